This is an optimization exercise on Yosys and OpenROAD, whose aim is small area and a short achievable clock period, not a production implementation. In this exercise RTL edits were held to simulation tests only and were not proved equivalent to the original. Order is by start time. A run may have started before the one above it ended, and the first run may already hold edits. The series may have gaps, and a smaller design here may also do less where the tests do not look. No driver is modelled on the clock port, so clocking that relies on it looks cheaper here than on a real chip. Power figures rest on the tool's default switching activity, not on a simulated workload.

File: config.mk
export PLATFORM = sky130hd
export DESIGN_NAME = reg_file_sb
export DESIGN_NICKNAME = reg_file_sb
export VERILOG_FILES = /design/flow/design.v
export SDC_FILE = /design/flow/constraint.sdc
export NUM_CORES = 4
export LEC_CHECK = 0
export CAP_MARGIN = 20
export CORE_MARGIN = 2
export CORE_UTILIZATION = 40
export SLEW_MARGIN = 20
File: constraint.sdc
create_clock -name core_clock -period 28.0 [get_ports {clk}]
set_input_delay 5.6000 -clock core_clock [delete_from_list [all_inputs] [get_ports {clk}]]
set_output_delay 5.6000 -clock core_clock [all_outputs]
set_load 0.01 [all_outputs]
File: design.v
module reg_file_sb #(
  parameter int XLEN     = 32,
  parameter int NREGS    = 32,
  parameter int ZERO_REG = 1,
  parameter int ADDR_W   = $clog2(NREGS)
) (
  input  logic              clk,
  input  logic              rst,
  input  logic [ADDR_W-1:0] rs1,
  input  logic [ADDR_W-1:0] rs2,
  input  logic              read_reg_port1,
  input  logic              read_reg_port2,
  output logic [XLEN-1:0]   rs1_data,
  output logic [XLEN-1:0]   rs2_data,
  output logic              rs1_busy,
  output logic              rs2_busy,
  input  logic              issue_valid,
  input  logic [ADDR_W-1:0] issue_rd,
  input  logic              wb_signal,
  input  logic [ADDR_W-1:0] rd,
  input  logic [XLEN-1:0]   wb_data,
  output logic [ADDR_W:0]   busy_count
);
  localparam logic [ADDR_W:0] CNT_ONE = {{ADDR_W{1'b0}}, 1'b1};
  logic [XLEN-1:0]  regs [NREGS];
  logic [NREGS-1:0] busy;
  logic [NREGS-1:0] busy_next;
  logic [ADDR_W:0]  count;
  logic [ADDR_W:0]  count_next;
  logic [ADDR_W:0]  n_set;
  logic [ADDR_W:0]  n_clr;
  logic             set_hit;
  logic             clr_hit;
  logic             rs1_zero;
  logic             rs2_zero;
  logic             rd_zero;
  assign rs1_zero = (ZERO_REG != 0) && (rs1 == {ADDR_W{1'b0}});
  assign rs2_zero = (ZERO_REG != 0) && (rs2 == {ADDR_W{1'b0}});
  assign rd_zero  = (ZERO_REG != 0) && (rd == {ADDR_W{1'b0}});
  always_ff @(posedge clk or posedge rst) begin
    if (rst) begin
      for (int i = 0; i < NREGS; i++) begin
        regs[i] <= {XLEN{1'b0}};
      end
    end else if (wb_signal && !rd_zero) begin
      regs[rd] <= wb_data;
    end
  end
  always_comb begin
    rs1_data = {XLEN{1'b0}};
    rs1_busy = 1'b0;
    if (read_reg_port1 && !rs1_zero) begin
      rs1_data = regs[rs1];
      rs1_busy = busy[rs1];
    end else begin
      rs1_data = {XLEN{1'b0}};
      rs1_busy = 1'b0;
    end
  end
  always_comb begin
    rs2_data = {XLEN{1'b0}};
    rs2_busy = 1'b0;
    if (read_reg_port2 && !rs2_zero) begin
      rs2_data = regs[rs2];
      rs2_busy = busy[rs2];
    end else begin
      rs2_data = {XLEN{1'b0}};
      rs2_busy = 1'b0;
    end
  end
  always_comb begin
    busy_next = busy;
    n_set     = {(ADDR_W + 1){1'b0}};
    n_clr     = {(ADDR_W + 1){1'b0}};
    set_hit   = 1'b0;
    clr_hit   = 1'b0;
    for (int r = 0; r < NREGS; r++) begin
      set_hit = issue_valid && (issue_rd == ADDR_W'(r)) && !((ZERO_REG != 0) && (r == 0));
      clr_hit = wb_signal && (rd == ADDR_W'(r));
      if (set_hit) begin
        busy_next[r] = 1'b1;
        if (!busy[r]) begin
          n_set = n_set + CNT_ONE;
        end else begin
          n_set = n_set;
        end
      end else if (clr_hit) begin
        busy_next[r] = 1'b0;
        if (busy[r]) begin
          n_clr = n_clr + CNT_ONE;
        end else begin
          n_clr = n_clr;
        end
      end else begin
        busy_next[r] = busy[r];
      end
    end
    count_next = count + n_set - n_clr;
  end
  always_ff @(posedge clk or posedge rst) begin
    if (rst) begin
      busy  <= {NREGS{1'b0}};
      count <= {(ADDR_W + 1){1'b0}};
    end else begin
      busy  <= busy_next;
      count <= count_next;
    end
  end
  assign busy_count = count;
endmodule
File: run.sh
#!/bin/bash
# synth_recipe.tcl (not shown) runs the flow's synth.tcl, then flattens the netlist and writes it again
# the make line also repeats each setting of config.mk as NAME=value (left out here)
make -C /OpenROAD-flow-scripts/flow DESIGN_CONFIG=/design/flow/config.mk WORK_HOME=/design/flow/orfs CLKGATE_MAP_FILE= SYNTH_SCRIPT=/design/flow/synth_recipe.tcl finish
==> results.ini, run 1 <==
[global_route]
antenna_found_initial = 10
groute.usage.overall = 0.365
grt_overflow = 0
grt_pass1_vias = 44447
grt_pass1_wl_um = 354000
grt_max_degree = 152

[die]
ioPinCount = 130
die_w_um = 370
start_util = 0.402
die-area_um2 = 137000
rows = 134
fp.dieH_um = 370
core_um2 = 133000

[critical_path]
critPathKind = input pin to flop
rrSetupSlack_ps = 6650
r2r-start = busy[1]
crit_path_top_delay_cell = fa_1
cp-startpoint = issue_rd[1]
worstPathRequired_ps = 28660
rr_endpoint = count[5]
startpoint_type = input pin
crit_family = adder cells
worstPathMaxFanout = 6
crit_buf_inv = 6
cpMostUsedCell = ha_1
crit_path_end_kind = flop
rr_worst_depth = 101
arrival_ps = 27360
critical_path.max_stage_delay_ps = 570

[sta]
fmax_ghz = 0.0374
hold_violations = 0
layout_min_cycle_time_ps = 26710
timing.final.max_slew_violations = 0
setup_violations = 0
setup_tns_ps = 0
grt_setup_unrepaired = false
fin_worst_skew_ps = 61.6
relSlewSlack = 0.199
finalCritPeriodShare = 0.954
worst-slew-pin-transition_ps = 1200

[synthesis]
ys_ff_latch = 1029
synth_ff_type = dfrtp_1
synth_warnings = 2
avgSynthCellArea_um2 = 11.8
synth.area.mux_share = 0.218
synth-compound-area-share = 0.175
async_flop_share = 1.00
syn_inst = 4530
yosys.area_share.simple = 0.0722
synth_edf_count = 0
yosysTopAreaCellShare = 0.481
yosysTopAreaCell = dfrtp_1
synth_comb_area_leader = multiplexers
synth_xor_area_frac = 0.000818
synthAdderAreaFrac = 0.0171
seq_area_frac_synth = 0.481
synth_area_um2 = 53600
yosysMostFrequentCell = dfrtp_1
synth.area.top_cells = dfrtp_1 (48%), mux2_2 (21%), a221oi_1 (5.2%), a22o_1 (5.2%), a22oi_1 (4.7%)
synthTopCellsByCount = dfrtp_1 (1,029), mux2_2 (994), clkbuf_1 (367)
ys_types = 78

[finish]
drive_above_1_share = 0.319
syn_to_final_growth_pct = 13.6
final_cells = 6313
layout.nets = 4576

[pwr]
vdd_drop_max_mv = 0.0600
total_power_mw = 4.27
leakage_nw = 26.6
power.density_nw_per_um2 = 70.1

[clock_network]
post_cts_buffers = 0
cts_sinks = 1029
cts.clk_slew.worst_paths_ps = 50
clockBufferDepth = 3
cts_root_buf = clkbuf_16
htree_num_levels = 3
hold_buffers = 0
insertion_delay_ps = 730
cts_tree = built
numCtsBuffers = 110
post_cts_resized = 0

[routing]
via_per_inst = 7.47
ant_nets = 0
drc = 0
wl_per_cell_um = 40.7
drtIter0Drc = 9489
routed_wl_um = 257000
num_vias = 47160
drt_first_pass_iters = 10

[flow_run]
maxCapViolCount = 0

[place]
dp_cells = 6102
routabilityCongestion = 0.931
dp_hpwl_um = 127000
portBuffers = 129

[worst_hold_path]
holdPathStages = 1
worstHoldStart = count[0]
worstHoldPathType = flop to flop
min_to = count[0]

[status]
status = timing/DRC/antenna clean

-- flip-flops by register name, indices dropped and copies added, names as in the netlist --
signal,count
busy,31
regs,992
count,6
-- how the worst max path moves through the flow --
stage | end | slack, ps | depth (start not counted)
2_1_floorplan | count[5] | 2610 | 104
6_report | count[5] | 1290 | 104
3_3_place_gp | count[5] | 610 | 104
5_1_grt | count[5] | 50 | 103
4_1_cts | count[5] | 1010 | 104
3_5_place_dp | count[5] | 320 | 104
-- logic make-up after synthesis --
logic type | after synthesis
other | 2
flip-flops | 1029
buffers and inverters | 496
XOR/XNOR | 5
adder cells (fa/ha/maj) | 70
AO/OA/AOI/OAI | 1165
multiplexers | 1018
AND/OR/NAND/NOR | 745
-- per-layer routing --
metal | part of all wire | vias to the layer above | global-route usage | wire length (um)
met5 | 0.00023 | - | 0 | 58
met4 | 0.073 | 10 | 0.204 | 18800
met3 | 0.16 | 1212 | 0.155 | 40000
met2 | 0.40 | 4481 | 0.503 | 103000
met1 | 0.37 | 23987 | 0.478 | 95500
li1 | - | 17470 | - | -
-- power breakdown --
part           switching [mW]  total (mW)  internal [mW]
logic                   0.318       0.658          0.340
registers               0.281        2.07           1.78
clock network           0.664        1.55          0.882
-- worst register-to-register path, delay by kind of cell (launching register included) --
| family | cells | cell delay, ps |
|---|---|---|
| AOI/OAI and AO/OA | 29 | 5720 |
| adders and majority gates | 32 | 9430 |
| buffers and inverters | 5 | 330 |
| DFF | 1 | 450 |
| xor gates and xnor gates | 1 | 130 |
| and+or+nand+nor | 32 | 4720 |
| muxes | 2 | 550 |
-- through the flow --
stage                     area [um^2]  setup slack, ps   util  hold WS [ps]
after floorplan                 53600             2610      -           489
after global placement          57000              612  0.428           494
after detailed placement        57000              319  0.428           517
after CTS                       60700             1010  0.456           530
after global routing            60800             46.9  0.457           541
final                           60900             1290  0.457           520
-- cell type report --
cell class,instances,area (um^2)
clock buffer,162,3260
multi-input combinational,3007,26600
antenna,10,25.0
timing repair buffer,248,2240
fill,12288,72300
tap,1768,2210
sequential,1029,25700
inverter,52,199
clock inverter,37,529
-- cell usage in the layout, fill, tap and decap left out, types with 110 or more instances in the layout --
master	Yosys	layout
a22oi_1	332	332
nor2_1	195	118
a22o_1	320	320
nand4_1	141	141
a221oi_1	320	320
clkdlybuf4s50_1	0	125
buf_4	3	115
clkbuf_16	0	110
mux2_2	994	994
dfrtp_1	1029	1029
==> inputs of run 2 (changes only) <==
==> design.v (replaced) <==
module reg_file_sb #(
  parameter int XLEN     = 32,
  parameter int NREGS    = 32,
  parameter int ZERO_REG = 1,
  parameter int ADDR_W   = $clog2(NREGS)
) (
  input  logic              clk,
  input  logic              rst,
  input  logic [ADDR_W-1:0] rs1,
  input  logic [ADDR_W-1:0] rs2,
  input  logic              read_reg_port1,
  input  logic              read_reg_port2,
  output logic [XLEN-1:0]   rs1_data,
  output logic [XLEN-1:0]   rs2_data,
  output logic              rs1_busy,
  output logic              rs2_busy,
  input  logic              issue_valid,
  input  logic [ADDR_W-1:0] issue_rd,
  input  logic              wb_signal,
  input  logic [ADDR_W-1:0] rd,
  input  logic [XLEN-1:0]   wb_data,
  output logic [ADDR_W:0]   busy_count
);
  localparam int LO = (ZERO_REG != 0) ? 1 : 0;
  logic [XLEN-1:0]  rdat  [NREGS];
  logic [NREGS-1:0] valid;
  logic [NREGS-1:0] busy;
  logic [ADDR_W:0]  count;
  logic [NREGS-1:0] wr_sel;
  logic [NREGS-1:0] iss_sel;
  logic [NREGS-1:0] rd1_sel;
  logic [NREGS-1:0] rd2_sel;
  logic             n_set;
  logic             n_clr;
  always_comb begin
    wr_sel  = '0;
    iss_sel = '0;
    rd1_sel = '0;
    rd2_sel = '0;
    for (int r = LO; r < NREGS; r++) begin
      wr_sel[r]  = wb_signal      && (rd       == ADDR_W'(r));
      iss_sel[r] = issue_valid    && (issue_rd == ADDR_W'(r));
      rd1_sel[r] = read_reg_port1 && (rs1      == ADDR_W'(r));
      rd2_sel[r] = read_reg_port2 && (rs2      == ADDR_W'(r));
    end
  end
  for (genvar r = 0; r < NREGS; r++) begin : g_reg
    if (r < LO) begin : g_zero
      assign rdat[r]  = {XLEN{1'b0}};
      assign valid[r] = 1'b0;
      assign busy[r]  = 1'b0;
    end else begin : g_store
      logic [XLEN-1:0] data;
      logic            vld;
      logic            bsy;
      always_ff @(posedge clk) begin
        if (wr_sel[r]) data <= wb_data;
      end
      always_ff @(posedge clk or posedge rst) begin
        if (rst) begin
          vld   <= 1'b0;
          bsy   <= 1'b0;
        end else begin
          vld   <= vld | wr_sel[r];
          bsy   <= iss_sel[r] | (bsy & ~wr_sel[r]);
        end
      end
      assign rdat[r]  = data;
      assign valid[r] = vld;
      assign busy[r]  = bsy;
    end
  end
  logic [NREGS-1:0] dat1_sel;
  logic [NREGS-1:0] dat2_sel;
  assign dat1_sel = rd1_sel & valid;
  assign dat2_sel = rd2_sel & valid;
  for (genvar b = 0; b < XLEN; b++) begin : g_rbit
    logic [NREGS-1:0] col;
    for (genvar r = 0; r < NREGS; r++) begin : g_col
      assign col[r] = rdat[r][b];
    end
    reg_file_sb_rdbit #(.N(NREGS)) u_rd1 (.sel(dat1_sel), .d(col), .o(rs1_data[b]));
    reg_file_sb_rdbit #(.N(NREGS)) u_rd2 (.sel(dat2_sel), .d(col), .o(rs2_data[b]));
  end
  assign rs1_busy = |(rd1_sel & busy);
  assign rs2_busy = |(rd2_sel & busy);
  always_comb begin
    n_set = |(iss_sel & ~busy);
    n_clr = |(wr_sel & ~iss_sel & busy);
  end
  always_ff @(posedge clk or posedge rst) begin
    if (rst) count <= '0;
    else     count <= count + {{ADDR_W{1'b0}}, n_set} - {{ADDR_W{1'b0}}, n_clr};
  end
  assign busy_count = count;
endmodule
module reg_file_sb_rdbit #(
  parameter int N = 32
) (
  input  logic [N-1:0] sel,
  input  logic [N-1:0] d,
  output logic         o
);
  assign o = |(sel & d);
endmodule
--- a/config.mk
+++ b/config.mk
@@ -9,3 +9,5 @@
 export CORE_MARGIN = 2
 export CORE_UTILIZATION = 40
 export SLEW_MARGIN = 20
+export SYNTH_HIERARCHICAL = 1
+export SYNTH_MINIMUM_KEEP_SIZE = 0
==> run 2 against run 1 <==
  * Sequential share of layout area grew 18 points
  * Final area shrank 14%
  * Synthesized area shrank 17%
  * Fmax grew 75%
  * Global-route usage shrank 7.1 points
  * Count of clock-buffer cells in the layout shrank 34
  * Critical path type is now input pin to output pin
  * Critical endpoint is now rs1_data[27]
  * Largest cell class is now registers
  * Largest power group unchanged
  * Highest routed layer is now met4
==> results.ini, run 2 <==
[status]
status = timing/DRC/antenna clean

[critical_path]
crit_buf_inv = 3
worstPathMaxFanout = 19
crit_path_cell_trace = clkdlybuf4s50_1 > nor4b_2 > and3_2 > buf_4 > a22oi_1 > nand4_1 > or4_1 > clkdlybuf4s50_1
worstPathRequired_ps = 22400
crit_path_top_delay_cell = and3_2
cp_num_cells = 8
crit_path_end_kind = output pin
critical_path.max_stage_delay_ps = 850
cpMostUsedCell = clkdlybuf4s50_1
critPathKind = input pin to output pin
crit_family = simple AND/OR/NAND/NOR gates
startpoint_type = input pin
arrival_ps = 9650
rr_worst_depth = 13

[clock_network]
post_cts_resized = 0
cts_sinks = 1060
post_cts_buffers = 0
clockBufferDepth = 3
hold_buffers = 0
htree_num_levels = 3
insertion_delay_ps = 700
cts_root_buf = clkbuf_16
cts_tree = built
numCtsBuffers = 110
cts.clk_slew.worst_paths_ps = 60

[synthesis]
synth_edf_count = 992
seq_area_frac_synth = 0.705
yosysTopAreaCell = edfxtp_1
async_flop_share = 0.0642
synth_ff_type = edfxtp_1
synth_area_um2 = 44600
yosysTopAreaCellShare = 0.667
synth.area.top_cells = edfxtp_1 (67%), a22oi_1 (16%), dfrtp_1 (3.8%), nand4_1 (3.7%), a22oi_2 (1.8%)
synth_warnings = 8
synthTopCellsByCount = edfxtp_1 (992), a22oi_1 (973), nand4_1 (264)
avgSynthCellArea_um2 = 15.4
yosysMostFrequentCell = edfxtp_1
ys_ff_latch = 1060
syn_inst = 2896
ys_types = 71

[global_route]
grt_pass1_wl_um = 237000
grt_util_met3 = 0.0753
antenna_found_initial = 6
groute.usage.overall = 0.294
grt_pass1_vias = 32411
grtUsageMet2 = 0.437
grt_overflow = 0
met1_usage = 0.402
grt_max_degree = 69
busiest_layer = met2

[place]
portBuffers = 129
routabilityCongestion = 0.915
dp_hpwl_um = 93200

[finish]
final_core_util = 0.473
reg.largest.list = g.g_store.data (992), g.g_store.bsy (31), g.g_store.vld (31)
layout_common_cells = edfxtp_1 (992), a22oi_1 (973), nand4_1 (264)
drive_above_1_share = 0.125
regMostFlops = g.g_store.data
layout.nets = 3356
syn_to_final_growth_pct = 17.3
fillers = 9556
largest_reg_flops = 992
multi_input_area_um2 = 13500
final_common_cell = edfxtp_1
seqCellArea_um2 = 31500

[sta]
hold_violations = 0
setup_violations = 0
worst-slew-pin-transition_ps = 1230
layout_min_cycle_time_ps = 15250
fmax_ghz = 0.0656
grt_setup_unrepaired = false
setup_tns_ps = 0
finalCritPeriodShare = 0.545
relSlewSlack = 0.177
timing.final.max_slew_violations = 0
fin_worst_skew_ps = 12.4

[die]
core_um2 = 111000
die-area_um2 = 114000
fp.dieH_um = 338
ioPinCount = 130
rows = 122
die_w_um = 338
start_util = 0.403

[routing]
wl_per_cell_um = 35.0
drc = 0
num_vias = 33992
via_per_inst = 6.97
drtIter0Drc = 5496
routed_wl_um = 171000
ant_nets = 0
drt_first_pass_iters = 6

[pwr]
vdd_drop_max_mv = 0.0569
power.density_nw_per_um2 = 66.9
leakage_nw = 16.4
total_power_mw = 3.50

[worst_hold_path]
holdPathStages = 1
worstHoldPathType = flop to flop

[flow_run]
maxCapViolCount = 0

-- run 2: cell types whose count changed after synthesis, sizes merged, moves of 122 or more --
cell	change
a22oi	+704
dfrtp	-961
nor2	-173
nand4	+122
edfxtp	+992
clkbuf	-334
a221oi	-315
mux2	-991
a22o	-317
-- run 2: per-layer routing --
| metal | share of wire | up-vias |
|---|---|---|
| li1 | - | 13574 |
| met1 | 0.37 | 17109 |
| met2 | 0.43 | 2758 |
| met3 | 0.14 | 551 |
| met4 | 0.057 | 0 |
| met5 | 0 | - |
-- run 2: power breakdown --
part           total, mW  internal, mW  switching [mW]
Sequential          1.82          1.78          0.0450
Clock               1.46         0.824           0.637
Combinational      0.219        0.0889           0.130
-- run 2: final timing paths --
check	start	endpoint	slack [ps]
setup reg to reg	g_reg[5].g_store.bsy	count[5]	24720
max in group asynchronous	rst	g_reg[4].g_store.vld	21860
hold / removal	g_reg[19].g_store.vld	g_reg[19].g_store.vld	480
hold reg to reg	g_reg[19].g_store.vld	g_reg[19].g_store.vld	480
min in group asynchronous	rst	count[2]	5490
setup / recovery	rs1[1]	rs1_data[27]	12750
-- run 2: area by class of cell --
type | count | share of cell area
clock inverters | 78 | 0.0142
flip-flops and latches | 1060 | 0.601
repair buffers | 204 | 0.0352
inverters | 27 | 0.00194
multi-input cells | 1888 | 0.258
clock buffers | 128 | 0.0539
diodes | 2 | 0.0000956
well taps | 1488 | 0.0356
-- run 2: cell families (layout without fill, tap and decap cells) --
logic type	after synthesis	count (layout)	share of synthesized area
fa+ha+maj	7	7	0.00213
compound gates	1165	1165	0.201
buf+inv	75	437	0.00703
other cells	1	130	0.0000840
simple gates	575	575	0.0817
xor+xnor	5	5	0.000981
mux	8	8	0.00216
flops	1060	1060	0.705
-- run 2: through the flow --
| step | cell area (um^2) | worst slack, ps | std cells | hold WS [ps] |
|---|---|---|---|---|
| 2_1_floorplan | 45100 | 14610 | 3023 | 440 |
| 3_3_place_gp | 48800 | 12990 | 4667 | 456 |
| 3_5_place_dp | 48800 | 13000 | 4667 | 470 |
| 4_1_cts | 52400 | 12990 | 4873 | 484 |
| 5_1_grt | 52400 | 12750 | 4873 | 507 |
| 6_report | 52400 | 12750 | 4875 | 480 |
==> inputs of run 3 (changes only) <==
--- a/design.v
+++ b/design.v
@@ -79,8 +79,10 @@
     for (genvar r = 0; r < NREGS; r++) begin : g_col
       assign col[r] = rdat[r][b];
     end
-    reg_file_sb_rdbit #(.N(NREGS)) u_rd1 (.sel(dat1_sel), .d(col), .o(rs1_data[b]));
-    reg_file_sb_rdbit #(.N(NREGS)) u_rd2 (.sel(dat2_sel), .d(col), .o(rs2_data[b]));
+    reg_file_sb_rdbit #(.N(NREGS - LO)) u_rd1 (
+      .sel(dat1_sel[NREGS-1:LO]), .d(col[NREGS-1:LO]), .o(rs1_data[b]));
+    reg_file_sb_rdbit #(.N(NREGS - LO)) u_rd2 (
+      .sel(dat2_sel[NREGS-1:LO]), .d(col[NREGS-1:LO]), .o(rs2_data[b]));
   end
   assign rs1_busy = |(rd1_sel & busy);
   assign rs2_busy = |(rd2_sel & busy);
@@ -101,5 +103,26 @@
   input  logic [N-1:0] d,
   output logic         o
 );
-  assign o = |(sel & d);
+  localparam int NG = (N + 2) / 3;
+  logic [3*NG-1:0] s;
+  logic [3*NG-1:0] x;
+  logic [NG-1:0]   y;
+  assign s = {{(3*NG-N){1'b0}}, sel};
+  assign x = {{(3*NG-N){1'b0}}, d};
+  for (genvar g = 0; g < NG; g++) begin : g_grp
+    if (3*g + 2 < N) begin : g_3
+      reg_file_sb_aoi222 u_aoi (
+        .a0(s[3*g]), .b0(x[3*g]), .a1(s[3*g+1]), .b1(x[3*g+1]),
+        .a2(s[3*g+2]), .b2(x[3*g+2]), .y(y[g]));
+    end else begin : g_rest
+      assign y[g] = ~|(s[3*g +: 3] & x[3*g +: 3]);
+    end
+  end
+  assign o = ~&y;
 endmodule
+module reg_file_sb_aoi222 (
+  input  logic a0, b0, a1, b1, a2, b2,
+  output logic y
+);
+  assign y = ~((a0 & b0) | (a1 & b1) | (a2 & b2));
+endmodule
--- a/config.mk
+++ b/config.mk
@@ -7,7 +7,8 @@
 export LEC_CHECK = 0
 export CAP_MARGIN = 20
 export CORE_MARGIN = 2
-export CORE_UTILIZATION = 40
+export CORE_UTILIZATION = 65
+export CTS_BUF_LIST = sky130_fd_sc_hd__clkbuf_4
 export SLEW_MARGIN = 20
 export SYNTH_HIERARCHICAL = 1
 export SYNTH_MINIMUM_KEEP_SIZE = 0
==> run 3 against run 2 <==
  * Still clean
  * Clock skew up 46 ps
  * Worst hold slack worse by 4.7 ps
  * Fmax down 0.40%
  * Critical endpoint is now rs2_data[4]
==> results.ini, run 3 <==
[finish]
fillers = 3957
drive_above_1_share = 0.191
regMostFlops = g.g_store.data
layout.nets = 2926
multi_input_area_um2 = 11100
syn_to_final_growth_pct = 14.1
final_cells = 3906
final_common_cell = edfxtp_1
reg.largest.list = g.g_store.data (992), g.g_store.bsy (31), g.g_store.vld (31)
largest_reg_flops = 992
layout_common_cells = edfxtp_1 (992), a222oi_1 (642), clkbuf_4 (386)
seqCellArea_um2 = 31500

[place]
dp_cells = 3433
dp_hpwl_um = 86600
routabilityCongestion = 0.932
portBuffers = 129

[pwr]
vdd_drop_max_mv = 0.0600
leakage_nw = 16.4
p_clk_frac = 0.384
p_switching_mw = 0.807
swShare = 0.242
intPower_mw = 2.53
combPwrFrac = 0.067
power.density_nw_per_um2 = 68.4
p_seq_frac = 0.549

[global_route]
grt_overflow = 0
grt_max_degree = 69
antenna_found_initial = 10
grt_pass1_vias = 34128
grt_pass1_wl_um = 229000
groute.usage.overall = 0.486

[synthesis]
synthTopCellsByCount = edfxtp_1 (992), a222oi_1 (642), nand4_1 (136)
yosysTopAreaCell = edfxtp_1
async_flop_share = 0.0642
seq_area_frac_synth = 0.737
avgSynthCellArea_um2 = 17.5
synth_warnings = 8
ys_types = 69
ys_ff_latch = 1060
yosysMostFrequentCell = edfxtp_1
synth.area.top_cells = edfxtp_1 (70%), a222oi_1 (15%), dfrtp_1 (4.0%), nand4_1 (2.0%), a2111o_1 (1.7%)
yosysTopAreaCellShare = 0.697
syn_inst = 2447
synth_ff_type = edfxtp_1
synth_edf_count = 992
synth_area_um2 = 42700

[critical_path]
rr_worst_depth = 13
r2r-start = g_reg[24].g_store.bsy
critPathKind = input pin to output pin
startpoint_type = input pin
arrival_ps = 9710
worstPathRequired_ps = 22400
rr_endpoint = count[4]
rrSetupSlack_ps = 24940
worstPathMaxFanout = 32
crit_path_end_kind = output pin

[worst_hold_path]
worstHoldStart = g_reg[3].g_store.vld
worstHoldPathType = flop to flop
min_to = g_reg[3].g_store.vld
holdPathStages = 1

[sta]
fin_worst_skew_ps = 58.2
setup_violations = 0
relSlewSlack = 0.119
grt_setup_unrepaired = false
worst-slew-pin-transition_ps = 1320
finalCritPeriodShare = 0.547
layout_min_cycle_time_ps = 15310
timing.final.max_slew_violations = 0
setup_tns_ps = 0
hold_violations = 0
fmax_ghz = 0.0653

[clock_network]
clockBufferDepth = 4
insertion_delay_ps = 1110
cts_tree = built
cts.clk_slew.worst_paths_ps = 60
cts_sinks = 1060
htree_num_levels = 5
cts_root_buf = clkbuf_4
post_cts_buffers = 0
post_cts_resized = 0
numCtsBuffers = 279
hold_buffers = 0

[die]
start_util = 0.660
core_um2 = 64700
die-area_um2 = 67800
ioPinCount = 130
fp.dieH_um = 260
die_w_um = 260
rows = 93

[status]
status = timing/DRC/antenna clean

[routing]
routed_wl_um = 164000
drtIter0Drc = 11103
wl_per_cell_um = 42.1
ant_nets = 0
num_vias = 34403
drc = 0
via_per_inst = 8.81
drt_first_pass_iters = 14

[flow_run]
maxCapViolCount = 0

-- run 3: cell types whose count changed in the layout (fill, tap and decap cells not counted), moves of 18 or more --
cell       delta
a22oi_1     -960
a222oi_1    +640
clkbuf_4    +386
conb_1      -128
nand4_1     -128
clkbuf_16   -110
a2111o_1     +64
a22oi_2      -64
nand2_1      +64
or4_1        -64
buf_4        -26
clkinv_1     +26
clkbuf_1     -18
-- run 3: worst max-delay path, stage by stage --
cell and delay, ps:
clkdlybuf4s50_1 620, nor2b_1 800, and3_2 1160, a222oi_1 290, nand4_1 210, a2111o_1 140
clkdlybuf4s50_1 830
-- run 3: kinds of logic (layout without fill, tap and decap cells) --
kind of cell,Yosys count,in the layout,share of synthesized area
AO/OA/AOI/OAI,845,845,0.189
XOR/XNOR,5,5,0.00102
adder cells (fa/ha/maj),7,7,0.00223
buffers and inverters,75,668,0.00735
flip-flops,1060,1060,0.737
multiplexers,8,8,0.00226
other,0,11,0
AND/OR/NAND/NOR,447,447,0.0610
-- run 3: layer usage --
| layer | vias to the layer above | track usage | part of all wire |
|---|---|---|---|
| met5 | - | 0.00499 | 0.00028 |
| met4 | 4 | 0.316 | 0.083 |
| met3 | 1021 | 0.229 | 0.21 |
| met2 | 4395 | 0.683 | 0.42 |
| met1 | 16091 | 0.605 | 0.29 |
| li1 | 12892 | - | - |
-- run 3: how the worst max path moves through the flow --
stage	startpoint	endpoint	slack, ps	cells after the start
finish	rs2[3]	rs2_data[4]	12690	7
global route	read_reg_port1	rs1_data[17]	12770	8
CTS	read_reg_port1	rs1_data[17]	13030	8
detailed placement	rs1[4]	rs1_data[5]	13010	8
global placement	rs1[2]	rs1_data[17]	13120	7
floorplan	rs2[1]	rs2_data[0]	14880	6
-- run 3: power by group through the flow --
stage	Sequential [mW]	Combinational (mW)	Clock, mW
6_report	1.83	0.224	1.28
2_1_floorplan	1.83	0.106	0
3_3_place_gp	1.86	0.208	0
5_1_grt	1.83	0.236	1.36
4_1_cts	1.83	0.216	1.28
3_5_place_dp	1.86	0.214	0
-- run 3: Yosys stat by module (local to each module, per instance), a selection --
module              times used  flip-flops and latches  cell area (um^2)  cells
reg_file_sb                  1                    1060             34600   1551
reg_file_sb_aoi222         640                       0              10.0      1
-- run 3: cell type report --
type | instances | area share
Sequential cell | 1060 | 0.646
Multi-Input combinational cell | 1312 | 0.228
Clock buffer | 386 | 0.0594
Timing Repair Buffer | 181 | 0.0345
Tap cell | 855 | 0.0219
Clock inverter | 74 | 0.00752
Inverter | 27 | 0.00228
Antenna cell | 11 | 0.000565
-- run 3: per-stage QoR --
stage | hold WS [ps] | power [mW] | area (um^2) | setup slack [ps] | utilization
global route | 485 | 3.43 | 48700 | 12770 | 0.753
finish | 475 | 3.33 | 48700 | 12690 | 0.753
floorplan | 440 | 1.94 | 42700 | 14880 | -
detailed placement | 458 | 2.07 | 45400 | 13010 | 0.702
global placement | 456 | 2.07 | 45400 | 13120 | 0.702
CTS | 473 | 3.32 | 48700 | 13030 | 0.753
==> inputs of run 4 (changes only) <==
==> flow/run.sh (new file) <==
#!/bin/bash
# Standard ORFS layout, with buf_4 port buffers and the timing repair asked
# to leave 15 ns of setup slack, so it works on the port-to-port read paths.
set -euo pipefail
export BUFFER_PORTS_ARGS="-buffer_cell sky130_fd_sc_hd__buf_4"
export SETUP_SLACK_MARGIN=15
bash standard.sh finish > standard.log 2>&1
==> standard.sh (new file) <==
#!/bin/bash
# synth_recipe.tcl (not shown) runs the flow's synth.tcl, then flattens the netlist and writes it again
# the make line also repeats each setting of config.mk as NAME=value (left out here)
make -C /OpenROAD-flow-scripts/flow DESIGN_CONFIG=/design/flow/config.mk WORK_HOME=/design/flow/orfs CLKGATE_MAP_FILE= SYNTH_SCRIPT=/design/flow/synth_recipe.tcl "${@:-finish}"
--- a/config.mk
+++ b/config.mk
@@ -7,8 +7,10 @@
 export LEC_CHECK = 0
 export CAP_MARGIN = 20
 export CORE_MARGIN = 2
-export CORE_UTILIZATION = 65
-export CTS_BUF_LIST = sky130_fd_sc_hd__clkbuf_4
+export CORE_UTILIZATION = 50
+export CTS_BUF_LIST = sky130_fd_sc_hd__clkbuf_16
+export CTS_CLUSTER_DIAMETER = 100
+export CTS_CLUSTER_SIZE = 40
 export SLEW_MARGIN = 20
 export SYNTH_HIERARCHICAL = 1
 export SYNTH_MINIMUM_KEEP_SIZE = 0
removed: run.sh
==> run 4 against run 3 <==
  * The flow now stops in global routing (5_1_grt)
  * Synthesized cell count unchanged
  * Synthesized area is the same
==> results.ini, run 4 <==
[synthesis]
async_flop_share = 0.0642
yosysMostFrequentCell = edfxtp_1
ys_types = 69
yosysTopAreaCell = edfxtp_1
syn_inst = 2447
synth_xor_area_frac = 0.00103
avgSynthCellArea_um2 = 17.5
synthTopCellsByCount = edfxtp_1 (992), a222oi_1 (642), nand4_1 (136)
synth.area.top_cells = edfxtp_1 (70%), a222oi_1 (15%), dfrtp_1 (4.0%), nand4_1 (2.0%), a2111o_1 (1.7%)
synth_ff_type = edfxtp_1
synthAdderAreaFrac = 0.00223
seq_area_frac_synth = 0.737
synth_comb_area_leader = compound AO/OA/AOI/OAI gates
synth_edf_count = 992
synth_area_um2 = 42700
yosys.area_share.simple = 0.0610
synth-compound-area-share = 0.189
synth_warnings = 8
synth.area.mux_share = 0.00226
ys_ff_latch = 1060
yosysTopAreaCellShare = 0.697

[clock_network]
cts_sinks = 1060
htree_num_levels = 2
clockBufferDepth = 3
cts_root_buf = clkbuf_16
hold_buffers = 0
numCtsBuffers = 36

[status]
haltStage = global routing (5_1_grt)
error = [ERROR GRT-0232] Routing congestion too high. Check the congestion heatmap in the GUI.
status = did not finish

[die]
die_w_um = 296
rows = 107
fp.dieH_um = 296
ioPinCount = 130
start_util = 0.503

[global_route]
grt_overflow = 2
grt_max_degree = 69
groute.usage.overall = 0.467

[place]
portBuffers = 129
routabilityCongestion = 0.938
dp_hpwl_um = 97000

-- run 4: cell counts after synthesis --
Identical to the previous run, type by type.
-- run 4: kinds of logic after synthesis --
logic type	Yosys count
flops	1060
compound gates	845
simple gates	447
buf+inv	75
mux	8
fa+ha+maj	7
xor+xnor	5
-- run 4: worst min-delay path by stage --
stage                                from                     to  slack (ps)  cells past startpoint
floorplan           g_reg[10].g_store.vld  g_reg[10].g_store.vld         440                      1
global placement    g_reg[27].g_store.vld  g_reg[27].g_store.vld         460                      1
detailed placement   g_reg[5].g_store.vld   g_reg[5].g_store.vld         460                      1
CTS                  g_reg[4].g_store.vld   g_reg[4].g_store.vld         500                      1
-- run 4: layer usage --
metal / track usage / GRT overflow
met4: 0.317 / 0
met2: 0.622 / 2
met3: 0.250 / 0
met1: 0.577 / 0
met5: 0.0516 / 0
-- run 4: what timing repair did --
item	in CTS
pin swaps	178
hold endpoints to repair	0
gates resized for setup	286
setup buffers	108
setup endpoints to repair	64
gates cloned	62
-- run 4: metrics by stage --
stage                     instances  instance area (um^2)   util  power, mW  worst slack (ps)
after floorplan                2447                 42700      -       1.94             15000
after global placement         3741                 45600  0.537       2.06             13970
after detailed placement       3741                 45600  0.537       2.07             13920
after CTS                      3972                 49800  0.587       2.84             14630
-- run 4: modules after synthesis (local to each module, per instance), excerpt --
module | cells | cell area (um^2)
reg_file_sb | 1551 | 34600
reg_file_sb_aoi222 | 1 | 10.0
-- run 4: power groups by stage --
stage          logic, mW  registers, mW  clock network (mW)
4_1_cts            0.242           1.83               0.766
3_5_place_dp       0.215           1.86                   0
3_3_place_gp       0.209           1.85                   0
2_1_floorplan      0.106           1.83                   0
==> inputs of run 5 (changes only) <==
==> run.sh (new file) <==
#!/bin/bash
# synth_recipe.tcl (not shown) runs the flow's synth.tcl, then flattens the netlist and writes it again
# the make line also repeats each setting of config.mk as NAME=value (left out here)
make -C /OpenROAD-flow-scripts/flow DESIGN_CONFIG=/design/flow/config.mk WORK_HOME=/design/flow/orfs CLKGATE_MAP_FILE= SYNTH_SCRIPT=/design/flow/synth_recipe.tcl finish
--- a/config.mk
+++ b/config.mk
@@ -7,10 +7,8 @@
 export LEC_CHECK = 0
 export CAP_MARGIN = 20
 export CORE_MARGIN = 2
-export CORE_UTILIZATION = 50
-export CTS_BUF_LIST = sky130_fd_sc_hd__clkbuf_16
-export CTS_CLUSTER_DIAMETER = 100
-export CTS_CLUSTER_SIZE = 40
+export CORE_UTILIZATION = 40
+export CTS_BUF_LIST = sky130_fd_sc_hd__clkbuf_8
 export SLEW_MARGIN = 20
 export SYNTH_HIERARCHICAL = 1
 export SYNTH_MINIMUM_KEEP_SIZE = 0
removed: flow/run.sh
removed: standard.sh
==> run 5 against run 4 <==
  * The run now finishes clean
  * Synthesized area stayed put
  * Synthesized cell count stayed put
==> results.ini, run 5 <==
[synthesis]
yosysMostFrequentCell = edfxtp_1
seq_area_frac_synth = 0.737
yosysTopAreaCell = edfxtp_1
synth_area_um2 = 42700
synthTopCellsByCount = edfxtp_1 (992), a222oi_1 (642), nand4_1 (136)
synth.area.top_cells = edfxtp_1 (70%), a222oi_1 (15%), dfrtp_1 (4.0%), nand4_1 (2.0%), a2111o_1 (1.7%)
async_flop_share = 0.0642
synth_edf_count = 992
synth_ff_type = edfxtp_1
yosysTopAreaCellShare = 0.697
synth_warnings = 8
ys_types = 69
ys_ff_latch = 1060
syn_inst = 2447
avgSynthCellArea_um2 = 17.5

[critical_path]
arrival_ps = 9670
rrSetupSlack_ps = 24900
worstPathMaxFanout = 32
crit_path_end_kind = output pin
rr_endpoint = count[4]
startpoint_type = input pin
critPathKind = input pin to output pin
worstPathRequired_ps = 22400
cp-startpoint = rs1[4]
r2r-start = g_reg[15].g_store.bsy
critPathCapture = rs1_data[20]
rr_worst_depth = 12

[sta]
timing.final.max_slew_violations = 0
setup_violations = 0
finalCritPeriodShare = 0.545
fin_worst_skew_ps = 31.8
hold_violations = 0
layout_min_cycle_time_ps = 15270
fin_ws_ps = 12730
whs_ps = 481
setup_tns_ps = 0
fmax_ghz = 0.0655
grt_setup_unrepaired = false
worst-slew-pin-transition_ps = 1290
relSlewSlack = 0.137

[finish]
final_cells = 4286
regMostFlops = g.g_store.data
layout.nets = 2816
layout_common_cells = edfxtp_1 (992), a222oi_1 (642), clkbuf_8 (177)
fillers = 9061
reg.largest.list = g.g_store.data (992), g.g_store.bsy (31), g.g_store.vld (31)
largest_reg_flops = 992
syn_to_final_growth_pct = 15.0
seqCellArea_um2 = 31500
final_core_util = 0.465
multi_input_area_um2 = 11100
final_common_cell = edfxtp_1
drive_above_1_share = 0.138
final_cell_area_um2 = 49100

[clock_network]
cts_root_buf = clkbuf_8
hold_buffers = 0
insertion_delay_ps = 850
numCtsBuffers = 170
post_cts_resized = 0
htree_num_levels = 4
clockBufferDepth = 3
cts_tree = built
cts_sinks = 1060
cts.clk_slew.worst_paths_ps = 50
post_cts_buffers = 0

[die]
rows = 119
fp.dieH_um = 331
start_util = 0.405
core_um2 = 106000
die_w_um = 331
ioPinCount = 130
die-area_um2 = 109000

[routing]
drc = 0
via_per_inst = 7.73
num_vias = 33112
drt_first_pass_iters = 14
drtIter0Drc = 8940
routed_wl_um = 172000
ant_nets = 0
wl_per_cell_um = 40.2

[pwr]
total_power_mw = 3.27
leakage_nw = 16.1
vdd_drop_max_mv = 0.0613
power.density_nw_per_um2 = 66.6

[flow_run]
maxCapViolCount = 0

[place]
placed_cell_area_um2 = 46100
portBuffers = 129
dp_cells = 3970
routabilityCongestion = 0.958
dp_hpwl_um = 91800
pre_cts_slack_ps = 13070

[global_route]
antenna_found_initial = 18
grt_pass1_wl_um = 235000
grt_max_degree = 69
grt_overflow = 0
grt_pass1_vias = 32447
groute.usage.overall = 0.307

[worst_hold_path]
worstHoldPathType = flop to flop

[status]
status = timing/DRC/antenna clean

## run 5: final cells by class
type | count | area share
inverters | 27 | 0.00219
clock buffers | 177 | 0.0496
well taps | 1391 | 0.0354
multi-input cells | 1312 | 0.226
repair buffers | 180 | 0.0326
diodes | 12 | 0.000611
flip-flops and latches | 1060 | 0.641
clock inverters | 127 | 0.0127
## run 5: report_power, final
group	internal, mW	total [mW]	leakage (nW)	switching (mW)
Clock	0.604	1.22	1.77	0.618
Sequential	1.78	1.83	9.74	0.0475
Combinational	0.0884	0.223	4.64	0.135
Total	2.47	3.27	16.1	0.800
## run 5: cell families (layout without fill, tap and decap cells)
group / after synthesis / after routing / synth area share
muxes: 8 / 8 / 0.00226
buffers and inverters: 75 / 511 / 0.00735
and+or+nand+nor: 447 / 447 / 0.0610
AOI/OAI and AO/OA: 845 / 845 / 0.189
other: 0 / 12 / 0
xor gates and xnor gates: 5 / 5 / 0.00102
adders and majority gates: 7 / 7 / 0.00223
DFF: 1060 / 1060 / 0.737
## run 5: worst max-delay path, cell delays in order
cell and delay (ps):
clkdlybuf4s50_1 670, nand2_1 150, nor3_1 690, and3_2 1210, a222oi_1 240, nand4_1 350
a2111o_1 180, clkdlybuf4s50_1 560
## run 5: metal layers
metal  global-route usage  share of wire  vias up
met5                    0        0.00020        -
met4                0.166          0.058        6
met3                0.133           0.17      693
met2                0.455           0.44     3438
met1                0.378           0.34    16458
li1                     -              -    12517
## run 5: worst min-delay path by stage
stage / slack [ps] / start / endpoint / cells after the start
final: 480 / g_reg[1].g_store.vld / g_reg[1].g_store.vld / 1
after global routing: 490 / g_reg[3].g_store.vld / g_reg[3].g_store.vld / 1
after CTS: 480 / g_reg[8].g_store.vld / g_reg[8].g_store.vld / 1
after detailed placement: 460 / g_reg[8].g_store.vld / g_reg[8].g_store.vld / 1
after global placement: 460 / g_reg[15].g_store.vld / g_reg[15].g_store.vld / 1
after floorplan: 440 / g_reg[10].g_store.vld / g_reg[10].g_store.vld / 1
## run 5: Yosys stat by module, one instance, submodules excluded, excerpt
module	area [um^2]	flip-flops and latches
reg_file_sb	34600	1060
reg_file_sb_aoi222	10.0	0
==> inputs of run 6 (changes only) <==
==> flow/run.sh (new file) <==
#!/bin/bash
# Standard ORFS layout (standard.sh) with three changes:
#  - port buffers are buf_4 instead of the library's default pick;
#  - the clock tree uses clkbuf_16 in clusters of up to 24 sinks, without
#    dummy loads;
#  - after clock tree synthesis, flow/post_cts.tcl sizes up gates on the
#    slowest paths.
# The make output goes to standard.log; ORFS keeps each step's log under
# orfs/logs/.
set -euo pipefail
here=$(pwd)
export BUFFER_PORTS_ARGS="-buffer_cell sky130_fd_sc_hd__buf_4"
export CTS_ARGS="-sink_clustering_enable -repair_clock_nets -buf_list sky130_fd_sc_hd__clkbuf_16 -sink_clustering_size 24 -sink_clustering_max_diameter 60 -dont_use_dummy_load"
export POST_CTS_TCL="$here/flow/post_cts.tcl"
bash standard.sh finish > standard.log 2>&1
==> flow/post_cts.tcl (new file) <==
# After clock tree synthesis and its standard timing repair: size up gates
# on the slowest paths (no buffering), then legalise the placement again.
estimate_parasitics -placement
repair_timing -setup -setup_margin 15 -sequence "sizeup,swap" -skip_last_gasp -verbose
detailed_placement
estimate_parasitics -placement
==> standard.sh (new file) <==
#!/bin/bash
# synth_recipe.tcl (not shown) runs the flow's synth.tcl, then flattens the netlist and writes it again
# the make line also repeats each setting of config.mk as NAME=value (left out here)
make -C /OpenROAD-flow-scripts/flow DESIGN_CONFIG=/design/flow/config.mk WORK_HOME=/design/flow/orfs CLKGATE_MAP_FILE= SYNTH_SCRIPT=/design/flow/synth_recipe.tcl "${@:-finish}"
--- a/config.mk
+++ b/config.mk
@@ -8,7 +8,6 @@
 export CAP_MARGIN = 20
 export CORE_MARGIN = 2
 export CORE_UTILIZATION = 40
-export CTS_BUF_LIST = sky130_fd_sc_hd__clkbuf_8
 export SLEW_MARGIN = 20
 export SYNTH_HIERARCHICAL = 1
 export SYNTH_MINIMUM_KEEP_SIZE = 0
removed: run.sh
==> run 6 against run 5 <==
  * Clock skew increased by 3.5 ps
  * Final area decreased by 1.0%
  * Worst setup slack improved by 1700 ps
  * Cell count decreased by 5.1%
  * Fmax increased by 13%
  * Sequential share of layout area increased by 0.65 points
  * Count of clock-buffer cells in the layout decreased by 101
  * Routed wire length about the same
  * Non-clock buffer count increased by 16
  * Critical path type unchanged
==> results.ini, run 6 <==
[die]
die-area_um2 = 109000
start_util = 0.405
fp.dieH_um = 331
ioPinCount = 130
core_um2 = 106000
rows = 119
die_w_um = 331

[finish]
regMostFlops = g.g_store.data
final_common_cell = edfxtp_1
final_cells = 4068
seqCellArea_um2 = 31500
largest_reg_flops = 992
multi_input_area_um2 = 11400
fillers = 8942
drive_above_1_share = 0.156
reg.largest.list = g.g_store.data (992), g.g_store.bsy (31), g.g_store.vld (31)
layout.nets = 2738
layout_common_cells = edfxtp_1 (992), a222oi_1 (642), nand4_1 (136)
syn_to_final_growth_pct = 13.8

[routing]
routed_wl_um = 173000
num_vias = 32293
met2_length_um = 75000
dr.max_layer_used = met5
drt_first_pass_iters = 13
wl_met1_um = 59300
ant_nets = 0
wl_per_cell_um = 42.4
met3_length_um = 27600
drc = 0
drtIter0Drc = 8718
via_per_inst = 7.94

[critical_path]
cpMostUsedCell = buf_4
worstPathRequired_ps = 22400
crit_path_cell_trace = buf_4 > and2_4 > and3_4 > a222oi_1 > nand4_1 > a2111o_1 > buf_4
critPathKind = input pin to output pin
crit_path_end_kind = output pin
critical_path.max_stage_delay_ps = 520
crit_path_top_delay_cell = a2111o_1
arrival_ps = 7930
startpoint_type = input pin
worstPathMaxFanout = 32

[global_route]
antenna_found_initial = 8
grt_overflow = 0
grt_pass1_wl_um = 234000
grt_pass1_vias = 31160
groute.usage.overall = 0.307
grt_max_degree = 69

[pwr]
p_clk_frac = 0.326
p_switching_mw = 0.701
swShare = 0.230
intPower_mw = 2.34
leakage_nw = 15.7
power.density_nw_per_um2 = 62.6
p_seq_frac = 0.600
vdd_drop_max_mv = 0.0504
combPwrFrac = 0.073

[synthesis]
synthTopCellsByCount = edfxtp_1 (992), a222oi_1 (642), nand4_1 (136)
async_flop_share = 0.0642
yosysTopAreaCellShare = 0.697
seq_area_frac_synth = 0.737
synth_ff_type = edfxtp_1
synth_warnings = 8
synth_area_um2 = 42700
yosysTopAreaCell = edfxtp_1
yosysMostFrequentCell = edfxtp_1
avgSynthCellArea_um2 = 17.5
synth.area.top_cells = edfxtp_1 (70%), a222oi_1 (15%), dfrtp_1 (4.0%), nand4_1 (2.0%), a2111o_1 (1.7%)
ys_ff_latch = 1060
ys_types = 69
syn_inst = 2447
synth_edf_count = 992

[sta]
layout_min_cycle_time_ps = 13530
relSlewSlack = 0.258
setup_tns_ps = 0
grt_setup_unrepaired = false
setup_violations = 0
fin_worst_skew_ps = 35.3
timing.final.max_slew_violations = 0
worst-slew-pin-transition_ps = 1110
hold_violations = 0
fmax_ghz = 0.0739
finalCritPeriodShare = 0.483

[clock_network]
cts.clk_slew.worst_paths_ps = 60
insertion_delay_ps = 650
cts_tree = built
cts_sinks = 1060

[place]
dp_hpwl_um = 98800
dp_cells = 3985
portBuffers = 129
routabilityCongestion = 0.949

[status]
status = timing/DRC/antenna clean

[flow_run]
maxCapViolCount = 0

[worst_hold_path]
worstHoldPathType = flop to flop

==> run 6: cell counts after synthesis <==
No cell type changed its count.
==> run 6: per-stage QoR <==
stage | instance area (um^2) | setup slack, ps | power (mW) | util | hold WS (ps)
floorplan | 42700 | 14880 | 1.94 | - | 440
global placement | 45900 | 14080 | 2.06 | 0.435 | 458
detailed placement | 45900 | 14020 | 2.07 | 0.435 | 463
global route | 48600 | 14440 | 3.12 | 0.461 | 519
finish | 48600 | 14470 | 3.04 | 0.461 | 497
==> run 6: Yosys stat by module, one instance, submodules excluded, excerpt <==
| module | flip-flops and latches | area [um^2] |
|---|---|---|
| reg_file_sb | 1060 | 34600 |
| reg_file_sb_aoi222 | 0 | 10.0 |
==> run 6: final timing paths <==
| kind | start | to | slack (ps) | depth (start not counted) |
|---|---|---|---|---|
| worst min-delay path | g_reg[26].g_store.vld | g_reg[26].g_store.vld | 500 | 1 |
| worst max register to register | g_reg[23].g_store.bsy | count[4] | 25000 | 12 |
| max in group asynchronous | rst | g_reg[24].g_store.vld | 22140 | 3 |
| worst min register to register | g_reg[26].g_store.vld | g_reg[26].g_store.vld | 500 | 1 |
| worst max-delay path | rs2[2] | rs2_data[20] | 14470 | 7 |
| min in group asynchronous | rst | g_reg[7].g_store.bsy | 5240 | 3 |
==> run 6: kinds of logic (layout without fill, tap and decap cells) <==
group	count (synthesis)	count (layout)	share of synthesized area
AO/OA/AOI/OAI	845	845	0.189
XOR/XNOR	5	5	0.00102
adder cells (fa/ha/maj)	7	7	0.00223
buffers and inverters	75	299	0.00735
flip-flops	1060	1060	0.737
multiplexers	8	8	0.00226
other	0	6	0
AND/OR/NAND/NOR	447	447	0.0610
==> run 6: cell type report <==
class,instances,area share
sequential,1060,0.647
multi-input combinational,1312,0.235
timing repair buffer,196,0.0400
clock buffer,76,0.0391
tap,1391,0.0358
inverter,27,0.00219
antenna,6,0.000309
==> run 6: per-layer routing <==
metal	global-route usage	vias up
li1	-	12233
met1	0.397	16166
met2	0.456	3303
met3	0.101	589
met4	0.167	2
met5	0	-
==> run 6: worst max-delay path, delay by kind of cell <==
kind,cells,cell delay (ps)
buf+inv,2,350
simple gates,3,950
compound gates,2,1010
==> run 6: power by group through the flow <==
| stage | combinational [mW] | sequential [mW] | clock (mW) |
|---|---|---|---|
| detailed placement | 0.211 | 1.86 | 0 |
| floorplan | 0.106 | 1.83 | 0 |
| global placement | 0.204 | 1.86 | 0 |
| global route | 0.238 | 1.83 | 1.05 |
| finish | 0.223 | 1.83 | 0.992 |
==> inputs of run 7 (changes only) <==
==> flow/run.sh (replaced) <==
#!/bin/bash
# Standard ORFS layout (standard.sh) with three changes:
#  - port buffers are buf_2 instead of the library's default pick (the
#    timing repair after clock tree synthesis sizes up the ones on slow
#    paths);
#  - the clock tree uses clkbuf_4 in clusters of up to 10 sinks within
#    40 um, without dummy loads;
#  - after clock tree synthesis, flow/post_cts.tcl sizes up gates on the
#    slowest paths.
# The make output goes to standard.log; ORFS keeps each step's log under
# orfs/logs/.
set -euo pipefail
here=$(pwd)
export BUFFER_PORTS_ARGS="-buffer_cell sky130_fd_sc_hd__buf_2"
export CTS_ARGS="-sink_clustering_enable -repair_clock_nets -buf_list sky130_fd_sc_hd__clkbuf_4 -sink_clustering_size 10 -sink_clustering_max_diameter 40 -dont_use_dummy_load"
export POST_CTS_TCL="$here/flow/post_cts.tcl"
bash standard.sh finish > standard.log 2>&1
==> run 7 against run 6 <==
  * Synthesized cell count did not move
  * Critical path type unchanged
  * Utilization fell by 1.3 points
  * Critical endpoint is now rs1_data[28]
  * Final area fell by 2.8%
  * Routed wire length fell by 2.8%
  * Still clean
  * Cell count rose by 1.5%
  * Count of clock-buffer cells in the layout rose by 72
  * Largest power group unchanged
  * Synthesized area did not move
  * Global-route usage fell by 0.73 points
  * Highest routed layer unchanged
  * Clock skew rose by 5.8 ps
  * Sequential share of layout area rose by 1.8 points
==> results.ini, run 7 <==
[synthesis]
yosysTopAreaCell = edfxtp_1
ys_types = 69
ys_ff_latch = 1060
synth_warnings = 8
synth.area.top_cells = edfxtp_1 (70%), a222oi_1 (15%), dfrtp_1 (4.0%), nand4_1 (2.0%), a2111o_1 (1.7%)
yosysMostFrequentCell = edfxtp_1
synth_edf_count = 992
yosysTopAreaCellShare = 0.697
avgSynthCellArea_um2 = 17.5
seq_area_frac_synth = 0.737
syn_inst = 2447
synth_area_um2 = 42700
synthTopCellsByCount = edfxtp_1 (992), a222oi_1 (642), nand4_1 (136)
async_flop_share = 0.0642
synth_ff_type = edfxtp_1

[critical_path]
crit_path_top_delay_cell = a2111o_1
r2r-start = g_reg[23].g_store.bsy
arrival_ps = 7990
critPathCapture = rs1_data[28]
crit_path_end_kind = output pin
rrSetupSlack_ps = 24910
critPathKind = input pin to output pin
crit_buf_inv = 2
crit_family = simple AND/OR/NAND/NOR gates
crit_path_cell_trace = buf_12 > and4b_4 > and3_4 > a222oi_1 > nand4_1 > a2111o_1 > buf_2
cp_num_cells = 7
cp-startpoint = rs1[1]
rr_endpoint = count[4]
startpoint_type = input pin
rr_worst_depth = 12
critical_path.max_stage_delay_ps = 560
worstPathRequired_ps = 22400
worstPathMaxFanout = 32

[pwr]
intPower_mw = 2.09
power.density_nw_per_um2 = 58.7
p_switching_mw = 0.684
vdd_drop_max_mv = 0.0491
combPwrFrac = 0.075
p_clk_frac = 0.267
swShare = 0.247
p_seq_frac = 0.659
leakage_nw = 15.2

[flow_run]
maxCapViolCount = 0

[worst_hold_path]
worstHoldPathType = flop to flop

[routing]
wl_per_cell_um = 40.6
drtIter0Drc = 8860
drt_first_pass_iters = 14
drc = 0
routed_wl_um = 168000
ant_nets = 0
num_vias = 32434
via_per_inst = 7.86

[sta]
finalCritPeriodShare = 0.485
hold_violations = 0
setup_violations = 0
fmax_ghz = 0.0736
timing.final.max_slew_violations = 0
whs_ps = 507
worst-slew-pin-transition_ps = 1220
layout_min_cycle_time_ps = 13590
relSlewSlack = 0.187
setup_tns_ps = 0
grt_setup_unrepaired = false
fin_worst_skew_ps = 41.1

[finish]
drive_above_1_share = 0.172
reg.largest.list = g.g_store.data (992), g.g_store.bsy (31), g.g_store.vld (31)
final_cell_area_um2 = 47300
largest_reg_flops = 992
layout.nets = 2791
final_common_cell = edfxtp_1
multi_input_area_um2 = 11400
syn_to_final_growth_pct = 10.7
regMostFlops = g.g_store.data
fillers = 9142
seqCellArea_um2 = 31500
layout_common_cells = edfxtp_1 (992), a222oi_1 (642), clkbuf_4 (148)

[die]
start_util = 0.405
ioPinCount = 130
fp.dieH_um = 331
die-area_um2 = 109000
rows = 119
core_um2 = 106000
die_w_um = 331

[place]
portBuffers = 129
placed_cell_area_um2 = 45400
routabilityCongestion = 0.921
dp_hpwl_um = 94100

[global_route]
groute.usage.overall = 0.299
antenna_found_initial = 12
grt_max_degree = 69
grt_pass1_wl_um = 230000
grt_overflow = 0
grt_pass1_vias = 31738

[clock_network]
cts_sinks = 1060
insertion_delay_ps = 1040
cts.clk_slew.worst_paths_ps = 50
cts_tree = built

[status]
status = timing/DRC/antenna clean

-- run 7: cell counts after synthesis --
No cell type changed its count.
-- run 7: cell type report --
| class | instances | share of cell area |
|---|---|---|
| Clock buffer | 148 | 0.0235 |
| Multi-Input combinational cell | 1312 | 0.242 |
| Antenna cell | 13 | 0.000688 |
| Timing Repair Buffer | 177 | 0.0292 |
| Sequential cell | 1060 | 0.666 |
| Inverter | 27 | 0.00220 |
| Tap cell | 1391 | 0.0368 |
-- run 7: worst min path at each step --
stage / startpoint / endpoint / slack, ps / cells past startpoint
5_1_grt: g_reg[3].g_store.vld / g_reg[3].g_store.vld / 520 / 1
3_5_place_dp: g_reg[5].g_store.vld / g_reg[5].g_store.vld / 460 / 1
3_3_place_gp: g_reg[12].g_store.vld / g_reg[12].g_store.vld / 460 / 1
6_report: g_reg[3].g_store.vld / g_reg[3].g_store.vld / 510 / 1
2_1_floorplan: g_reg[10].g_store.vld / g_reg[10].g_store.vld / 440 / 1
-- run 7: per-stage QoR --
stage           util  instances  power (mW)  worst slack [ps]
6_report       0.448       4128        2.78             14410
5_1_grt        0.448       4122        2.86             14460
3_5_place_dp   0.430       3967        2.05             13960
3_3_place_gp   0.430       3967        2.05             13990
2_1_floorplan      -       2447        1.94             14880
-- run 7: power by group through the flow --
stage	logic (mW)	clock network, mW	registers [mW]
6_report	0.207	0.741	1.83
5_1_grt	0.222	0.812	1.83
3_5_place_dp	0.197	0	1.86
3_3_place_gp	0.190	0	1.86
2_1_floorplan	0.106	0	1.83
-- run 7: logic make-up after synthesis --
family | after synthesis | synth area share
mux | 8 | 0.00226
flops | 1060 | 0.737
simple gates | 447 | 0.0610
fa+ha+maj | 7 | 0.00223
buf+inv | 75 | 0.00735
xor+xnor | 5 | 0.00102
compound gates | 845 | 0.189
-- run 7: layer usage --
| layer | GRT usage | share of wire | up-vias |
|---|---|---|---|
| met3 | 0.110 | 0.16 | 571 |
| li1 | - | - | 12398 |
| met2 | 0.433 | 0.43 | 3240 |
| met1 | 0.390 | 0.35 | 16223 |
| met4 | 0.164 | 0.055 | 2 |
| met5 | 0 | 0.00031 | - |
-- run 7: modules after synthesis (local to each module, per instance), excerpt --
module | flops+latches | area, um^2
reg_file_sb_aoi222 | 0 | 10.0
reg_file_sb | 1060 | 34600
==> inputs of run 8 (changes only) <==
==> flow/run.sh (replaced) <==
#!/bin/bash
# Standard ORFS layout (standard.sh) with three changes:
#  - port buffers are buf_2 instead of the library's default pick (the
#    timing repair after clock tree synthesis sizes up the ones on slow
#    paths);
#  - the clock tree uses clkbuf_4 in clusters of up to 8 sinks within
#    30 um, without dummy loads;
#  - after clock tree synthesis, flow/post_cts.tcl recovers area on gates
#    with slack to spare and sizes up gates on the slowest paths.
# The make output goes to standard.log; ORFS keeps each step's log under
# orfs/logs/.
set -euo pipefail
here=$(pwd)
export BUFFER_PORTS_ARGS="-buffer_cell sky130_fd_sc_hd__buf_2"
export CTS_ARGS="-sink_clustering_enable -repair_clock_nets -buf_list sky130_fd_sc_hd__clkbuf_4 -sink_clustering_size 8 -sink_clustering_max_diameter 30 -dont_use_dummy_load"
export POST_CTS_TCL="$here/flow/post_cts.tcl"
bash standard.sh finish > standard.log 2>&1
==> flow/post_cts.tcl (replaced) <==
# After clock tree synthesis and its standard timing repair:
#  1. downsize gates that have slack to spare (area recovery);
#  2. size up gates on the slowest paths (no buffering), aiming at 15 ns of
#     setup slack so the port-to-port read paths get the upsizing;
#  3. legalise the placement again.
estimate_parasitics -placement
repair_timing -recover_power 100 -verbose
estimate_parasitics -placement
repair_timing -setup -setup_margin 15 -sequence "sizeup,swap" -skip_last_gasp -verbose
detailed_placement
estimate_parasitics -placement
--- a/config.mk
+++ b/config.mk
@@ -8,6 +8,7 @@
 export CAP_MARGIN = 20
 export CORE_MARGIN = 2
 export CORE_UTILIZATION = 40
+export PLACE_DENSITY = 0.75
 export SLEW_MARGIN = 20
 export SYNTH_HIERARCHICAL = 1
 export SYNTH_MINIMUM_KEEP_SIZE = 0
==> run 8 against run 7 <==
  * Synthesized cell count did not move
  * Still clean on timing, DRC and antenna
  * Clock power is 7.3% higher
  * Routed wire length shrank 7.8%
  * Clock skew rose by 17 ps
  * Cell count increased by 0.63%
  * Fmax fell by 0.16%
  * Count of clock-buffer cells in the layout up 32
  * Critical endpoint is now rs2_data[17]
  * Die area unchanged
  * Largest power group unchanged
  * Largest cell class unchanged
  * Via count up 0.90%
  * Non-clock buffer count is 5 lower
==> results.ini, run 8 <==
[routing]
num_vias = 32726
drt_first_pass_iters = 22
via_per_inst = 7.88
wl_per_cell_um = 37.2
ant_nets = 0
routed_wl_um = 155000
drc = 0
drtIter0Drc = 9475

[synthesis]
ys_ff_latch = 1060
synth_edf_count = 992
syn_inst = 2447
async_flop_share = 0.0642
yosysTopAreaCell = edfxtp_1
synth.area.top_cells = edfxtp_1 (70%), a222oi_1 (15%), dfrtp_1 (4.0%), nand4_1 (2.0%), a2111o_1 (1.7%)
synth_ff_type = edfxtp_1
ys_types = 69
seq_area_frac_synth = 0.737
synth_warnings = 8
yosysMostFrequentCell = edfxtp_1
yosysTopAreaCellShare = 0.697
synth_area_um2 = 42700
avgSynthCellArea_um2 = 17.5
synthTopCellsByCount = edfxtp_1 (992), a222oi_1 (642), nand4_1 (136)

[die]
fp.dieH_um = 331
core_um2 = 106000
die-area_um2 = 109000
die_w_um = 331
start_util = 0.405
ioPinCount = 130
rows = 119

[critical_path]
cp_num_cells = 7
critPathKind = input pin to output pin
crit_family = simple AND/OR/NAND/NOR gates
crit_path_end_kind = output pin
crit_buf_inv = 2
startpoint_type = input pin
rr_endpoint = count[5]
r2r-start = g_reg[4].g_store.bsy
crit_path_top_delay_cell = and3_4
cp-startpoint = rs2[0]
critPathCapture = rs2_data[17]
worstPathRequired_ps = 22400
worstPathMaxFanout = 32
crit_path_cell_trace = buf_12 > nor4b_4 > and3_4 > a222oi_1 > nand2_1 > a2111o_1 > buf_2
critical_path.max_stage_delay_ps = 750
rrSetupSlack_ps = 25090
rr_worst_depth = 13
arrival_ps = 8010

[sta]
layout_min_cycle_time_ps = 13610
fin_worst_skew_ps = 58.3
setup_tns_ps = 0
timing.final.max_slew_violations = 0
setup_violations = 0
whs_ps = 499
worst-slew-pin-transition_ps = 1220
hold_violations = 0
relSlewSlack = 0.172
finalCritPeriodShare = 0.486
grt_setup_unrepaired = false
fmax_ghz = 0.0735

[finish]
final_core_util = 0.451
drive_above_1_share = 0.166
largest_reg_flops = 992
reg.largest.list = g.g_store.data (992), g.g_store.bsy (31), g.g_store.vld (31)
syn_to_final_growth_pct = 11.4
final_cells = 4154
regMostFlops = g.g_store.data
layout.nets = 2818
layout_common_cells = edfxtp_1 (992), a222oi_1 (642), clkbuf_4 (192)
final_common_cell = edfxtp_1

[global_route]
grt_pass1_wl_um = 215000
groute.usage.overall = 0.274
met1_usage = 0.342
grtUsageMet2 = 0.398
grt_max_degree = 69
antenna_found_initial = 15
grt_overflow = 0
grt_pass1_vias = 31897
grt_util_met3 = 0.116
busiest_layer = met2

[worst_hold_path]
holdPathStages = 1
worstHoldPathType = flop to flop

[status]
status = timing/DRC/antenna clean

[clock_network]
cts.clk_slew.worst_paths_ps = 60
cts_sinks = 1060
insertion_delay_ps = 1040
cts_tree = built

[pwr]
power.density_nw_per_um2 = 59.3
leakage_nw = 15.2
vdd_drop_max_mv = 0.0501

[place]
dp_hpwl_um = 81100
dp_cells = 3937
portBuffers = 129
routabilityCongestion = 0.918

[flow_run]
maxCapViolCount = 0

-- run 8: cell counts after synthesis --
No cell type changed its count.
-- run 8: area by class of cell --
cell class	count	area, um^2
well taps	1391	1740
repair buffers	172	1420
fillers	8904	58000
inverters	27	113
clock buffers	180	1350
multi-input cells	1312	11400
diodes	12	30.0
flip-flops and latches	1060	31500
-- run 8: per-module statistics from Yosys, one instance, submodules excluded, excerpt --
module	cell area (um^2)	cells inside	times used	flip-flops and latches
reg_file_sb	34600	1551	1	1060
reg_file_sb_aoi222	10.0	1	640	0
-- run 8: power breakdown --
part	internal, mW	switching (mW)
Combinational	0.0730	0.130
Clock	0.292	0.503
Sequential	1.77	0.0486
Total	2.14	0.682
-- run 8: cells by family (layout without fill, tap and decap cells) --
family	count (synthesis)	count (layout)	share of synthesized area
buffers and inverters	75	379	0.00735
and+or+nand+nor	447	447	0.0610
muxes	8	8	0.00226
AOI/OAI and AO/OA	845	845	0.189
adders and majority gates	7	7	0.00223
xor gates and xnor gates	5	5	0.00102
DFF	1060	1060	0.737
other	0	12	0
-- run 8: routing by layer --
layer	part of all wire	vias to the layer above
met5	0.00087	-
met4	0.059	10
met3	0.19	720
met2	0.43	3832
met1	0.32	15716
li1	-	12448
-- run 8: per-stage QoR --
stage | setup slack, ps | power, mW | instance area [um^2]
global placement | 14050 | 2.04 | 45200
finish | 14390 | 2.82 | 47600
floorplan | 14880 | 1.94 | 42700
detailed placement | 13970 | 2.04 | 45200
global route | 14450 | 2.90 | 47600
-- run 8: worst min path at each step --
stage | from | end | slack (ps)
after detailed placement | g_reg[18].g_store.vld | g_reg[18].g_store.vld | 460
final | g_reg[15].g_store.vld | g_reg[15].g_store.vld | 500
after global routing | g_reg[15].g_store.vld | g_reg[15].g_store.vld | 520
after floorplan | g_reg[10].g_store.vld | g_reg[10].g_store.vld | 440
after global placement | g_reg[14].g_store.vld | g_reg[14].g_store.vld | 450
==> inputs of run 9 (changes only) <==
==> flow/run.sh (replaced) <==
#!/bin/bash
# Standard ORFS layout (standard.sh) with three changes:
#  - port buffers are buf_2 instead of the library's default pick (the
#    timing repair after clock tree synthesis sizes up the ones on slow
#    paths);
#  - the clock tree uses clkbuf_4 in clusters of up to 10 sinks within
#    40 um, without dummy loads;
#  - after clock tree synthesis, flow/post_cts.tcl recovers area on gates
#    with slack to spare and sizes up gates on the slowest paths.
# The make output goes to standard.log; ORFS keeps each step's log under
# orfs/logs/.
set -euo pipefail
here=$(pwd)
export BUFFER_PORTS_ARGS="-buffer_cell sky130_fd_sc_hd__buf_2"
export CTS_ARGS="-sink_clustering_enable -repair_clock_nets -buf_list sky130_fd_sc_hd__clkbuf_4 -sink_clustering_size 10 -sink_clustering_max_diameter 40 -dont_use_dummy_load"
export POST_CTS_TCL="$here/flow/post_cts.tcl"
bash standard.sh finish > standard.log 2>&1
--- a/config.mk
+++ b/config.mk
@@ -8,7 +8,6 @@
 export CAP_MARGIN = 20
 export CORE_MARGIN = 2
 export CORE_UTILIZATION = 40
-export PLACE_DENSITY = 0.75
 export SLEW_MARGIN = 20
 export SYNTH_HIERARCHICAL = 1
 export SYNTH_MINIMUM_KEEP_SIZE = 0
==> run 9 against run 8 <==
  * Still clean on timing, DRC and antenna
  * Cell count is essentially flat
  * Clock skew down 6.7 ps
  * Sequential cell count unchanged
  * Global-route usage increased by 2.6 points
  * Largest power group unchanged
==> results.ini, run 9 <==
[place]
portBuffers = 129
dp_hpwl_um = 94100
routabilityCongestion = 0.921

[pwr]
p_clk_frac = 0.267
power.density_nw_per_um2 = 58.1
p_switching_mw = 0.684
p_seq_frac = 0.659
total_power_mw = 2.77
intPower_mw = 2.09
vdd_drop_max_mv = 0.0469
leakage_nw = 15.2
combPwrFrac = 0.074
swShare = 0.247

[clock_network]
cts_sinks = 1060
cts.clk_slew.worst_paths_ps = 50
cts_tree = built
insertion_delay_ps = 1040

[routing]
wl_per_cell_um = 40.4
ant_nets = 0
drc = 0
num_vias = 32448
routed_wl_um = 168000
drtIter0Drc = 9157
drt_first_pass_iters = 14
via_per_inst = 7.82

[finish]
multi_input_area_um2 = 11400
final_core_util = 0.452
syn_to_final_growth_pct = 11.8
drive_above_1_share = 0.160
layout.nets = 2815
reg.largest.list = g.g_store.data (992), g.g_store.bsy (31), g.g_store.vld (31)
final_common_cell = edfxtp_1
seqCellArea_um2 = 31500
layout_common_cells = edfxtp_1 (992), a222oi_1 (642), clkbuf_4 (167)
regMostFlops = g.g_store.data
largest_reg_flops = 992
fillers = 9107

[synthesis]
avgSynthCellArea_um2 = 17.5
ys_ff_latch = 1060
yosysMostFrequentCell = edfxtp_1
seq_area_frac_synth = 0.737
synth_warnings = 8
synth_edf_count = 992
synth_ff_type = edfxtp_1
synth_area_um2 = 42700
ys_types = 69
yosysTopAreaCellShare = 0.697
syn_inst = 2447
synth.area.top_cells = edfxtp_1 (70%), a222oi_1 (15%), dfrtp_1 (4.0%), nand4_1 (2.0%), a2111o_1 (1.7%)
async_flop_share = 0.0642
synthTopCellsByCount = edfxtp_1 (992), a222oi_1 (642), nand4_1 (136)
yosysTopAreaCell = edfxtp_1

[critical_path]
crit_path_end_kind = output pin
startpoint_type = input pin
rrSetupSlack_ps = 24770
worstPathMaxFanout = 32
critPathKind = input pin to output pin
worstPathRequired_ps = 22400
arrival_ps = 8020

[die]
core_um2 = 106000
die_w_um = 331
rows = 119
ioPinCount = 130
die-area_um2 = 109000
start_util = 0.405
fp.dieH_um = 331

[sta]
hold_violations = 0
setup_tns_ps = 0
fmax_ghz = 0.0734
finalCritPeriodShare = 0.486
layout_min_cycle_time_ps = 13620
setup_violations = 0
relSlewSlack = 0.159
grt_setup_unrepaired = false
timing.final.max_slew_violations = 0
worst-slew-pin-transition_ps = 1260
fin_worst_skew_ps = 51.6
whs_ps = 512

[global_route]
grt_overflow = 0
grt_max_degree = 69
groute.usage.overall = 0.300
grt_pass1_vias = 31791
antenna_found_initial = 12
grt_pass1_wl_um = 230000

[worst_hold_path]
worstHoldPathType = flop to flop

[status]
status = timing/DRC/antenna clean

[flow_run]
maxCapViolCount = 0

run 9: changes by cell type in the layout (fill, tap and decap cells not counted), sizes merged:
cell and change:
buf +8, clkbuf -11, clkinv -2, diode +1, inv +2
run 9: kinds of logic (layout without fill, tap and decap cells):
group / after synthesis / after routing / share of synthesized area
mux: 8 / 8 / 0.00226
buf+inv: 75 / 376 / 0.00735
simple gates: 447 / 447 / 0.0610
xor+xnor: 5 / 5 / 0.00102
other cells: 0 / 13 / 0
flops: 1060 / 1060 / 0.737
compound gates: 845 / 845 / 0.189
fa+ha+maj: 7 / 7 / 0.00223
run 9: final timing paths:
path,cells past startpoint,end,start
setup / recovery,7,rs1_data[28],rs1[4]
hold / removal,1,g_reg[3].g_store.vld,g_reg[3].g_store.vld
setup reg to reg,12,count[4],g_reg[23].g_store.bsy
hold reg to reg,1,g_reg[3].g_store.vld,g_reg[3].g_store.vld
max in group asynchronous,4,g_reg[7].g_store.vld,rst
min in group asynchronous,3,g_reg[29].g_store.bsy,rst
run 9: layout make-up:
type,count,area share
Tap cell,1391,0.0364
Antenna cell,13,0.000681
Clock buffer,148,0.0233
Multi-Input combinational cell,1312,0.239
Inverter,27,0.00217
Sequential cell,1060,0.659
Timing Repair Buffer,201,0.0388
run 9: metrics by stage:
stage	std cells	setup slack [ps]	cell area [um^2]
floorplan	2447	14880	42700
global placement	3967	13990	45400
detailed placement	3967	13960	45400
global route	4150	14460	47800
finish	4152	14380	47800
run 9: layer usage:
| metal | track usage | up-vias | routed length (um) |
|---|---|---|---|
| met2 | 0.435 | 3172 | 73300 |
| met5 | 0 | - | 92 |
| met4 | 0.158 | 8 | 8330 |
| met1 | 0.391 | 16274 | 59300 |
| met3 | 0.112 | 562 | 26800 |
| li1 | - | 12432 | - |
run 9: worst max-delay path, stage by stage:
cell	delay, ps
buf_12	120
and4b_4	260
and3_4	370
a222oi_1	460
nand4_1	470
a2111o_1	570
buf_2	160
run 9: modules after synthesis (local to each module, per instance), excerpt:
module	cells inside	flip-flops and latches	cell area, um^2	times used
reg_file_sb_aoi222	1	0	10.0	640
reg_file_sb	1551	1060	34600	1
run 9: power by group through the flow:
stage / Combinational, mW / Clock, mW / Sequential (mW)
detailed placement: 0.197 / 0 / 1.86
floorplan: 0.106 / 0 / 1.83
global route: 0.222 / 0.813 / 1.83
global placement: 0.190 / 0 / 1.86
finish: 0.207 / 0.740 / 1.83
==> inputs of run 10 (changes only) <==
--- a/design.v
+++ b/design.v
@@ -72,8 +72,10 @@
   end
   logic [NREGS-1:0] dat1_sel;
   logic [NREGS-1:0] dat2_sel;
-  assign dat1_sel = rd1_sel & valid;
-  assign dat2_sel = rd2_sel & valid;
+  reg_file_sb_rdsel #(.NREGS(NREGS), .LO(LO), .ADDR_W(ADDR_W)) u_sel1 (
+    .en(read_reg_port1), .addr(rs1), .valid(valid), .dsel(dat1_sel));
+  reg_file_sb_rdsel #(.NREGS(NREGS), .LO(LO), .ADDR_W(ADDR_W)) u_sel2 (
+    .en(read_reg_port2), .addr(rs2), .valid(valid), .dsel(dat2_sel));
   for (genvar b = 0; b < XLEN; b++) begin : g_rbit
     logic [NREGS-1:0] col;
     for (genvar r = 0; r < NREGS; r++) begin : g_col
@@ -96,29 +98,108 @@
   end
   assign busy_count = count;
 endmodule
+module reg_file_sb_rdsel #(
+  parameter int NREGS  = 32,
+  parameter int LO     = 1,
+  parameter int ADDR_W = 5
+) (
+  input  logic              en,
+  input  logic [ADDR_W-1:0] addr,
+  input  logic [NREGS-1:0]  valid,
+  output logic [NREGS-1:0]  dsel
+);
+  localparam int AL = ADDR_W / 2;
+  localparam int AH = ADDR_W - AL;
+  logic [(1<<AL)-1:0] pa;
+  logic [(1<<AH)-1:0] pb;
+  reg_file_sb_predec    #(.W(AL)) u_pa (.en(en), .a(addr[AL-1:0]), .y(pa));
+  reg_file_sb_predec_ne #(.W(AH)) u_pb (.a(addr[ADDR_W-1:AL]), .y(pb));
+  for (genvar r = 0; r < NREGS; r++) begin : g_r
+    if (r < LO) begin : g_zero
+      assign dsel[r] = 1'b0;
+    end else begin : g_dec
+      reg_file_sb_and #(.W(3)) u_d (
+        .a({pa[r % (1<<AL)], pb[r >> AL], valid[r]}), .y(dsel[r]));
+    end
+  end
+endmodule
+module reg_file_sb_predec #(
+  parameter int W = 2
+) (
+  input  logic              en,
+  input  logic [W-1:0]      a,
+  output logic [(1<<W)-1:0] y
+);
+  logic [W-1:0] a_n;
+  assign a_n = ~a;
+  for (genvar i = 0; i < (1<<W); i++) begin : g_i
+    logic [W:0] lit;
+    assign lit[W] = en;
+    for (genvar k = 0; k < W; k++) begin : g_k
+      assign lit[k] = ((i >> k) & 1) ? a[k] : a_n[k];
+    end
+    reg_file_sb_and #(.W(W + 1)) u_and (.a(lit), .y(y[i]));
+  end
+endmodule
+module reg_file_sb_predec_ne #(
+  parameter int W = 3
+) (
+  input  logic [W-1:0]      a,
+  output logic [(1<<W)-1:0] y
+);
+  logic [W-1:0] a_n;
+  assign a_n = ~a;
+  for (genvar i = 0; i < (1<<W); i++) begin : g_i
+    logic [W-1:0] lit;
+    for (genvar k = 0; k < W; k++) begin : g_k
+      assign lit[k] = ((i >> k) & 1) ? a[k] : a_n[k];
+    end
+    reg_file_sb_and #(.W(W)) u_and (.a(lit), .y(y[i]));
+  end
+endmodule
+module reg_file_sb_and #(
+  parameter int W = 3
+) (
+  input  logic [W-1:0] a,
+  output logic         y
+);
+  assign y = &a;
+endmodule
 module reg_file_sb_rdbit #(
-  parameter int N = 32
+  parameter int N = 31
 ) (
   input  logic [N-1:0] sel,
   input  logic [N-1:0] d,
   output logic         o
 );
-  localparam int NG = (N + 2) / 3;
+  localparam int NG = (N + 2) / 3;       
+  localparam int NP = (NG + 2) / 3;      
+  localparam int NR = (NP + 1) / 2;      
   logic [3*NG-1:0] s;
   logic [3*NG-1:0] x;
-  logic [NG-1:0]   y;
+  logic [NG-1:0]   y_n;
+  logic [NP-1:0]   p;
+  logic [NR-1:0]   q_n;
   assign s = {{(3*NG-N){1'b0}}, sel};
   assign x = {{(3*NG-N){1'b0}}, d};
   for (genvar g = 0; g < NG; g++) begin : g_grp
     if (3*g + 2 < N) begin : g_3
       reg_file_sb_aoi222 u_aoi (
         .a0(s[3*g]), .b0(x[3*g]), .a1(s[3*g+1]), .b1(x[3*g+1]),
-        .a2(s[3*g+2]), .b2(x[3*g+2]), .y(y[g]));
+        .a2(s[3*g+2]), .b2(x[3*g+2]), .y(y_n[g]));
     end else begin : g_rest
-      assign y[g] = ~|(s[3*g +: 3] & x[3*g +: 3]);
-    end
-  end
-  assign o = ~&y;
+      assign y_n[g] = ~|(s[3*g +: 3] & x[3*g +: 3]);
+    end
+  end
+  for (genvar k = 0; k < NP; k++) begin : g_trip
+    localparam int W = (NG - 3*k < 3) ? NG - 3*k : 3;
+    reg_file_sb_nand #(.W(W)) u_p (.a(y_n[3*k +: W]), .y(p[k]));
+  end
+  for (genvar k = 0; k < NR; k++) begin : g_pair
+    localparam int W = (NP - 2*k < 2) ? NP - 2*k : 2;
+    reg_file_sb_nor #(.W(W)) u_q (.a(p[2*k +: W]), .y(q_n[k]));
+  end
+  reg_file_sb_nand #(.W(NR)) u_o (.a(q_n), .y(o));
 endmodule
 module reg_file_sb_aoi222 (
   input  logic a0, b0, a1, b1, a2, b2,
@@ -126,3 +207,19 @@
 );
   assign y = ~((a0 & b0) | (a1 & b1) | (a2 & b2));
 endmodule
+module reg_file_sb_nor #(
+  parameter int W = 3
+) (
+  input  logic [W-1:0] a,
+  output logic         y
+);
+  assign y = ~|a;
+endmodule
+module reg_file_sb_nand #(
+  parameter int W = 2
+) (
+  input  logic [W-1:0] a,
+  output logic         y
+);
+  assign y = ~&a;
+endmodule
==> run 10 against run 9 <==
  * Clock skew hardly changed
  * First-iteration DRC count is 16% lower
  * Count of clock-buffer cells in the layout is 3 lower
  * Sequential share of layout area is 1.8 points lower
  * Utilization is 0.65 points higher
  * Synthesized cell count is 11% higher
  * Routed wire length is 4.1% lower
  * Register-to-register slack better by 50 ps
  * Sequential cell count stayed put
  * Critical path depth is 3 higher
  * Fmax is 2.6% higher
  * Total power is 0.23% higher
==> results.ini, run 10 <==
[place]
routabilityCongestion = 0.903
dp_hpwl_um = 87100
portBuffers = 129
placed_cell_area_um2 = 46100

[die]
die-area_um2 = 111000
die_w_um = 333
start_util = 0.403
fp.dieH_um = 333
rows = 120
core_um2 = 107000
ioPinCount = 130

[routing]
dr.max_layer_used = met5
met2_length_um = 71600
wl_met1_um = 57800
routed_wl_um = 161000
wl_per_cell_um = 36.1
num_vias = 32919
drt_first_pass_iters = 11
drtIter0Drc = 7691
drc = 0
met3_length_um = 24200
via_per_inst = 7.39
ant_nets = 0

[finish]
reg.largest.list = g.g_store.data (992), g.g_store.bsy (31), g.g_store.vld (31)
largest_reg_flops = 992
final_cell_area_um2 = 49100
layout_common_cells = edfxtp_1 (992), a222oi_1 (641), nand2_1 (205)
fillers = 9249
layout.nets = 3114
regMostFlops = g.g_store.data
syn_to_final_growth_pct = 13.8
final_common_cell = edfxtp_1
drive_above_1_share = 0.182
final_core_util = 0.459

[sta]
setup_violations = 0
grt_setup_unrepaired = false
whs_ps = 507
fmax_ghz = 0.0753
hold_violations = 0
setup_tns_ps = 0
worst-slew-pin-transition_ps = 1020
finalCritPeriodShare = 0.474
timing.final.max_slew_violations = 0
relSlewSlack = 0.320
layout_min_cycle_time_ps = 13280
fin_worst_skew_ps = 51.4

[synthesis]
syn_inst = 2727
avgSynthCellArea_um2 = 15.8
synth_warnings = 8
synth_area_um2 = 43200

[pwr]
total_power_mw = 2.78
power.density_nw_per_um2 = 56.6
leakage_nw = 16.2
vdd_drop_max_mv = 0.0375

[critical_path]
crit_path_top_delay_cell = a222oi_1
startpoint_type = input pin
crit_path_end_kind = output pin
critical_path.max_stage_delay_ps = 370
worstPathMaxFanout = 32
critPathKind = input pin to output pin
crit_path_cell_trace = buf_16 > inv_6 > and3_1 > and3_1 > buf_12 > a222oi_1 > nand3_1 > nor2_4 > nand2_2 > clkbuf_2
worstPathRequired_ps = 22400
cpMostUsedCell = and3_1
arrival_ps = 7680

[global_route]
grt_overflow = 0
grt_pass1_wl_um = 224000
grt_pass1_vias = 32095
grt_max_degree = 69
antenna_found_initial = 3
groute.usage.overall = 0.281

[clock_network]
cts.clk_slew.worst_paths_ps = 40
cts_sinks = 1060
insertion_delay_ps = 970
cts_tree = built

[status]
status = timing/DRC/antenna clean

[worst_hold_path]
worstHoldPathType = flop to flop

[flow_run]
maxCapViolCount = 0

run 10: changes by cell type in the layout (fill, tap and decap cells not counted), sizes merged, moves of 9 or more:
cell | before | now
nand3 | 3 | 195
nor2 | 22 | 154
nand4 | 136 | 5
nand2 | 113 | 238
a2111o | 64 | 0
and3 | 62 | 89
buf | 88 | 104
inv | 18 | 30
a22oi | 13 | 3
diode | 13 | 3
o21ai | 64 | 54
and4b | 11 | 2
run 10: critical path, delay by kind of cell:
family	cells	cell delay, ps
AOI/OAI and AO/OA	1	370
and+or+nand+nor	5	1170
buffers and inverters	4	510
run 10: path summary, 6_finish.rpt:
kind,from,endpoint,slack [ps],cells after the start
min,g_reg[13].g_store.vld,g_reg[13].g_store.vld,510,1
min reg2reg,g_reg[13].g_store.vld,g_reg[13].g_store.vld,510,1
max reg2reg,g_reg[22].g_store.bsy,count[5],24820,12
max,rs2[2],rs2_data[27],14720,10
max in group asynchronous,rst,g_reg[13].g_store.vld,22710,4
min in group asynchronous,rst,g_reg[7].g_store.bsy,4670,3
run 10: area by class of cell:
type	instances	area, um^2	share of cell area
sequential	1060	31500	0.641
multi-input combinational	1588	12500	0.254
timing repair buffer	213	2160	0.0439
tap	1403	1760	0.0357
clock buffer	145	1090	0.0222
inverter	41	169	0.00344
antenna	3	7.51	0.000153
run 10: per-stage QoR:
step | cells | setup slack, ps
final | 4453 | 14720
after global routing | 4452 | 14720
after detailed placement | 4286 | 14050
after global placement | 4286 | 14070
after floorplan | 2727 | 15410
run 10: routing by layer:
layer,vias up,global-route usage
li1,13061,-
met1,16367,0.371
met2,2950,0.426
met3,539,0.0837
met4,2,0.130
met5,-,0
run 10: where the power goes:
group          total [mW]  switching (mW)  leakage, nW  internal [mW]
logic               0.232           0.151         5.77         0.0802
clock network       0.729           0.491        0.667          0.238
registers            1.82          0.0458         9.74           1.77
total                2.78           0.688         16.2           2.09

[separate check: timing with driven ports]
In the flow no input, the clock included, has a driving cell. The finished layouts below were timed again as built, in two steps. Step 1 (the two cells are an assumption about what drives the block):
set clk [get_ports {clk}]
set_driving_cell -lib_cell sky130_fd_sc_hd__clkbuf_16 $clk
set_driving_cell -lib_cell sky130_fd_sc_hd__buf_2 [delete_from_list [all_inputs] $clk]
Step 2, shift: input delay + t, output delay - t, t = (earliest + latest rising clock arrival at the registers) / 2. This alone moves slack from input paths to output paths. Three values: ideal, step 1, step 2; two values: the first two.
run	t, ns	setup WS [ns]	worst data-port slew with drivers (ns)	pins driven straight from the clock port
run 1	0.804	1.293 / 1.340 / 0.536	0.16	1
run 2	0.780	12.751 / 12.696 / 12.696	0.14	1
run 3	1.161	12.689 / 12.660 / 12.660	0.17	1
run 5	0.907	12.728 / 12.675 / 12.675	0.19	1
run 6	0.696	14.467 / 14.399 / 14.399	0.18	1
run 7	1.075	14.412 / 14.348 / 14.348	0.15	1
run 8	1.078	14.389 / 14.320 / 14.320	0.21	1
run 9	1.072	14.381 / 14.319 / 14.319	0.15	1
run 10	1.090	14.721 / 14.620 / 14.620	0.11	1
After both steps every run listed still meets setup and hold. The setup slack of run 1, which loses most, moves by +0.047 ns with the drivers and by -0.757 ns with both steps.
